This is an optimization exercise on Yosys and OpenROAD, whose aim is small area, a short achievable clock period and few clock cycles per item, not a production implementation. In this exercise RTL edits were held to simulation tests only and were not proved equivalent to the original. The runs stand in the order in which they began. Some may have run side by side, so a run need not build on the results above it, and the first need not be the original design. Some runs may be left out. An edit can pass the tests and still lose a function that they never use. No activity file was given, so power comes from the tool's default toggle rates.

==> flow/design.v <==
`default_nettype none
package cache_pkg;
    typedef enum logic [1:0] {
        MesiInvalid   = 2'b00,
        MesiShared    = 2'b01,
        MesiExclusive = 2'b10,
        MesiModified  = 2'b11
    } mesiState;
    typedef enum logic [2:0] {
        StIdle,
        StLookup,
        StWriteBack,
        StFill,
        StUpgrade,
        StUpdate,
        StDone
    } ctrlState;
    typedef enum logic [2:0] {
        OpNone,
        OpRead,
        OpReadEx,
        OpInvalidate,
        OpWriteBack
    } busOp;
endpackage
`default_nettype wire
`timescale 1ns/1ps
`default_nettype none
module cache_top (
    input  logic                     clk,
    input  logic                     reset,
    input  logic                     cpuRead,
    input  logic                     cpuWrite,
    input  logic [32-1:0] cpuAddr,
    input  logic [32-1:0] cpuWriteData,
    output logic [32-1:0] cpuReadData,
    output logic                     cpuDone,
    output logic                     busReq,
    input  logic                     busGnt,
    output logic [32-1:0] busAddr,
    output logic [32-1:0] busWriteData,
    output logic                     busRead,
    output logic                     busReadEx,
    output logic                     busInvalidate,
    output logic                     memWrite,
    input  logic [32-1:0] busReadData,
    input  logic                     dataInBus,
    input  logic                     sharedIn,
    input  logic                     memWriteDone,
    input  logic                     allInvalidationDone,
    input  logic                     snoopValid,
    input  logic                     snoopInvalidate,
    input  logic [32-1:0] snoopAddr,
    output logic                     invalidationDone
);
    localparam int TW = 26;
    localparam int DW = 32;
    localparam int IW = 4;
    localparam int NS = 16;
    localparam int NW = 4;
    localparam logic [1:0] StIdle = 2'd0;
    localparam logic [1:0] StWb   = 2'd1;
    localparam logic [1:0] StFill = 2'd2;
    localparam logic [1:0] StUpg  = 2'd3;
    logic [NS-1:0][NW-1:0][TW-1:0] lineTag;
    logic [NS-1:0][NW-1:0][1:0]    lineState;
    logic [NS-1:0][NW-1:0][DW-1:0] lineData;
    logic [NS-1:0][1:0]            pointer;
    logic [1:0] state;
    logic [1:0] wayReg;
    logic       noFreeReg;
    logic          req;
    logic [31:0]   la;
    logic [IW-1:0] idx;
    logic [TW-1:0] tag;
    assign req = cpuRead | cpuWrite;
    assign la  = req ? cpuAddr : snoopAddr;
    assign idx = la[2 +: IW];
    assign tag = la[32-1 -: TW];
    logic [NW-1:0][TW-1:0] setTag;
    logic [NW-1:0][1:0]    setState;
    logic [NW-1:0][DW-1:0] setData;
    logic [NW-1:0]         hitVec;
    logic [NW-1:0]         freeVec;
    assign setTag   = lineTag[idx];
    assign setState = lineState[idx];
    assign setData  = lineData[idx];
    always_comb
    begin
        for (int w = 0; w < NW; w++)
        begin
            freeVec[w] = (setState[w] == cache_pkg::MesiInvalid);
            hitVec[w]  = !freeVec[w] && (setTag[w] == tag);
        end
    end
    logic          hit;
    logic [1:0]    hitState;
    logic [DW-1:0] hitData;
    logic          freeFound;
    logic [1:0]    freeWay;
    logic [1:0]    victim;
    logic          victimDirty;
    always_comb
    begin
        hitState = '0;
        hitData  = '0;
        for (int w = 0; w < NW; w++)
        begin
            hitState = hitState | ({2{hitVec[w]}} & setState[w]);
            hitData  = hitData  | ({DW{hitVec[w]}} & setData[w]);
        end
    end
    assign hit = |hitVec;
    assign freeFound = |freeVec;
    assign freeWay   = freeVec[0] ? 2'd0 : freeVec[1] ? 2'd1 : freeVec[2] ? 2'd2 : 2'd3;
    assign victim    = freeFound ? freeWay : pointer[idx];
    assign victimDirty = (setState[victim] == cache_pkg::MesiModified);
    logic [1:0] wbWay;
    assign wbWay = (state == StIdle) ? victim : wayReg;
    logic idleReq;
    logic rdHit;
    logic wrHitOwn;
    logic wrHitShared;
    logic missReq;
    logic snoopHit;
    logic fillDone;
    logic upgDone;
    assign idleReq     = (state == StIdle) && req;
    assign rdHit       = idleReq && hit && !cpuWrite;
    assign wrHitShared = idleReq && hit && cpuWrite && (hitState == cache_pkg::MesiShared);
    assign wrHitOwn    = idleReq && hit && cpuWrite && (hitState != cache_pkg::MesiShared);
    assign missReq     = idleReq && !hit;
    assign snoopHit    = (state == StIdle) && !req && snoopValid && snoopInvalidate && hit;
    assign fillDone    = (state == StFill) && dataInBus;
    assign upgDone     = (state == StUpg) && allInvalidationDone;
    logic opWb;
    logic opFill;
    logic opUpg;
    assign opWb   = (missReq && victimDirty) || (state == StWb);
    assign opFill = (missReq && !victimDirty) || (state == StFill);
    assign opUpg  = wrHitShared || (state == StUpg);
    assign busReq        = opWb || opFill || opUpg;
    assign memWrite      = busGnt && opWb;
    assign busRead       = busGnt && opFill && !cpuWrite;
    assign busReadEx     = busGnt && opFill && cpuWrite;
    assign busInvalidate = busGnt && opUpg;
    assign busAddr      = {(opWb ? setTag[wbWay] : cpuAddr[32-1 -: TW]),
                           cpuAddr[2 +: IW], {2{1'b0}}};
    assign busWriteData = setData[wbWay];
    assign cpuDone     = rdHit || wrHitOwn || fillDone || upgDone;
    assign cpuReadData = (state == StFill) ? busReadData : hitData;
    logic [NW-1:0] wrWayVec;
    logic          wrState;
    logic          wrData;
    logic          wrTag;
    logic [1:0]    newState;
    logic [DW-1:0] newData;
    always_comb
    begin
        for (int w = 0; w < NW; w++)
            wrWayVec[w] = (state == StIdle) ? hitVec[w] : (wayReg == 2'(w));
    end
    assign wrData  = wrHitOwn || fillDone || upgDone;
    assign wrState = wrData || snoopHit;
    assign wrTag   = fillDone;
    assign newData = cpuWrite ? cpuWriteData : busReadData;
    always_comb
    begin
        if (state == StIdle)
            newState = req ? cache_pkg::MesiModified : cache_pkg::MesiInvalid;
        else if (state == StFill && !cpuWrite)
            newState = sharedIn ? cache_pkg::MesiShared : cache_pkg::MesiExclusive;
        else
            newState = cache_pkg::MesiModified;
    end
    for (genvar s = 0; s < NS; s++)
    begin : g_set
        logic setSel;
        assign setSel = (idx == IW'(s));
        for (genvar w = 0; w < NW; w++)
        begin : g_way
            logic lineSel;
            assign lineSel = setSel && wrWayVec[w];
            always_ff @(posedge clk)
            begin
                if (reset)
                    lineState[s][w] <= cache_pkg::MesiInvalid;
                else if (wrState && lineSel)
                    lineState[s][w] <= newState;
            end
            always_ff @(posedge clk)
            begin
                if (wrTag && lineSel)
                    lineTag[s][w] <= cpuAddr[32-1 -: TW];
            end
            always_ff @(posedge clk)
            begin
                if (wrData && lineSel)
                    lineData[s][w] <= newData;
            end
        end
        always_ff @(posedge clk)
        begin
            if (reset)
                pointer[s] <= '0;
            else if (fillDone && noFreeReg && setSel)
                pointer[s] <= pointer[s] + 2'd1;
        end
    end
    always_ff @(posedge clk)
    begin
        if (reset)
            state <= StIdle;
        else
        begin
            case (state)
                StIdle:
                begin
                    if (missReq)
                        state <= victimDirty ? StWb : StFill;
                    else if (wrHitShared)
                        state <= StUpg;
                end
                StWb:
                    if (memWriteDone)
                        state <= StFill;
                StFill:
                    if (dataInBus)
                        state <= StIdle;
                default:
                    if (allInvalidationDone)
                        state <= StIdle;
            endcase
        end
    end
    always_ff @(posedge clk)
    begin
        if (state == StIdle)
        begin
            wayReg    <= missReq ? victim : hitVec[3] ? 2'd3 : hitVec[2] ? 2'd2 : hitVec[1] ? 2'd1 : 2'd0;
            noFreeReg <= !freeFound;
        end
    end
    always_ff @(posedge clk)
    begin
        if (reset)
            invalidationDone <= 1'b0;
        else
            invalidationDone <= snoopHit;
    end
endmodule
`default_nettype wire
==> flow/run.sh <==
#!/bin/bash
# synth_recipe.tcl (not shown) runs the flow's synth.tcl, then flattens the netlist and writes it again
# the make line also repeats each setting of config.mk as NAME=value (left out here)
make -C /OpenROAD-flow-scripts/flow DESIGN_CONFIG=/design/flow/config.mk WORK_HOME=/design/flow/orfs CLKGATE_MAP_FILE= SYNTH_SCRIPT=/design/flow/synth_recipe.tcl finish
==> flow/config.mk <==
export PLATFORM = sky130hd
export DESIGN_NAME = cache_top
export DESIGN_NICKNAME = cache_top
export VERILOG_FILES = /design/flow/design.v
export SDC_FILE = /design/flow/constraint.sdc
export NUM_CORES = 4
export LEC_CHECK = 0
export CAP_MARGIN = 20
export CORE_MARGIN = 2
export CORE_UTILIZATION = 50
export PLACE_DENSITY = 0.6
export SETUP_SLACK_MARGIN = 5
export SLEW_MARGIN = 20
==> flow/constraint.sdc <==
create_clock -name core_clock -period 14.0 [get_ports {clk}]
set_input_delay 2.8000 -clock core_clock [delete_from_list [all_inputs] [get_ports {clk}]]
set_output_delay 2.8000 -clock core_clock [all_outputs]
set_load 0.01 [all_outputs]
==> impl_summary.txt, run 1 <==
----------------------------------------------------
[Yosys]
  Most area-consuming cells after synthesis ... sky130_fd_sc_hd__edfxtp_1, sky130_fd_sc_hd__a22oi_1, sky130_fd_sc_hd__o22ai_1, sky130_fd_sc_hd__dfxtp_1, sky130_fd_sc_hd__a21oi_1
  Flop and latch count out of synthesis ... 3878
  Most area-hungry cell type in the Yosys netlist ... sky130_fd_sc_hd__edfxtp_1
  Number of flops mapped to enable cells by yosys ... 3715
  Yosys cell types ... 68
  Average size of a mapped cell ... 15.9 µm²
  Most used DFF post-synth ... sky130_fd_sc_hd__edfxtp_1
  Top cell type's share of synthesized area ... 0.758
  Sequential element share of the synthesized area ... 0.781
  Synthesis warning total ... 1
  Syn Inst Count ... 9265
  Async set-reset flop share out of synthesis ... 0
  Cell area after synthesis ... 147000 µm²

[Global route]
  Antenna violations before repair ... 12
  Via count of the first global-routing pass ... 92400
  Pin count of the biggest net entering global routing ... 165
  Global route overflow ... 0
  Wire length of the first global-routing pass ... 697 mm
  Total routing resource utilization after global routing ... 0.328

[Detailed routing]
  Post-Route WL ... 506 mm
  Via total after detailed routing ... 96500
  Post-detailed-route DRC marker count ... 0
  Via/cell ratio ... 6.70
  Number of DRC markers after the initial detailed-route iteration ... 14100
  Number of iterations in the first detailed-routing pass ... 7
  Remaining antenna violation count after routing ... 0
  Routed WL per cell ... 35.2 µm

[Worst setup path]
  Family of cells with the greatest summed delay on the critical path ... simple AND/OR/NAND/NOR gates
  Longest individual stage delay on the worst path ... 0.55 ns
  Crit Reg-Reg Startpoint ... lineTag[306]
  Crit path capture type ... output pin
  Critical Path Fanout Max ... 6
  Buf+Inv Stages, Crit Path ... 10
  Start-to-end type of the worst setup path ... in2out
  Endpoint of the worst-slack reg-to-reg timing path ... lineData[56]
  Slowest cell on the critical path ... sky130_fd_sc_hd__or4b_4
  Cell-by-cell listing of the critical path ... buf_16 -> or4b_4 -> o21a_4 -> buf_12 -> buf_12 -> buf_8 -> buf_4 -> o22ai_2 -> o21ai_1 -> nand4_1 -> buf_6 -> xor2_4 -> nor4_4 -> nand4_1 -> or3_4 -> and4_4 -> a41oi_4 -> buf_12 -> buf_6 -> buf_6 -> a211oi_2 -> a21o_1 -> buf_2
  Data arrival time at the worst-slack endpoint ... 7.59 ns
  Internal reg-to-reg setup slack ... 7.76 ns
  Number of cells on the worst reg-to-reg path ... 17
  Worst Setup Start Kind ... input port
  Crit path required time ... 11.20 ns

[Floorplan]
  DIE AREA ... 299000 µm²
  Core region area ... 293000 µm²
  Height of the die ... 546 µm
  Initial core utilization ... 0.502
  Die width ... 546 µm
  Num ports ... 242
  Num rows ... 199

[STA]
  Final Hold Vio Count ... 0
  Final setup violation count ... 0
  Clock tree skew after final layout ... 0.0785 ns
  Total count of max-transition violations in the final report ... 1
  Relative slew slack ... -0.0230
  Setup repair after global routing missed its margin ... yes
  Slew at the pin closest to its max-slew limit ... 1.49 ns
  Max frequency ... 96.3 MHz
  Final Cycle Share ... 0.742
  Post-route minimum period ... 10.39 ns
  Total Negative Setup Slacks ... 0 ns

[Final layout]
  Area grow syn2layout ... 23.6%
  Fraction of layout instances using a drive strength above 1 ... 0.223
  Final design instance area without fill ... 182000 µm²
  Number of fill cells in the layout ... 21100
  Post-layout nets ... 10300
  Fraction of the core area covered by cells at the end of the flow ... 0.620

[Outcome]
  Layout violations ..... max-capacitance violations, max-slew violations
  Outcome ... complete, but fails checks

[Min path]
  Class of the most critical hold timing path ... reg2reg
  Hold wc startpoint ... lineState[24]
  Destination of the worst hold path ... lineState[24]
  Number of cells on the worst hold path ... 2

[Pwr]
  Total chip power ... 27.5 mW
  PD cells ... 151 nW/µm²
  Worst supply voltage drop on vdd ... 141 µV
  Leak Pwr ... 58.4 nW

[Place]
  Port Buf Inserts ... 235
  Placer's final routability congestion estimate ... 0.989
  Total placed instance area ... 156000 µm²
  Detailed-placement wirelength estimate ... 256 mm

[Clocking]
  Clock latency at the later pin of the worst-skew pair ... 0.99 ns
  Clock tree from TritonCTS ... done
  Clock Path Buffers ... 4
  Total clock buffers created by CTS ... 393
  Cell at the root of the clock tree ... sky130_fd_sc_hd__clkbuf_16
  Clock transition at the register clock pins on the worst setup and hold paths after CTS ... 0.06 ns
  H-tree depth reported by CTS ... 5
  Hold_buf cts ... 0
  # clock sinks ... 3878

[Job]
  Max-cap violation count ... 1

----------------------------------------------------
-- Yosys cell counts (44+ instances only) --
library cell,number
sky130_fd_sc_hd__mux2i_1,154
sky130_fd_sc_hd__buf_1,45
sky130_fd_sc_hd__nand4_1,111
sky130_fd_sc_hd__nor2_1,281
sky130_fd_sc_hd__buf_4,44
sky130_fd_sc_hd__o21ai_0,495
sky130_fd_sc_hd__o22ai_1,906
sky130_fd_sc_hd__dfxtp_1,163
sky130_fd_sc_hd__nand2_1,294
sky130_fd_sc_hd__nand2b_1,135
sky130_fd_sc_hd__o211ai_1,57
sky130_fd_sc_hd__a21oi_1,582
sky130_fd_sc_hd__buf_2,183
sky130_fd_sc_hd__clkbuf_1,401
sky130_fd_sc_hd__nor3_1,54
sky130_fd_sc_hd__xor2_1,97
sky130_fd_sc_hd__edfxtp_1,3715
sky130_fd_sc_hd__nor4_1,175
sky130_fd_sc_hd__a22oi_1,1096
-- registers in the layout (all words and copies together), names as in the netlist --
| signal | cells |
|---|---|
| lineState | 128 |
| invalidationDone | 1 |
| lineTag | 1664 |
| state | 2 |
| lineData | 2048 |
| noFreeReg | 1 |
| pointer | 32 |
| wayReg | 2 |
-- layout by cell type, fill, tap and decap left out, types with 30 or more instances in the layout --
cell                                 n
sky130_fd_sc_hd__o22ai_4            52
sky130_fd_sc_hd__clkbuf_1           72
sky130_fd_sc_hd__dfxtp_1           163
sky130_fd_sc_hd__o21ai_0           285
sky130_fd_sc_hd__inv_1              39
sky130_fd_sc_hd__nor2_4            129
sky130_fd_sc_hd__clkinv_2           54
sky130_fd_sc_hd__a22oi_1          1079
sky130_fd_sc_hd__o211ai_1           57
sky130_fd_sc_hd__buf_12             96
sky130_fd_sc_hd__buf_6             148
sky130_fd_sc_hd__mux2i_1           146
sky130_fd_sc_hd__bufinv_16          53
sky130_fd_sc_hd__clkinv_1           89
sky130_fd_sc_hd__edfxtp_1         3715
sky130_fd_sc_hd__a21oi_1           539
sky130_fd_sc_hd__buf_4             530
sky130_fd_sc_hd__clkdlybuf4s50_1   103
sky130_fd_sc_hd__buf_2              77
sky130_fd_sc_hd__nor4_2             67
sky130_fd_sc_hd__o21ai_1           131
sky130_fd_sc_hd__nor2_1            153
sky130_fd_sc_hd__clkbuf_16         411
sky130_fd_sc_hd__o22ai_1           760
sky130_fd_sc_hd__buf_16            115
sky130_fd_sc_hd__xnor2_1            34
sky130_fd_sc_hd__nand2b_1          132
sky130_fd_sc_hd__o21ai_4            65
sky130_fd_sc_hd__nand2_1           279
sky130_fd_sc_hd__nor4_1             84
sky130_fd_sc_hd__bufbuf_16          30
sky130_fd_sc_hd__a21oi_2            40
sky130_fd_sc_hd__o22ai_2            95
sky130_fd_sc_hd__nand4_1           111
sky130_fd_sc_hd__xor2_1             64
-- worst max path at each step --
stage	startpoint	end	depth (start not counted)
floorplan	cpuWrite	busReq	20
global placement	cpuRead	busAddr[29]	18
detailed placement	cpuRead	busAddr[7]	19
CTS	cpuRead	busAddr[7]	24
global route	cpuWrite	busAddr[11]	23
finish	cpuWrite	busAddr[17]	23
-- cell families (layout without fill, tap and decap cells) --
logic type,Yosys count,after routing,synth area share
AOI/OAI and AO/OA,3227,3232,0.139
xor gates and xnor gates,133,133,0.00792
and+or+nand+nor,1134,1157,0.0381
muxes,166,167,0.0122
adders and majority gates,4,4,0.000340
other,1,10,0.0000255
buffers and inverters,722,1902,0.0216
DFF,3878,3878,0.781
-- layout make-up --
| type | count | area (µm²) | area share |
|---|---|---|---|
| diodes | 8 | 20.0 | 0.000110 |
| clock buffers | 481 | 10400 | 0.0572 |
| clock inverters | 241 | 2910 | 0.0160 |
| inverters | 40 | 150 | 0.000826 |
| multi-input cells | 4695 | 34800 | 0.192 |
| flip-flops and latches | 3878 | 115000 | 0.631 |
| well taps | 3919 | 4900 | 0.0270 |
| repair buffers | 1140 | 13800 | 0.0760 |
-- layer usage --
layer  share of wire  global-route usage
met5        0.000045                   0
met4           0.066               0.184
met3            0.11              0.0725
met2            0.47               0.523
met1            0.36               0.417
-- power by group --
group	switching [mW]	internal, mW	total, mW	leakage, nW
combinational	2.56	1.37	3.93	17.3
clock	4.50	6.28	10.8	6.42
sequential	0.0215	12.8	12.8	34.8
total	7.08	20.4	27.5	58.4
-- timing repair --
item / 4_1_cts / 5_1_grt
resized for setup: 1280 / 330
endpoints found under the hold margin: 0 / 0
cloned: 116 / 11
setup buffers: 338 / 113
endpoints found under the setup margin: 2512 / 639
pin swaps: 236 / 123
-- worst register-to-register path: stages (launching register included) --
cell and delay, ns:
sky130_fd_sc_hd__edfxtp_1 0.38, sky130_fd_sc_hd__o22ai_4 0.09, sky130_fd_sc_hd__o21ai_2 0.14, sky130_fd_sc_hd__nand4_1 0.14, sky130_fd_sc_hd__buf_6 0.17, sky130_fd_sc_hd__xor2_4 0.19, sky130_fd_sc_hd__nor4_4 0.43, sky130_fd_sc_hd__nand4_1 0.29
sky130_fd_sc_hd__or3_4 0.54, sky130_fd_sc_hd__buf_12 0.16, sky130_fd_sc_hd__buf_4 0.16, sky130_fd_sc_hd__buf_16 0.19, sky130_fd_sc_hd__a41o_1 0.23, sky130_fd_sc_hd__o21ai_4 0.26, sky130_fd_sc_hd__buf_6 0.57, sky130_fd_sc_hd__nand2_4 0.54
sky130_fd_sc_hd__nor2_4 0.78, sky130_fd_sc_hd__buf_4 0.54
-- through the flow --
step | hold slack, ns | std cells | setup slack (ns)
2_1_floorplan | 0.452 | 9266 | 4.84
3_3_place_gp | 0.461 | 13100 | 1.13
3_5_place_dp | 0.466 | 13100 | 1.09
4_1_cts | 0.483 | 14300 | 3.90
5_1_grt | 0.495 | 14400 | 3.58
6_report | 0.481 | 14400 | 3.61
Testbench counts, summed over its fixed seeds: cycles 70,240, accesses 24,000.
==> run 2, diff against run 1 <==
--- a/flow/config.mk
+++ b/flow/config.mk
@@ -9,5 +9,5 @@
 export CORE_MARGIN = 2
-export CORE_UTILIZATION = 50
-export PLACE_DENSITY = 0.6
-export SETUP_SLACK_MARGIN = 5
+export CORE_UTILIZATION = 25
+export PLACE_DENSITY = 0.3
+export SETUP_SLACK_MARGIN = 0.3
 export SLEW_MARGIN = 20
==> run 2 against run 1 <==
The run now finishes clean. Synthesized cell count is the same. Cell count grew 24%. Design area decreased by 2.6%. Sequential cell count stayed put. Combinational power fell by about 20%. First-iteration DRC count shrank 50%. Register-to-register slack worse by 0.29 ns. Highest routed layer is now met4.
==> impl_summary.txt, run 2 <==
----------------------------------------------------
[Pwr]
  Internal power ... 20.2 mW (was 20.4 mW)
  Worst supply voltage drop on vdd ... 122 µV (was 141 µV)
  PD cells ... 155 nW/µm² (was 151 nW/µm²)
  Leak Pwr ... 54.3 nW (was 58.4 nW)
  Switching share of power ... 0.262 (was 0.257)
  Share of power burned in combinational logic ... 0.115 (was 0.143)
  Share of power burned in the clock network ... 0.418 (was 0.392)
  Net load switching power ... 7.20 mW (was 7.08 mW)
  Sequential Power Share ... 0.467 (was 0.466)

[Place]
  Placer's final routability congestion estimate ... 0.788 (was 0.989)
  Port Buf Inserts ... 235 (unchanged)
  Cell total after placement ... 17100 (was 13100)
  Detailed-placement wirelength estimate ... 337 mm (was 256 mm)

[Detailed routing]
  Via total after detailed routing ... 89500 (was 96500)
  Via/cell ratio ... 4.99 (was 6.70)
  Post-Route WL ... 587 mm (was 506 mm)
  Remaining antenna violation count after routing ... 0 (unchanged)
  Post-detailed-route DRC marker count ... 0 (unchanged)
  Routed WL per cell ... 32.8 µm (was 35.2 µm)
  Number of DRC markers after the initial detailed-route iteration ... 7066 (was 14100)
  Number of iterations in the first detailed-routing pass ... 6 (was 7)

[STA]
  Final Cycle Share ... 0.945 (was 0.742)
  Final setup violation count ... 0 (unchanged)
  Max frequency ... 75.6 MHz (was 96.3 MHz)
  Post-route minimum period ... 13.23 ns (was 10.39 ns)
  Setup repair after global routing missed its margin ... no (was yes)
  Final Hold Vio Count ... 0 (unchanged)
  Clock tree skew after final layout ... 0.0791 ns (was 0.0785 ns)
  Slew at the pin closest to its max-slew limit ... 1.28 ns (was 1.49 ns)
  Relative slew slack ... 0.120 (was -0.0230)
  Total count of max-transition violations in the final report ... 0 (was 1)
  Final-layout worst hold slack ... 0.477 ns (was 0.481 ns)
  Total Negative Setup Slacks ... 0 ns (unchanged)

[Global route]
  Via count of the first global-routing pass ... 90600 (was 92400)
  Antenna violations before repair ... 26 (was 12)
  Total routing resource utilization after global routing ... 0.191 (was 0.328)
  Wire length of the first global-routing pass ... 794 mm (was 697 mm)
  Global route overflow ... 0 (unchanged)
  Pin count of the biggest net entering global routing ... 129 (was 165)

[Final layout]
  Most frequent cells in the layout ... sky130_fd_sc_hd__edfxtp_1, sky130_fd_sc_hd__a22oi_1, sky130_fd_sc_hd__o22ai_1, sky130_fd_sc_hd__a21oi_1, sky130_fd_sc_hd__o21ai_0 (was sky130_fd_sc_hd__edfxtp_1, sky130_fd_sc_hd__a22oi_1, sky130_fd_sc_hd__o22ai_1, sky130_fd_sc_hd__a21oi_1, sky130_fd_sc_hd__buf_4)
  Area used by multi-input combinational logic ... 31100 µm² (was 34800 µm²)
  Area grow syn2layout ... 20.4% (was 23.6%)
  Register bank with the most flops ... lineData (unchanged)
  Number of flip-flops in the largest register ... 2048 (unchanged)
  Number of fill cells in the layout ... 58100 (was 21100)
  Non-Filler Instances ... 17900 (was 14400)
  Commonest non-fill, non-tap cell in the layout ... sky130_fd_sc_hd__edfxtp_1 (unchanged)
  Sequential standard cell area ... 115000 µm² (unchanged)
  Largest registers ranked by flip-flop count ... lineData: 2048 flops, lineTag: 1664 flops, lineState: 128 flops (unchanged)
  Post-layout nets ... 9890 (was 10300)
  Fraction of layout instances using a drive strength above 1 ... 0.138 (was 0.223)

[Clocking]
  Count of buffers added by post-CTS timing repair for setup ... 0 (was 338)
  Clock tree from TritonCTS ... done (unchanged)
  Total clock buffers created by CTS ... 455 (was 393)
  Clock transition at the register clock pins on the worst setup and hold paths after CTS ... 0.06 ns (about the same)
  Post-CTS Resized ... 0 (was 1280)
  Clock Path Buffers ... 4 (unchanged)
  H-tree depth reported by CTS ... 5 (unchanged)
  Hold_buf cts ... 0 (unchanged)
  Clock latency at the later pin of the worst-skew pair ... 1.05 ns (was 0.99 ns)
  # clock sinks ... 3878 (unchanged)
  Cell at the root of the clock tree ... sky130_fd_sc_hd__clkbuf_16 (unchanged)

[Yosys]
  Area share of fa/ha/maj cells after synthesis ... 0.000340 (unchanged)
  Average size of a mapped cell ... 15.9 µm² (unchanged)
  Synthesized-area fraction occupied by xor and xnor cells ... 0.00792 (unchanged)
  Top post-synthesis cells by count ... sky130_fd_sc_hd__edfxtp_1, sky130_fd_sc_hd__a22oi_1, sky130_fd_sc_hd__o22ai_1 (unchanged)
  Synthesis warning total ... 1 (unchanged)
  Dominant combinational cell family by area after synthesis ... compound AO/OA/AOI/OAI gates (unchanged)
  Most area-hungry cell type in the Yosys netlist ... sky130_fd_sc_hd__edfxtp_1 (unchanged)
  Cell area after synthesis ... 147000 µm² (unchanged)
  Most area-consuming cells after synthesis ... sky130_fd_sc_hd__edfxtp_1, sky130_fd_sc_hd__a22oi_1, sky130_fd_sc_hd__o22ai_1, sky130_fd_sc_hd__dfxtp_1, sky130_fd_sc_hd__a21oi_1 (unchanged)
  Yosys cell types ... 68 (unchanged)
  Post-synthesis mux area share ... 0.0122 (unchanged)
  Most used DFF post-synth ... sky130_fd_sc_hd__edfxtp_1 (unchanged)
  Async set-reset flop share out of synthesis ... 0 (unchanged)
  Sequential element share of the synthesized area ... 0.781 (unchanged)
  Simple-gate area share of the yosys netlist ... 0.0381 (unchanged)
  Complex-gate fraction of the synthesized area ... 0.139 (unchanged)
  Top cell type's share of synthesized area ... 0.758 (unchanged)
  Number of flops mapped to enable cells by yosys ... 3715 (unchanged)
  Flop and latch count out of synthesis ... 3878 (unchanged)
  Syn Inst Count ... 9265 (unchanged)
  Leading cell type by number of instances after synthesis ... sky130_fd_sc_hd__edfxtp_1 (unchanged)

[Floorplan]
  Die width ... 771 µm (was 546 µm)
  Height of the die ... 771 µm (was 546 µm)
  Core region area ... 586000 µm² (was 293000 µm²)
  Initial core utilization ... 0.251 (was 0.502)
  DIE AREA ... 595000 µm² (was 299000 µm²)
  Num rows ... 281 (was 199)
  Num ports ... 242 (unchanged)

[Worst setup path]
  Data arrival time at the worst-slack endpoint ... 10.43 ns (was 7.59 ns)
  Crit path required time ... 11.20 ns (about the same)
  Start-to-end type of the worst setup path ... in2out (unchanged)
  Worst Setup Start Kind ... input port (unchanged)
  Crit path capture type ... output pin (unchanged)
  Critical Path Fanout Max ... 52 (was 6)

[Outcome]
  Outcome ... no timing/DRC/antenna violations (was complete, but fails checks)

[Min path]
  Class of the most critical hold timing path ... reg2reg (unchanged)

[Job]
  Max-cap violation count ... 0 (was 1)

----------------------------------------------------
-- run 2: cell counts after synthesis --
No cell type changed its count.
-- run 2: final timing paths --
kind                   from             end  slack, ns  depth (start not counted)
max                 cpuRead      busAddr[6]       0.77                         16
min          lineState[111]  lineState[111]       0.48                          2
max reg2reg     lineTag[83]  lineData[1272]       7.47                         13
min reg2reg  lineState[111]  lineState[111]       0.48                          2
-- run 2: final cells by class --
class,count,share of cell area
timing repair buffer,706,0.0387
multi-input combinational,4666,0.176
clock buffer,574,0.0679
clock inverter,265,0.0131
inverter,40,0.000848
antenna,18,0.000254
sequential,3878,0.648
tap,7782,0.0550
-- run 2: per-layer routing --
layer | global-route usage | up-vias | share of wire
li1 | - | 38800 | -
met1 | 0.257 | 47900 | 0.44
met2 | 0.331 | 2187 | 0.49
met3 | 0.0224 | 640 | 0.040
met4 | 0.0406 | 0 | 0.022
met5 | 0 | - | 0
-- run 2: per-stage QoR --
step | utilization | power, mW | cell area (µm²) | setup WS (ns)
after floorplan | - | 14.4 | 147000 | 4.64
after global placement | 0.277 | 16.3 | 163000 | 0.582
after detailed placement | 0.278 | 16.3 | 163000 | 0.602
after CTS | 0.302 | 27.8 | 177000 | 0.582
after global routing | 0.302 | 28.4 | 177000 | 0.575
final | 0.302 | 27.4 | 177000 | 0.770
-- run 2: power by group through the flow --
stage / Clock (mW) / Sequential, mW / Combinational, mW
detailed placement: 0 / 13.1 / 3.21
global route: 12.2 / 12.8 / 3.33
floorplan: 0 / 13.1 / 1.31
finish: 11.5 / 12.8 / 3.15
global placement: 0 / 13.1 / 3.20
CTS: 11.8 / 12.8 / 3.21
-- run 2: kinds of logic after synthesis --
| logic type | after synthesis |
|---|---|
| AND/OR/NAND/NOR | 1134 |
| XOR/XNOR | 133 |
| adder cells (fa/ha/maj) | 4 |
| buffers and inverters | 722 |
| multiplexers | 166 |
| flip-flops | 3878 |
| other | 1 |
| AO/OA/AOI/OAI | 3227 |
-- run 2: worst max-delay path: stages --
cell and delay, ns:
sky130_fd_sc_hd__clkdlybuf4s50_1 0.68, sky130_fd_sc_hd__or4_1 0.24, sky130_fd_sc_hd__o31a_2 0.84, sky130_fd_sc_hd__buf_4 0.62, sky130_fd_sc_hd__o22ai_1 0.14, sky130_fd_sc_hd__o21ai_0 0.24
sky130_fd_sc_hd__nand4_1 0.75, sky130_fd_sc_hd__xor2_1 0.38, sky130_fd_sc_hd__nor4_1 0.23, sky130_fd_sc_hd__nand4_1 0.32, sky130_fd_sc_hd__or3_2 0.74, sky130_fd_sc_hd__and4_1 0.34
sky130_fd_sc_hd__a41oi_4 0.49, sky130_fd_sc_hd__buf_12 0.29, sky130_fd_sc_hd__a21o_1 0.29, sky130_fd_sc_hd__clkdlybuf4s50_1 0.81
==> run 3, diff against run 2 <==
==> flow/design.v (replaced) <==
`default_nettype none
package cache_pkg;
    typedef enum logic [1:0] {
        MesiInvalid   = 2'b00,
        MesiShared    = 2'b01,
        MesiExclusive = 2'b10,
        MesiModified  = 2'b11
    } mesiState;
    typedef enum logic [2:0] {
        StIdle,
        StLookup,
        StWriteBack,
        StFill,
        StUpgrade,
        StUpdate,
        StDone
    } ctrlState;
    typedef enum logic [2:0] {
        OpNone,
        OpRead,
        OpReadEx,
        OpInvalidate,
        OpWriteBack
    } busOp;
endpackage
`default_nettype wire
`timescale 1ns/1ps
`default_nettype none
module cache_top (
    input  logic                     clk,
    input  logic                     reset,
    input  logic                     cpuRead,
    input  logic                     cpuWrite,
    input  logic [32-1:0] cpuAddr,
    input  logic [32-1:0] cpuWriteData,
    output logic [32-1:0] cpuReadData,
    output logic                     cpuDone,
    output logic                     busReq,
    input  logic                     busGnt,
    output logic [32-1:0] busAddr,
    output logic [32-1:0] busWriteData,
    output logic                     busRead,
    output logic                     busReadEx,
    output logic                     busInvalidate,
    output logic                     memWrite,
    input  logic [32-1:0] busReadData,
    input  logic                     dataInBus,
    input  logic                     sharedIn,
    input  logic                     memWriteDone,
    input  logic                     allInvalidationDone,
    input  logic                     snoopValid,
    input  logic                     snoopInvalidate,
    input  logic [32-1:0] snoopAddr,
    output logic                     invalidationDone
);
    localparam int TW = 26;
    localparam int DW = 32;
    localparam int IW = 4;
    localparam int NS = 16;
    localparam int NW = 4;
    localparam logic [1:0] StIdle = 2'd0;
    localparam logic [1:0] StBus  = 2'd1;
    localparam logic [1:0] StDone = 2'd2;
    logic [NS-1:0][NW-1:0][TW-1:0] lineTag;
    logic [NS-1:0][NW-1:0][1:0]    lineState;
    logic [NS-1:0][NW-1:0][DW-1:0] lineData;
    logic [NS-1:0][1:0]            pointer;
    logic [1:0] state;
    logic          req;
    logic [IW-1:0] cpuIdx;
    logic [IW-1:0] snpIdx;
    logic [TW-1:0] cpuTag;
    logic [TW-1:0] tag;
    logic [3:0]    selHi;
    logic [3:0]    selLo;
    logic [NS-1:0] setSelVec;
    assign req    = cpuRead | cpuWrite;
    assign cpuIdx = cpuAddr[2 +: IW];
    assign snpIdx = snoopAddr[2 +: IW];
    assign cpuTag = cpuAddr[32-1 -: TW];
    assign tag    = snoopValid ? snoopAddr[32-1 -: TW] : cpuTag;
    always_comb
    begin
        for (int k = 0; k < 4; k++)
        begin
            selHi[k] = snoopValid ? (snpIdx[3:2] == 2'(k)) : (cpuIdx[3:2] == 2'(k));
            selLo[k] = snoopValid ? (snpIdx[1:0] == 2'(k)) : (cpuIdx[1:0] == 2'(k));
        end
        for (int s = 0; s < NS; s++)
            setSelVec[s] = selHi[s / 4] && selLo[s % 4];
    end
    logic [3:0][NW-1:0][TW-1:0] grpTag;
    logic [3:0][NW-1:0][1:0]    grpState;
    logic [3:0][NW-1:0]         grpMatch;
    always_comb
    begin
        grpTag   = '0;
        grpState = '0;
        for (int lo = 0; lo < 4; lo++)
            for (int k = 0; k < 4; k++)
            begin
                grpTag[lo]   = grpTag[lo]   | ({(NW*TW){selHi[k]}} & lineTag[k*4 + lo]);
                grpState[lo] = grpState[lo] | ({(NW*2){selHi[k]}}  & lineState[k*4 + lo]);
            end
        for (int lo = 0; lo < 4; lo++)
            for (int w = 0; w < NW; w++)
                grpMatch[lo][w] = (grpState[lo][w] != cache_pkg::MesiInvalid) &&
                                  (grpTag[lo][w] == tag);
    end
    logic [NW-1:0][TW-1:0] setTag;
    logic [NW-1:0][1:0]    setState;
    logic [NW-1:0][DW-1:0] setData;
    logic [1:0]            ptrWay;
    logic [NW-1:0]         hitVec;
    logic [NW-1:0]         freeVec;
    always_comb
    begin
        setTag   = '0;
        setState = '0;
        hitVec   = '0;
        for (int lo = 0; lo < 4; lo++)
        begin
            setTag   = setTag   | ({(NW*TW){selLo[lo]}} & grpTag[lo]);
            setState = setState | ({(NW*2){selLo[lo]}}  & grpState[lo]);
            hitVec   = hitVec   | ({NW{selLo[lo]}}      & grpMatch[lo]);
        end
        setData  = '0;
        ptrWay   = '0;
        for (int s = 0; s < NS; s++)
        begin
            setData  = setData  | ({(NW*DW){setSelVec[s]}} & lineData[s]);
            ptrWay   = ptrWay   | ({2{setSelVec[s]}}       & pointer[s]);
        end
        for (int w = 0; w < NW; w++)
            freeVec[w] = (setState[w] == cache_pkg::MesiInvalid);
    end
    logic          hit;
    logic [DW-1:0] hitData;
    logic [NW-1:0] ownVec;
    logic          freeFound;
    logic [1:0]    freeWay;
    logic [1:0]    hitWay;
    logic [1:0]    victim;
    logic          victimDirty;
    always_comb
    begin
        hitData = '0;
        for (int w = 0; w < NW; w++)
        begin
            hitData   = hitData | ({DW{hitVec[w]}} & setData[w]);
            ownVec[w] = hitVec[w] && setState[w][1];
        end
    end
    assign hit    = |hitVec;
    assign hitWay = {hitVec[3] | hitVec[2], hitVec[3] | hitVec[1]};
    assign freeFound   = |freeVec;
    assign freeWay     = freeVec[0] ? 2'd0 : freeVec[1] ? 2'd1 : freeVec[2] ? 2'd2 : 2'd3;
    assign victim      = freeFound ? freeWay : ptrWay;
    assign victimDirty = !freeFound && (setState[ptrWay] == cache_pkg::MesiModified);
    logic idleReq;
    logic snoopHit;
    assign idleReq  = (state == StIdle) && req;
    assign snoopHit = (state == StIdle) && snoopValid && snoopInvalidate && hit;
    logic [NS-1:0] setQ;
    logic [1:0]    wayQ;
    logic          isWriteQ;
    logic          noFreeQ;
    logic          hitWrQ;
    logic [DW-1:0] readQ;
    logic          busReqQ;
    logic          opWbQ;
    logic          opRdQ;
    logic          opRdxQ;
    logic          opInvQ;
    logic [TW-1:0] busTagQ;
    logic [IW-1:0] busIdxQ;
    logic [DW-1:0] busDataQ;
    logic wbDone;
    logic fillDone;
    logic upgDone;
    assign wbDone   = opWbQ && memWriteDone;
    assign fillDone = (opRdQ || opRdxQ) && dataInBus;
    assign upgDone  = opInvQ && allInvalidationDone;
    always_ff @(posedge clk)
    begin
        if (reset)
        begin
            state   <= StIdle;
            busReqQ <= 1'b0;
            opWbQ   <= 1'b0;
            opRdQ   <= 1'b0;
            opRdxQ  <= 1'b0;
            opInvQ  <= 1'b0;
        end
        else
        begin
            case (state)
                StIdle:
                begin
                    if (idleReq)
                    begin
                        if (hit && (!cpuWrite || (|ownVec)))
                            state <= StDone;
                        else
                        begin
                            state   <= StBus;
                            busReqQ <= 1'b1;
                            opWbQ   <= !hit && victimDirty;
                            opRdQ   <= !hit && !victimDirty && !cpuWrite;
                            opRdxQ  <= !hit && !victimDirty && cpuWrite;
                            opInvQ  <= hit;
                        end
                    end
                end
                StBus:
                begin
                    if (wbDone)
                    begin
                        opWbQ  <= 1'b0;
                        opRdQ  <= !isWriteQ;
                        opRdxQ <= isWriteQ;
                    end
                    else if (fillDone || upgDone)
                    begin
                        state   <= StIdle;
                        busReqQ <= 1'b0;
                        opRdQ   <= 1'b0;
                        opRdxQ  <= 1'b0;
                        opInvQ  <= 1'b0;
                    end
                end
                default:
                    state <= StIdle;
            endcase
        end
    end
    always_ff @(posedge clk)
    begin
        if (idleReq)
        begin
            setQ     <= setSelVec;
            wayQ     <= hit ? hitWay : victim;
            isWriteQ <= cpuWrite;
            noFreeQ  <= !freeFound;
            hitWrQ   <= cpuWrite;
            readQ    <= hitData;
            busTagQ  <= setTag[ptrWay];
            busIdxQ  <= cpuIdx;
            busDataQ <= setData[ptrWay];
        end
        else if (state == StBus && (!opWbQ || wbDone))
            busTagQ <= cpuTag;
    end
    assign busReq        = busReqQ;
    assign memWrite      = busGnt && opWbQ;
    assign busRead       = busGnt && opRdQ;
    assign busReadEx     = busGnt && opRdxQ;
    assign busInvalidate = busGnt && opInvQ;
    assign busAddr       = {busTagQ, busIdxQ, {2{1'b0}}};
    assign busWriteData  = busDataQ;
    assign cpuDone     = (state == StDone) || fillDone || upgDone;
    assign cpuReadData = opRdQ ? busReadData : readQ;
    logic          upd;
    logic          tagUpd;
    logic [1:0]    newState;
    logic [DW-1:0] newData;
    assign upd     = ((state == StDone) && hitWrQ) || fillDone || upgDone;
    assign tagUpd  = fillDone;
    assign newData = opRdQ ? busReadData : cpuWriteData;
    assign newState = !opRdQ ? cache_pkg::MesiModified :
                      sharedIn ? cache_pkg::MesiShared : cache_pkg::MesiExclusive;
    for (genvar s = 0; s < NS; s++)
    begin : g_set
        for (genvar w = 0; w < NW; w++)
        begin : g_way
            logic reqSel;
            logic snpSel;
            assign reqSel = upd && setQ[s] && (wayQ == 2'(w));
            assign snpSel = snoopHit && setSelVec[s] && hitVec[w];
            always_ff @(posedge clk)
            begin
                if (reset)
                    lineState[s][w] <= cache_pkg::MesiInvalid;
                else if (reqSel)
                    lineState[s][w] <= newState;
                else if (snpSel)
                    lineState[s][w] <= cache_pkg::MesiInvalid;
            end
            always_ff @(posedge clk)
            begin
                if (reqSel && tagUpd)
                    lineTag[s][w] <= cpuTag;
            end
            always_ff @(posedge clk)
            begin
                if (reqSel)
                    lineData[s][w] <= newData;
            end
        end
        always_ff @(posedge clk)
        begin
            if (reset)
                pointer[s] <= '0;
            else if (fillDone && noFreeQ && setQ[s])
                pointer[s] <= pointer[s] + 2'd1;
        end
    end
    always_ff @(posedge clk)
    begin
        if (reset)
            invalidationDone <= 1'b0;
        else
            invalidationDone <= snoopHit;
    end
endmodule
`default_nettype wire
==> flow/flow/run.sh (new file) <==
#!/bin/bash
# Standard ORFS layout, with a tighter setup margin for timing repair
bash standard.sh SETUP_SLACK_MARGIN=8 finish > standard.log 2>&1
==> flow/standard.sh (new file) <==
#!/bin/bash
# synth_recipe.tcl (not shown) runs the flow's synth.tcl, then flattens the netlist and writes it again
# the make line also repeats each setting of config.mk as NAME=value (left out here)
make -C /OpenROAD-flow-scripts/flow DESIGN_CONFIG=/design/flow/config.mk WORK_HOME=/design/flow/orfs CLKGATE_MAP_FILE= SYNTH_SCRIPT=/design/flow/synth_recipe.tcl "${@:-finish}"
--- a/flow/config.mk
+++ b/flow/config.mk
@@ -9,5 +9,5 @@
 export CORE_MARGIN = 2
-export CORE_UTILIZATION = 25
-export PLACE_DENSITY = 0.3
-export SETUP_SLACK_MARGIN = 0.3
+export CORE_UTILIZATION = 35
+export PLACE_DENSITY = 0.45
+export SETUP_SLACK_MARGIN = 5
 export SLEW_MARGIN = 20
removed: flow/run.sh
==> run 3 against run 2 <==
Count of clock-buffer cells in the layout decreased by 41. Non-clock buffer count rose by 327. Setup slack improved by 6.9 ns. Critical path type unchanged. Largest cell class unchanged. Largest power group unchanged.
==> impl_summary.txt, run 3 <==
----------------------------------------------------
[Place]
  Placer's final routability congestion estimate ... 0.935 (was 0.788)
  Dpl ws ... 3.96 ns (was 0.602 ns)
  Detailed-placement wirelength estimate ... 410 mm (was 337 mm)
  Port Buf Inserts ... 235 (unchanged)

[Worst setup path]
  Internal reg-to-reg setup slack ... 8.32 ns (was 7.47 ns)
  Number of cells on the worst reg-to-reg path ... 31 (was 13)
  Start-to-end type of the worst setup path ... in2out (unchanged)
  Critical path startpoint ... dataInBus (was cpuRead)
  Crit path capture type ... output pin (unchanged)
  Critical path destination ... cpuDone (was busAddr[6])
  Crit path required time ... 11.20 ns (about the same)
  Data arrival time at the worst-slack endpoint ... 3.53 ns (was 10.43 ns)
  Critical Path Fanout Max ... 2 (was 52)
  Worst Setup Start Kind ... input port (unchanged)
  Endpoint of the worst-slack reg-to-reg timing path ... lineData[2003] (was lineData[1272])
  Crit Reg-Reg Startpoint ... opRdQ (was lineTag[83])

[Floorplan]
  Num rows ... 250 (was 281)
  Initial core utilization ... 0.351 (was 0.251)
  DIE AREA ... 470000 µm² (was 595000 µm²)
  Height of the die ... 685 µm (was 771 µm)
  Num ports ... 242 (unchanged)
  Die width ... 685 µm (was 771 µm)
  Core region area ... 463000 µm² (was 586000 µm²)

[Final layout]
  Sequential standard cell area ... 118000 µm² (was 115000 µm²)
  Number of flip-flops in the largest register ... 2048 (unchanged)
  Number of fill cells in the layout ... 41700 (was 58100)
  Area grow syn2layout ... 20.4% (about the same)
  Register bank with the most flops ... lineData (unchanged)
  Post-layout nets ... 11800 (was 9890)
  Largest registers ranked by flip-flop count ... lineData: 2048 flops, lineTag: 1664 flops, lineState: 128 flops (unchanged)
  Area used by multi-input combinational logic ... 43200 µm² (was 31100 µm²)
  Most frequent cells in the layout ... sky130_fd_sc_hd__edfxtp_1, sky130_fd_sc_hd__nand2_1, sky130_fd_sc_hd__a22oi_1, sky130_fd_sc_hd__o21ai_0, sky130_fd_sc_hd__buf_4 (was sky130_fd_sc_hd__edfxtp_1, sky130_fd_sc_hd__a22oi_1, sky130_fd_sc_hd__o22ai_1, sky130_fd_sc_hd__a21oi_1, sky130_fd_sc_hd__o21ai_0)
  Commonest non-fill, non-tap cell in the layout ... sky130_fd_sc_hd__edfxtp_1 (unchanged)
  Fraction of layout instances using a drive strength above 1 ... 0.181 (was 0.138)

[Detailed routing]
  Routed WL per cell ... 41.3 µm (was 32.8 µm)
  Via total after detailed routing ... 112000 (was 89500)
  Post-detailed-route DRC marker count ... 0 (unchanged)
  Number of DRC markers after the initial detailed-route iteration ... 17300 (was 7066)
  Post-Route WL ... 752 mm (was 587 mm)
  Number of iterations in the first detailed-routing pass ... 8 (was 6)
  Via/cell ratio ... 6.18 (was 4.99)
  Remaining antenna violation count after routing ... 0 (unchanged)

[Outcome]
  Outcome ... no timing/DRC/antenna violations (unchanged)

[STA]
  Max frequency ... 158 MHz (was 75.6 MHz)
  Slew at the pin closest to its max-slew limit ... 1.19 ns (was 1.28 ns)
  Final setup violation count ... 0 (unchanged)
  Final Hold Vio Count ... 0 (unchanged)
  Final worst slack ... 7.67 ns (was 0.770 ns)
  Relative slew slack ... 0.206 (was 0.120)
  Total Negative Setup Slacks ... 0 ns (unchanged)
  Clock tree skew after final layout ... 0.0730 ns (was 0.0791 ns)
  Post-route minimum period ... 6.33 ns (was 13.23 ns)
  Setup repair after global routing missed its margin ... yes (was no)
  Final Cycle Share ... 0.452 (was 0.945)
  Total count of max-transition violations in the final report ... 0 (unchanged)

[Clocking]
  # clock sinks ... 3994 (was 3878)
  Clock transition at the register clock pins on the worst setup and hold paths after CTS ... 0.06 ns (about the same)
  Clock tree from TritonCTS ... done (unchanged)
  Clock Path Buffers ... 4 (unchanged)
  H-tree depth reported by CTS ... 5 (unchanged)
  Hold_buf cts ... 0 (unchanged)
  Clock latency at the later pin of the worst-skew pair ... 1.05 ns (about the same)
  Cell at the root of the clock tree ... sky130_fd_sc_hd__clkbuf_16 (unchanged)
  Total clock buffers created by CTS ... 437 (was 455)

[Yosys]
  Most area-hungry cell type in the Yosys netlist ... sky130_fd_sc_hd__edfxtp_1 (unchanged)
  Number of flops mapped to enable cells by yosys ... 3826 (was 3715)
  Syn Inst Count ... 10900 (was 9265)
  Flop and latch count out of synthesis ... 3994 (was 3878)
  Most used DFF post-synth ... sky130_fd_sc_hd__edfxtp_1 (unchanged)
  Average size of a mapped cell ... 14.9 µm² (was 15.9 µm²)
  Sequential element share of the synthesized area ... 0.728 (was 0.781)
  Most area-consuming cells after synthesis ... sky130_fd_sc_hd__edfxtp_1, sky130_fd_sc_hd__a22oi_1, sky130_fd_sc_hd__mux2i_1, sky130_fd_sc_hd__nand2_1, sky130_fd_sc_hd__o21ai_0 (was sky130_fd_sc_hd__edfxtp_1, sky130_fd_sc_hd__a22oi_1, sky130_fd_sc_hd__o22ai_1, sky130_fd_sc_hd__dfxtp_1, sky130_fd_sc_hd__a21oi_1)
  Top cell type's share of synthesized area ... 0.707 (was 0.758)
  Async set-reset flop share out of synthesis ... 0 (unchanged)
  Yosys cell types ... 94 (was 68)
  Cell area after synthesis ... 162000 µm² (was 147000 µm²)
  Synthesis warning total ... 1 (unchanged)
  Leading cell type by number of instances after synthesis ... sky130_fd_sc_hd__edfxtp_1 (unchanged)
  Top post-synthesis cells by count ... sky130_fd_sc_hd__edfxtp_1, sky130_fd_sc_hd__nand2_1, sky130_fd_sc_hd__a22oi_1 (was sky130_fd_sc_hd__edfxtp_1, sky130_fd_sc_hd__a22oi_1, sky130_fd_sc_hd__o22ai_1)

[Min path]
  Number of cells on the worst hold path ... 2 (unchanged)
  Class of the most critical hold timing path ... reg2reg (unchanged)

[Global route]
  Pin count of the biggest net entering global routing ... 110 (was 129)
  Via count of the first global-routing pass ... 106000 (was 90600)
  Total routing resource utilization after global routing ... 0.306 (was 0.191)
  Global route overflow ... 0 (unchanged)
  Antenna violations before repair ... 58 (was 26)
  Wire length of the first global-routing pass ... 974 mm (was 794 mm)

[Pwr]
  Leak Pwr ... 64.6 nW (was 54.3 nW)
  Total chip power ... 27.7 mW (was 27.4 mW)
  PD cells ... 142 nW/µm² (was 155 nW/µm²)
  Worst supply voltage drop on vdd ... 118 µV (was 122 µV)

[Job]
  Max-cap violation count ... 0 (unchanged)

----------------------------------------------------
## run 3: metal layers
layer	vias up	wire [µm]	GRT usage
li1	44500	-	-
met1	59000	292000	0.408
met2	7194	338000	0.478
met3	1610	72400	0.0544
met4	10	49500	0.161
met5	-	61	0
## run 3: repair_timing
item,4_1_cts,5_1_grt
cloned,59,17
setup buffers,296,70
pin swaps,61,43
endpoints found under the setup margin,1901,512
gates resized for setup,882,174
## run 3: metrics by stage
step	instances	utilization	hold WS [ns]	cell area [µm²]
6_report	18200	0.422	0.449	196000
5_1_grt	18200	0.422	0.470	196000
4_1_cts	18100	0.419	0.449	194000
3_5_place_dp	16900	0.376	0.438	174000
3_3_place_gp	16900	0.375	0.434	174000
2_1_floorplan	10900	-	0.419	163000
## run 3: cell families after synthesis
family,count (synthesis),synth area share
and+or+nand+nor,2208,0.0625
other,1,0.0000231
AOI/OAI and AO/OA,2704,0.116
buffers and inverters,954,0.0257
DFF,3994,0.728
xor gates and xnor gates,387,0.0209
muxes,654,0.0472
## run 3: how the worst min path moves through the flow
stage	to	start
after floorplan	lineState[106]	lineState[106]
after detailed placement	lineState[84]	lineState[84]
after CTS	lineState[84]	lineState[84]
after global routing	lineState[20]	lineState[20]
final	lineState[118]	lineState[118]
after global placement	lineState[36]	lineState[36]
## run 3: report_power, final
part           switching (mW)  internal, mW
registers              0.0600          13.3
clock network            4.94          6.54
logic                    2.06         0.848
## run 3: final cells by class
cell class,count,area share
well taps,6174,0.0395
clock inverters,262,0.0130
inverters,202,0.00546
clock buffers,533,0.0584
repair inverters,12,0.000627
flip-flops and latches,3994,0.605
repair buffers,1033,0.0573
multi-input cells,5968,0.221
diodes,21,0.000269
## run 3: critical path, stage by stage
cell	delay, ns
sky130_fd_sc_hd__buf_12	0.12
sky130_fd_sc_hd__o21ai_4	0.09
sky130_fd_sc_hd__nand2_2	0.11
sky130_fd_sc_hd__a21o_4	0.25
sky130_fd_sc_hd__buf_6	0.14
Testbench counts for the RTL of run 3, summed over its fixed seeds: cycles 100,378, accesses 24,000.
==> run 4, diff against run 3 <==
--- a/flow/design.v
+++ b/flow/design.v
@@ -174,2 +174,4 @@
     logic          opInvQ;
+    logic          fillingQ;
+    logic          doneQ;
     logic [TW-1:0] busTagQ;
@@ -181,3 +183,3 @@
     assign wbDone   = opWbQ && memWriteDone;
-    assign fillDone = (opRdQ || opRdxQ) && dataInBus;
+    assign fillDone = fillingQ && dataInBus;
     assign upgDone  = opInvQ && allInvalidationDone;
@@ -193,2 +195,4 @@
             opInvQ  <= 1'b0;
+            fillingQ <= 1'b0;
+            doneQ   <= 1'b0;
         end
@@ -196,2 +200,3 @@
         begin
+            doneQ <= idleReq && hit && (!cpuWrite || (|ownVec));
             case (state)
@@ -210,2 +215,3 @@
                             opRdxQ  <= !hit && !victimDirty && cpuWrite;
+                            fillingQ <= !hit && !victimDirty;
                             opInvQ  <= hit;
@@ -221,2 +227,3 @@
                         opRdxQ <= isWriteQ;
+                        fillingQ <= 1'b1;
                     end
@@ -228,2 +235,3 @@
                         opRdxQ  <= 1'b0;
+                        fillingQ <= 1'b0;
                         opInvQ  <= 1'b0;
@@ -260,3 +268,3 @@
     assign busWriteData  = busDataQ;
-    assign cpuDone     = (state == StDone) || fillDone || upgDone;
+    assign cpuDone     = doneQ || fillDone || upgDone;
     assign cpuReadData = opRdQ ? busReadData : readQ;
==> flow/flow/run.sh (replaced) <==
#!/bin/bash
# Standard ORFS layout with a tighter setup margin for timing repair and a
# clock tree of clkbuf_8 cells without dummy loads
bash standard.sh SETUP_SLACK_MARGIN=8 \
  "CTS_ARGS=-sink_clustering_enable -repair_clock_nets -dont_use_dummy_load -buf_list sky130_fd_sc_hd__clkbuf_8" \
  finish > standard.log 2>&1
==> run 4 against run 3 <==
Still clean. Cell count shrank 0.18%. Routed wire length grew 1.7%. Synthesized cell count shrank 1.5%. Critical path depth is the same. Count of clock-buffer cells in the layout grew 150. Sequential cell count grew 2. Hold slack gained 0.041 ns. Area after synthesis grew 0.90%. Maximum frequency grew 0.57%. Design area shrank 0.25%. Clock power shrank 24%. Non-clock buffer count grew 187.
==> impl_summary.txt, run 4 <==
----------------------------------------------------
[Worst setup path]
  Start-to-end type of the worst setup path ... in2out (unchanged)
  Crit path required time ... 11.20 ns (about the same)
  Crit path capture type ... output pin (unchanged)
  Cell-by-cell listing of the critical path ... buf_12 -> nand2_8 -> nand2_4 -> or2_4 -> buf_6 (was buf_12 -> o21ai_4 -> nand2_2 -> a21o_4 -> buf_6)
  Slowest cell on the critical path ... sky130_fd_sc_hd__or2_4 (was sky130_fd_sc_hd__a21o_4)
  Critical Path Fanout Max ... 2 (unchanged)
  Data arrival time at the worst-slack endpoint ... 3.49 ns (was 3.53 ns)
  Worst Setup Start Kind ... input port (unchanged)
  Longest individual stage delay on the worst path ... 0.28 ns (was 0.25 ns)

[Floorplan]
  Height of the die ... 688 µm (was 685 µm)
  Initial core utilization ... 0.351 (about the same)
  Core region area ... 467000 µm² (was 463000 µm²)
  Num rows ... 251 (was 250)
  Num ports ... 242 (unchanged)
  DIE AREA ... 474000 µm² (was 470000 µm²)
  Die width ... 688 µm (was 685 µm)

[Final layout]
  Number of fill cells in the layout ... 41900 (was 41700)
  Fraction of layout instances using a drive strength above 1 ... 0.219 (was 0.181)
  Area used by multi-input combinational logic ... 45700 µm² (was 43200 µm²)
  Commonest non-fill, non-tap cell in the layout ... sky130_fd_sc_hd__edfxtp_1 (unchanged)
  Most frequent cells in the layout ... sky130_fd_sc_hd__edfxtp_1, sky130_fd_sc_hd__nand2_1, sky130_fd_sc_hd__buf_4, sky130_fd_sc_hd__clkbuf_8, sky130_fd_sc_hd__a22o_1 (was sky130_fd_sc_hd__edfxtp_1, sky130_fd_sc_hd__nand2_1, sky130_fd_sc_hd__a22oi_1, sky130_fd_sc_hd__o21ai_0, sky130_fd_sc_hd__buf_4)
  Number of flip-flops in the largest register ... 2048 (unchanged)
  Area grow syn2layout ... 19.0% (was 20.4%)
  Register bank with the most flops ... lineData (unchanged)
  Largest registers ranked by flip-flop count ... lineData: 2048 flops, lineTag: 1664 flops, lineState: 128 flops (unchanged)
  Final design instance area without fill ... 195000 µm² (was 196000 µm²)
  Sequential standard cell area ... 118000 µm² (about the same)
  Post-layout nets ... 12100 (was 11800)

[Place]
  Placer's final routability congestion estimate ... 0.987 (was 0.935)
  Total placed instance area ... 175000 µm² (was 174000 µm²)
  Detailed-placement wirelength estimate ... 429 mm (was 410 mm)
  Port Buf Inserts ... 235 (unchanged)

[Detailed routing]
  Routed WL per cell ... 42.1 µm (was 41.3 µm)
  Via total after detailed routing ... 114000 (was 112000)
  Post-Route WL ... 764 mm (was 752 mm)
  Remaining antenna violation count after routing ... 0 (unchanged)
  Via/cell ratio ... 6.30 (was 6.18)
  Number of iterations in the first detailed-routing pass ... 7 (was 8)
  Number of DRC markers after the initial detailed-route iteration ... 17400 (was 17300)
  Post-detailed-route DRC marker count ... 0 (unchanged)

[Outcome]
  Outcome ... no timing/DRC/antenna violations (unchanged)

[Yosys]
  Flop and latch count out of synthesis ... 3996 (was 3994)
  Most area-hungry cell type in the Yosys netlist ... sky130_fd_sc_hd__edfxtp_1 (unchanged)
  Most area-consuming cells after synthesis ... sky130_fd_sc_hd__edfxtp_1, sky130_fd_sc_hd__mux2i_1, sky130_fd_sc_hd__a22o_1, sky130_fd_sc_hd__a221o_1, sky130_fd_sc_hd__nand2_1 (was sky130_fd_sc_hd__edfxtp_1, sky130_fd_sc_hd__a22oi_1, sky130_fd_sc_hd__mux2i_1, sky130_fd_sc_hd__nand2_1, sky130_fd_sc_hd__o21ai_0)
  Cell area after synthesis ... 164000 µm² (was 162000 µm²)
  Top cell type's share of synthesized area ... 0.701 (was 0.707)
  Sequential element share of the synthesized area ... 0.722 (was 0.728)
  Async set-reset flop share out of synthesis ... 0 (unchanged)
  Top post-synthesis cells by count ... sky130_fd_sc_hd__edfxtp_1, sky130_fd_sc_hd__nand2_1, sky130_fd_sc_hd__mux2i_1 (was sky130_fd_sc_hd__edfxtp_1, sky130_fd_sc_hd__nand2_1, sky130_fd_sc_hd__a22oi_1)
  Number of flops mapped to enable cells by yosys ... 3826 (unchanged)
  Yosys cell types ... 102 (was 94)
  Most used DFF post-synth ... sky130_fd_sc_hd__edfxtp_1 (unchanged)
  Synthesis warning total ... 1 (unchanged)
  Leading cell type by number of instances after synthesis ... sky130_fd_sc_hd__edfxtp_1 (unchanged)
  Average size of a mapped cell ... 15.3 µm² (was 14.9 µm²)
  Syn Inst Count ... 10700 (was 10900)

[STA]
  Final Cycle Share ... 0.449 (was 0.452)
  Clock tree skew after final layout ... 0.0947 ns (was 0.0730 ns)
  Final setup violation count ... 0 (unchanged)
  Final-layout worst hold slack ... 0.490 ns (was 0.449 ns)
  Max frequency ... 159 MHz (was 158 MHz)
  Total count of max-transition violations in the final report ... 0 (unchanged)
  Post-route minimum period ... 6.29 ns (was 6.33 ns)
  Setup repair after global routing missed its margin ... yes (unchanged)
  Final Hold Vio Count ... 0 (unchanged)
  Slew at the pin closest to its max-slew limit ... 1.33 ns (was 1.19 ns)
  Total Negative Setup Slacks ... 0 ns (unchanged)
  Relative slew slack ... 0.106 (was 0.206)

[Pwr]
  Leak Pwr ... 64.9 nW (was 64.6 nW)
  Worst supply voltage drop on vdd ... 111 µV (was 118 µV)
  PD cells ... 131 nW/µm² (was 142 nW/µm²)
  Total chip power ... 25.6 mW (was 27.7 mW)

[Clocking]
  Clock tree from TritonCTS ... done (unchanged)
  # clock sinks ... 3996 (was 3994)
  Clock transition at the register clock pins on the worst setup and hold paths after CTS ... 0.06 ns (about the same)
  Cell at the root of the clock tree ... sky130_fd_sc_hd__clkbuf_8 (was sky130_fd_sc_hd__clkbuf_16)
  H-tree depth reported by CTS ... 6 (was 5)
  Hold_buf cts ... 0 (unchanged)
  Clock latency at the later pin of the worst-skew pair ... 1.32 ns (was 1.05 ns)
  Total clock buffers created by CTS ... 683 (was 437)
  Clock Path Buffers ... 4 (unchanged)

[Global route]
  Via count of the first global-routing pass ... 108000 (was 106000)
  Pin count of the biggest net entering global routing ... 111 (was 110)
  Total routing resource utilization after global routing ... 0.312 (was 0.306)
  Wire length of the first global-routing pass ... 1000 mm (was 974 mm)
  Antenna violations before repair ... 66 (was 58)
  Global route overflow ... 0 (unchanged)

[Min path]
  Class of the most critical hold timing path ... reg2reg (unchanged)

[Job]
  Max-cap violation count ... 0 (unchanged)

----------------------------------------------------
==> run 4: cells by family after synthesis <==
logic type      after synthesis  synth area share
buf+inv                     878            0.0254
mux                         810            0.0563
xor+xnor                    368            0.0197
flops                      3996             0.722
compound gates             2513             0.117
other cells                   1         0.0000229
simple gates               2169            0.0596
==> run 4: final cells by class <==
type | count | share of cell area
inverters | 150 | 0.00446
repair inverters | 6 | 0.000282
repair buffers | 1220 | 0.0662
well taps | 6198 | 0.0398
multi-input cells | 5876 | 0.234
flip-flops and latches | 3996 | 0.606
diodes | 37 | 0.000475
clock buffers | 683 | 0.0482
==> run 4: metal layers <==
metal	up-vias	track usage	wire (µm)
li1	44800	-	-
met1	60100	0.415	300000
met2	7665	0.480	339000
met3	1802	0.0720	78600
met4	30	0.160	47200
met5	-	0	167
==> run 4: worst paths after layout <==
kind	to	start	slack (ns)	cells past startpoint
worst max register to register	lineData[1973]	opRdQ	8.26	33
worst min-delay path	lineState[96]	lineState[96]	0.49	2
worst min register to register	lineState[96]	lineState[96]	0.49	2
worst max-delay path	cpuDone	dataInBus	7.71	5
==> run 4: power breakdown <==
part	switching [mW]	internal (mW)
combinational	2.36	1.05
sequential	0.0714	13.4
clock	4.42	4.27
==> run 4: timing repair <==
item	4_1_cts	5_1_grt
setup buffers	449	60
pin swaps	51	40
setup endpoints to repair	332	893
gates resized for setup	1057	232
hold endpoints to repair	0	0
gates cloned	71	11
==> run 4: worst max-delay path: cells and delay by family <==
kind	cells	cell delay, ns
buffers and inverters	2	0.27
and+or+nand+nor	3	0.41
==> run 4: through the flow <==
| step | std cells | setup WS [ns] | util |
|---|---|---|---|
| final | 18200 | 7.71 | 0.418 |
| after global routing | 18100 | 7.72 | 0.418 |
| after CTS | 18100 | 7.70 | 0.414 |
| after detailed placement | 16800 | 4.22 | 0.376 |
| after global placement | 16800 | 4.05 | 0.375 |
| after floorplan | 10700 | 7.99 | - |
Testbench counts for the RTL of run 4, summed over its fixed seeds: cycles 100,378, accesses 24,000.
==> run 5, diff against run 4 <==
==> flow/flow/run.sh (replaced) <==
#!/bin/bash
# Standard ORFS layout with a tighter setup margin for timing repair and a
# clock tree of larger sink clusters without dummy loads
bash standard.sh SETUP_SLACK_MARGIN=8 \
  "CTS_ARGS=-sink_clustering_enable -repair_clock_nets -dont_use_dummy_load -sink_clustering_size 20 -sink_clustering_max_diameter 80 -buf_list sky130_fd_sc_hd__clkbuf_16" \
  finish > standard.log 2>&1
--- a/flow/config.mk
+++ b/flow/config.mk
@@ -9,4 +9,4 @@
 export CORE_MARGIN = 2
-export CORE_UTILIZATION = 35
-export PLACE_DENSITY = 0.45
+export CORE_UTILIZATION = 40
+export PLACE_DENSITY = 0.5
 export SETUP_SLACK_MARGIN = 5
==> run 5 against run 4 <==
Count of clock-buffer cells in the layout decreased by 448. Clock skew decreased by 0.00075 ns. Sequential cell count unchanged. Core utilization increased by 5.2 points. Sequential share of layout area increased by 0.99 points. Area after synthesis unchanged. Global-route usage increased by 3.3 points. Hold slack improved by 0.0048 ns. Routed wire length decreased by 2.4%. Synthesized cell count unchanged. Die area decreased by 12%. Design area decreased by 1.6%. Largest power group unchanged.
==> impl_summary.txt, run 5 <==
----------------------------------------------------
[Worst setup path]
  Worst Setup Start Kind ... input port (unchanged)
  Start-to-end type of the worst setup path ... in2reg (was in2out)
  Data arrival time at the worst-slack endpoint ... 7.37 ns (was 3.49 ns)
  Internal reg-to-reg setup slack ... 8.09 ns (was 8.26 ns)
  Critical Path Fanout Max ... 18 (was 2)
  Crit path capture type ... flip-flop (was output pin)
  Crit path required time ... 14.84 ns (was 11.20 ns)

[Yosys]
  Cell area after synthesis ... 164000 µm² (unchanged)
  Async set-reset flop share out of synthesis ... 0 (unchanged)
  Sequential element share of the synthesized area ... 0.722 (unchanged)
  Syn Inst Count ... 10700 (unchanged)
  Top post-synthesis cells by count ... sky130_fd_sc_hd__edfxtp_1, sky130_fd_sc_hd__nand2_1, sky130_fd_sc_hd__mux2i_1 (unchanged)
  Yosys cell types ... 102 (unchanged)
  Most area-consuming cells after synthesis ... sky130_fd_sc_hd__edfxtp_1, sky130_fd_sc_hd__mux2i_1, sky130_fd_sc_hd__a22o_1, sky130_fd_sc_hd__a221o_1, sky130_fd_sc_hd__nand2_1 (unchanged)
  Most used DFF post-synth ... sky130_fd_sc_hd__edfxtp_1 (unchanged)
  Leading cell type by number of instances after synthesis ... sky130_fd_sc_hd__edfxtp_1 (unchanged)
  Synthesis warning total ... 1 (unchanged)
  Number of flops mapped to enable cells by yosys ... 3826 (unchanged)
  Average size of a mapped cell ... 15.3 µm² (unchanged)
  Top cell type's share of synthesized area ... 0.701 (unchanged)
  Most area-hungry cell type in the Yosys netlist ... sky130_fd_sc_hd__edfxtp_1 (unchanged)
  Flop and latch count out of synthesis ... 3996 (unchanged)

[Global route]
  Total routing resource utilization after global routing ... 0.345 (was 0.312)
  Pin count of the biggest net entering global routing ... 94 (was 111)
  Antenna violations before repair ... 56 (was 66)
  Via count of the first global-routing pass ... 104000 (was 108000)
  Global route overflow ... 0 (unchanged)
  Wire length of the first global-routing pass ... 967 mm (was 1000 mm)

[Final layout]
  Area used by multi-input combinational logic ... 46700 µm² (was 45700 µm²)
  Area grow syn2layout ... 17.1% (was 19.0%)
  Sequential standard cell area ... 118000 µm² (unchanged)
  Number of fill cells in the layout ... 35300 (was 41900)
  Post-layout nets ... 11600 (was 12100)
  Register bank with the most flops ... lineData (unchanged)
  Most frequent cells in the layout ... sky130_fd_sc_hd__edfxtp_1, sky130_fd_sc_hd__nand2_1, sky130_fd_sc_hd__buf_4, sky130_fd_sc_hd__a22o_1, sky130_fd_sc_hd__mux2i_1 (was sky130_fd_sc_hd__edfxtp_1, sky130_fd_sc_hd__nand2_1, sky130_fd_sc_hd__buf_4, sky130_fd_sc_hd__clkbuf_8, sky130_fd_sc_hd__a22o_1)
  Final design instance area without fill ... 192000 µm² (was 195000 µm²)
  Largest registers ranked by flip-flop count ... lineData: 2048 flops, lineTag: 1664 flops, lineState: 128 flops (unchanged)
  Commonest non-fill, non-tap cell in the layout ... sky130_fd_sc_hd__edfxtp_1 (unchanged)
  Number of flip-flops in the largest register ... 2048 (unchanged)
  Fraction of layout instances using a drive strength above 1 ... 0.195 (was 0.219)

[STA]
  Final Hold Vio Count ... 0 (unchanged)
  Total Negative Setup Slacks ... 0 ns (unchanged)
  Max frequency ... 153 MHz (was 159 MHz)
  Total count of max-transition violations in the final report ... 0 (unchanged)
  Final Cycle Share ... 0.466 (was 0.449)
  Final setup violation count ... 0 (unchanged)
  Clock tree skew after final layout ... 0.0940 ns (was 0.0947 ns)
  Final worst slack ... 7.47 ns (was 7.71 ns)
  Slew at the pin closest to its max-slew limit ... 1.38 ns (was 1.33 ns)
  Post-route minimum period ... 6.53 ns (was 6.29 ns)
  Setup repair after global routing missed its margin ... yes (unchanged)
  Relative slew slack ... 0.0813 (was 0.106)
  Final-layout worst hold slack ... 0.495 ns (was 0.490 ns)

[Place]
  Detailed-placement wirelength estimate ... 416 mm (was 429 mm)
  Port Buf Inserts ... 235 (unchanged)
  Placer's final routability congestion estimate ... 1.04 (was 0.987)
  Total placed instance area ... 174000 µm² (was 175000 µm²)
  Dpl ws ... 3.81 ns (was 4.22 ns)

[Pwr]
  PD cells ... 124 nW/µm² (was 131 nW/µm²)
  Share of power burned in the clock network ... 0.289 (was 0.339)
  Sequential Power Share ... 0.567 (was 0.527)
  Internal power ... 17.4 mW (was 18.7 mW)
  Switching share of power ... 0.267 (was 0.268)
  Worst supply voltage drop on vdd ... 126 µV (was 111 µV)
  Net load switching power ... 6.34 mW (was 6.85 mW)
  Leak Pwr ... 63.3 nW (was 64.9 nW)
  Share of power burned in combinational logic ... 0.145 (was 0.133)

[Detailed routing]
  Routed WL per cell ... 44.0 µm (was 42.1 µm)
  Remaining antenna violation count after routing ... 0 (unchanged)
  Post-detailed-route DRC marker count ... 0 (unchanged)
  Via total after detailed routing ... 113000 (was 114000)
  Via/cell ratio ... 6.67 (was 6.30)
  Number of DRC markers after the initial detailed-route iteration ... 17700 (was 17400)
  Number of iterations in the first detailed-routing pass ... 9 (was 7)
  Post-Route WL ... 746 mm (was 764 mm)

[Floorplan]
  Die width ... 644 µm (was 688 µm)
  Core region area ... 409000 µm² (was 467000 µm²)
  Num rows ... 235 (was 251)
  Num ports ... 242 (unchanged)
  DIE AREA ... 415000 µm² (was 474000 µm²)
  Height of the die ... 644 µm (was 688 µm)
  Initial core utilization ... 0.401 (was 0.351)

[Outcome]
  Outcome ... no timing/DRC/antenna violations (unchanged)

[Clocking]
  Cell at the root of the clock tree ... sky130_fd_sc_hd__clkbuf_16 (was sky130_fd_sc_hd__clkbuf_8)
  Total clock buffers created by CTS ... 235 (was 683)
  # clock sinks ... 3996 (unchanged)
  Clock tree from TritonCTS ... done (unchanged)
  Clock Path Buffers ... 4 (unchanged)
  H-tree depth reported by CTS ... 4 (was 6)
  Clock transition at the register clock pins on the worst setup and hold paths after CTS ... 0.08 ns (was 0.06 ns)
  Clock latency at the later pin of the worst-skew pair ... 1.03 ns (was 1.32 ns)

[Min path]
  Class of the most critical hold timing path ... reg2reg (unchanged)

[Job]
  Max-cap violation count ... 0 (unchanged)

----------------------------------------------------
[run 5: critical path: stages]
cell                        delay, ns
sky130_fd_sc_hd__buf_16          0.13
sky130_fd_sc_hd__buf_4           0.13
sky130_fd_sc_hd__buf_12          0.11
sky130_fd_sc_hd__bufbuf_16       0.31
sky130_fd_sc_hd__mux2i_4         0.23
sky130_fd_sc_hd__buf_4           0.65
sky130_fd_sc_hd__xnor2_1         0.16
sky130_fd_sc_hd__nor4_1          0.31
sky130_fd_sc_hd__nand4_1         0.65
sky130_fd_sc_hd__o32ai_2         0.34
sky130_fd_sc_hd__buf_4           0.24
sky130_fd_sc_hd__a311oi_4        0.09
sky130_fd_sc_hd__buf_12          0.21
sky130_fd_sc_hd__buf_12          0.12
sky130_fd_sc_hd__nand2b_4        0.25
sky130_fd_sc_hd__clkbuf_16       0.25
sky130_fd_sc_hd__o211ai_1        0.19
sky130_fd_sc_hd__a21oi_1         0.10
[run 5: power groups by stage]
stage | logic, mW | registers, mW | clock network [mW]
after floorplan | 1.31 | 13.7 | 0
after global placement | 2.74 | 13.7 | 0
after detailed placement | 2.77 | 13.7 | 0
after CTS | 3.15 | 13.5 | 6.90
after global routing | 3.45 | 13.5 | 7.26
final | 3.44 | 13.5 | 6.86
[run 5: path summary, 6_finish.rpt]
path                 start       endpoint  cells after the start
min          lineState[45]  lineState[45]                      2
max             snoopValid   lineState[8]                     18
min reg2reg  lineState[45]  lineState[45]                      2
max reg2reg          opRdQ  lineData[517]                     32
[run 5: what timing repair did]
item,in CTS,in global routing
gates resized for setup,1162,379
setup endpoints to repair,274,748
gates cloned,61,27
hold buffers,0,0
setup buffers,406,105
pin swaps,58,68
[run 5: cell families (layout without fill, tap and decap cells)]
group / Yosys count / in the layout / share of synthesized area
multiplexers: 810 / 819 / 0.0563
other: 1 / 33 / 0.0000229
flip-flops: 3996 / 3996 / 0.722
AND/OR/NAND/NOR: 2169 / 2175 / 0.0596
AO/OA/AOI/OAI: 2513 / 2513 / 0.117
buffers and inverters: 878 / 1601 / 0.0254
XOR/XNOR: 368 / 368 / 0.0197
[run 5: final cells by class]
class	count	share of cell area
diodes	31	0.000404
clock buffers	235	0.0306
inverters	150	0.00436
multi-input cells	5877	0.243
flip-flops and latches	3996	0.616
well taps	5451	0.0355
repair buffers	1211	0.0694
repair inverters	5	0.000241
[run 5: metal layers]
metal / up-vias / track usage / share of wire
met1: 59100 / 0.445 / 0.37
met5: - / 0 / 0.00018
li1: 44000 / - / -
met4: 20 / 0.221 / 0.079
met2: 8039 / 0.529 / 0.44
met3: 1917 / 0.0749 / 0.11
[run 5: stage by stage]
stage	utilization	total power, mW	cells
6_report	0.470	23.8	17000
4_1_cts	0.460	23.5	16800
3_5_place_dp	0.426	16.5	16100
3_3_place_gp	0.425	16.5	16100
2_1_floorplan	-	15.1	10700
5_1_grt	0.470	24.2	16900
==> run 6, diff against run 5 <==
--- a/flow/config.mk
+++ b/flow/config.mk
@@ -9,4 +9,4 @@
 export CORE_MARGIN = 2
-export CORE_UTILIZATION = 40
-export PLACE_DENSITY = 0.5
+export CORE_UTILIZATION = 45
+export PLACE_DENSITY = 0.55
 export SETUP_SLACK_MARGIN = 5
==> run 6 against run 5 <==
Synthesized cell count unchanged. Core utilization up 6.2 points. Area after synthesis did not move. Count of clock-buffer cells in the layout stayed put. Design area rose by 0.37%. Die area fell by 11%. Power grew 0.21%. First-iteration DRC count increased by 17%. Routed wire length decreased by 1.4%. Clock power about the same. Global-route usage is 4.0 points higher. Hold slack worse by 0.0027 ns. Critical path type unchanged. Critical endpoint is now readQ[19]. Largest cell class unchanged.
==> impl_summary.txt, run 6 <==
----------------------------------------------------
[Worst setup path]
  Family of cells with the greatest summed delay on the critical path ... buffers and inverters (unchanged)
  Number of cells on the worst reg-to-reg path ... 31 (was 32)
  Longest individual stage delay on the worst path ... 0.49 ns (was 0.65 ns)
  Crit path capture type ... flip-flop (unchanged)
  Cell-by-cell listing of the critical path ... buf_6 -> buf_12 -> mux2_8 -> buf_16 -> buf_12 -> buf_16 -> buf_12 -> mux2i_4 -> xnor2_1 -> nor4_1 -> o21ai_0 -> o32ai_1 -> a311o_2 -> buf_12 -> buf_16 -> buf_4 -> buf_4 -> a21oi_1 -> o221ai_1 (was buf_16 -> buf_4 -> buf_12 -> bufbuf_16 -> mux2i_4 -> buf_4 -> xnor2_1 -> nor4_1 -> nand4_1 -> o32ai_2 -> buf_4 -> a311oi_4 -> buf_12 -> buf_12 -> nand2b_4 -> clkbuf_16 -> o211ai_1 -> a21oi_1)
  Data arrival time at the worst-slack endpoint ... 6.92 ns (was 7.37 ns)
  Critical path depth ... 19 (was 18)
  Start-to-end type of the worst setup path ... in2reg (unchanged)
  Crit path required time ... 14.75 ns (was 14.84 ns)
  Slowest cell on the critical path ... sky130_fd_sc_hd__nor4_1 (was sky130_fd_sc_hd__buf_4)
  Library cell appearing most often on the critical path ... sky130_fd_sc_hd__buf_12
  Worst Setup Start Kind ... input port (unchanged)
  Critical Path Fanout Max ... 15 (was 18)
  Buf+Inv Stages, Crit Path ... 10 (was 9)

[Detailed routing]
  Via/cell ratio ... 7.01 (was 6.67)
  Post-detailed-route DRC marker count ... 0 (unchanged)
  Number of DRC markers after the initial detailed-route iteration ... 20700 (was 17700)
  Routed WL per cell ... 44.7 µm (was 44.0 µm)
  Remaining antenna violation count after routing ... 0 (unchanged)
  Via total after detailed routing ... 115000 (was 113000)
  Number of iterations in the first detailed-routing pass ... 7 (was 9)
  Post-Route WL ... 736 mm (was 746 mm)

[Global route]
  Global route overflow ... 0 (unchanged)
  Via count of the first global-routing pass ... 106000 (was 104000)
  Wire length of the first global-routing pass ... 962 mm (was 967 mm)
  Antenna violations before repair ... 62 (was 56)
  Pin count of the biggest net entering global routing ... 104 (was 94)
  Total routing resource utilization after global routing ... 0.385 (was 0.345)

[Yosys]
  Most area-hungry cell type in the Yosys netlist ... sky130_fd_sc_hd__edfxtp_1 (unchanged)
  Dominant combinational cell family by area after synthesis ... compound AO/OA/AOI/OAI gates (unchanged)
  Leading cell type by number of instances after synthesis ... sky130_fd_sc_hd__edfxtp_1 (unchanged)
  Synthesis warning total ... 1 (unchanged)
  Most area-consuming cells after synthesis ... sky130_fd_sc_hd__edfxtp_1, sky130_fd_sc_hd__mux2i_1, sky130_fd_sc_hd__a22o_1, sky130_fd_sc_hd__a221o_1, sky130_fd_sc_hd__nand2_1 (unchanged)
  Top cell type's share of synthesized area ... 0.701 (unchanged)
  Complex-gate fraction of the synthesized area ... 0.117 (unchanged)
  Sequential element share of the synthesized area ... 0.722 (unchanged)
  Number of flops mapped to enable cells by yosys ... 3826 (unchanged)
  Async set-reset flop share out of synthesis ... 0 (unchanged)
  Simple-gate area share of the yosys netlist ... 0.0596 (unchanged)
  Post-synthesis mux area share ... 0.0563 (unchanged)
  Yosys cell types ... 102 (unchanged)
  Top post-synthesis cells by count ... sky130_fd_sc_hd__edfxtp_1, sky130_fd_sc_hd__nand2_1, sky130_fd_sc_hd__mux2i_1 (unchanged)
  Flop and latch count out of synthesis ... 3996 (unchanged)
  Syn Inst Count ... 10700 (unchanged)
  Synthesized-area fraction occupied by xor and xnor cells ... 0.0197 (unchanged)
  Most used DFF post-synth ... sky130_fd_sc_hd__edfxtp_1 (unchanged)
  Average size of a mapped cell ... 15.3 µm² (unchanged)
  Cell area after synthesis ... 164000 µm² (unchanged)
  Area share of fa/ha/maj cells after synthesis ... 0 (unchanged)

[STA]
  Final Cycle Share ... 0.441 (was 0.466)
  Post-route minimum period ... 6.17 ns (was 6.53 ns)
  Final setup violation count ... 0 (unchanged)
  Final-layout worst hold slack ... 0.492 ns (was 0.495 ns)
  Clock tree skew after final layout ... 0.0931 ns (was 0.0940 ns)
  Final Hold Vio Count ... 0 (unchanged)
  Total count of max-transition violations in the final report ... 0 (unchanged)
  Setup repair after global routing missed its margin ... yes (unchanged)
  Slew at the pin closest to its max-slew limit ... 1.21 ns (was 1.38 ns)
  Total Negative Setup Slacks ... 0 ns (unchanged)
  Max frequency ... 162 MHz (was 153 MHz)
  Relative slew slack ... 0.192 (was 0.0813)

[Min path]
  Class of the most critical hold timing path ... reg2reg (unchanged)
  Number of cells on the worst hold path ... 2 (unchanged)

[Place]
  Detailed-placement wirelength estimate ... 391 mm (was 416 mm)
  Port Buf Inserts ... 235 (unchanged)
  Total placed instance area ... 173000 µm² (was 174000 µm²)
  Placer's final routability congestion estimate ... 0.997 (was 1.04)
  Cell total after placement ... 15400 (was 16100)

[Clocking]
  Hold_buf cts ... 0 (unchanged)
  Clock Path Buffers ... 4 (unchanged)
  H-tree depth reported by CTS ... 4 (unchanged)
  # clock sinks ... 3996 (unchanged)
  Cell at the root of the clock tree ... sky130_fd_sc_hd__clkbuf_16 (unchanged)
  Clock transition at the register clock pins on the worst setup and hold paths after CTS ... 0.09 ns (was 0.08 ns)
  Clock tree from TritonCTS ... done (unchanged)
  Clock latency at the later pin of the worst-skew pair ... 1.03 ns (about the same)
  Total clock buffers created by CTS ... 235 (unchanged)

[Pwr]
  PD cells ... 124 nW/µm² (about the same)
  Leak Pwr ... 64.1 nW (was 63.3 nW)
  Total chip power ... 23.8 mW (about the same)
  Worst supply voltage drop on vdd ... 113 µV (was 126 µV)

[Final layout]
  Area grow syn2layout ... 17.6% (was 17.1%)
  Register bank with the most flops ... lineData (unchanged)
  Number of fill cells in the layout ... 29200 (was 35300)
  Largest registers ranked by flip-flop count ... lineData: 2048 flops, lineTag: 1664 flops, lineState: 128 flops (unchanged)
  Non-Filler Instances ... 16500 (was 17000)
  Fraction of layout instances using a drive strength above 1 ... 0.206 (was 0.195)
  Number of flip-flops in the largest register ... 2048 (unchanged)
  Most frequent cells in the layout ... sky130_fd_sc_hd__edfxtp_1, sky130_fd_sc_hd__nand2_1, sky130_fd_sc_hd__buf_4, sky130_fd_sc_hd__a22o_1, sky130_fd_sc_hd__mux2i_1 (unchanged)
  Post-layout nets ... 11800 (was 11600)
  Final design instance area without fill ... 193000 µm² (was 192000 µm²)
  Commonest non-fill, non-tap cell in the layout ... sky130_fd_sc_hd__edfxtp_1 (unchanged)

[Floorplan]
  Die width ... 608 µm (was 644 µm)
  Num rows ... 221 (was 235)
  Initial core utilization ... 0.452 (was 0.401)
  Height of the die ... 608 µm (was 644 µm)
  DIE AREA ... 369000 µm² (was 415000 µm²)
  Core region area ... 363000 µm² (was 409000 µm²)
  Num ports ... 242 (unchanged)

[Outcome]
  Outcome ... no timing/DRC/antenna violations (unchanged)

[Job]
  Max-cap violation count ... 0 (unchanged)

----------------------------------------------------
run 6: layout make-up:
type / instances / area [µm²] / share of cell area
flip-flops and latches: 3996 / 118000 / 0.614
multi-input cells: 5875 / 46700 / 0.243
repair buffers: 1358 / 14700 / 0.0762
well taps: 4794 / 6000 / 0.0311
clock buffers: 235 / 5880 / 0.0305
inverters: 150 / 872 / 0.00453
repair inverters: 12 / 113 / 0.000584
diodes: 42 / 105 / 0.000545
run 6: timing repair:
item                       in CTS  in global routing
gates resized for setup      1278                319
setup endpoints to repair     408               1126
setup buffers                 569                 90
gates cloned                   86                 18
pin swaps                      97                 68
run 6: worst register-to-register path: cells and delay by family, from the launching register on:
kind | cells | cell delay, ns
compound gates | 1 | 0.18
buf+inv | 29 | 4.41
flops | 1 | 0.92
simple gates | 1 | 0.30
run 6: report_power, final:
| part | switching, mW | internal (mW) | leakage [nW] |
|---|---|---|---|
| Clock | 3.86 | 2.96 | 2.90 |
| Sequential | 0.0790 | 13.4 | 36.0 |
| Combinational | 2.37 | 1.13 | 25.2 |
run 6: cell families after synthesis:
group           after synthesis
xor+xnor                    368
buf+inv                     878
flops                      3996
simple gates               2169
other cells                   1
mux                         810
compound gates             2513
run 6: path summary, 6_finish.rpt:
kind | startpoint | endpoint | slack, ns
setup / recovery | cpuAddr[4] | readQ[19] | 7.83
hold / removal | lineState[112] | lineState[112] | 0.49
setup reg to reg | opRdQ | lineData[1821] | 7.98
hold reg to reg | lineState[112] | lineState[112] | 0.49
run 6: routing by layer:
layer	GRT usage	share of wire
met4	0.261	0.087
met1	0.495	0.35
met5	0	0.00027
met3	0.0945	0.12
met2	0.578	0.44
run 6: through the flow:
| step | setup slack [ns] | util |
|---|---|---|
| 2_1_floorplan | 7.99 | - |
| 3_3_place_gp | 3.76 | 0.477 |
| 3_5_place_dp | 3.73 | 0.478 |
| 4_1_cts | 7.82 | 0.524 |
| 5_1_grt | 7.83 | 0.531 |
| 6_report | 7.83 | 0.532 |
==> run 7, diff against run 6 <==
--- a/flow/flow/run.sh
+++ b/flow/flow/run.sh
@@ -3,3 +3,3 @@
 # clock tree of larger sink clusters without dummy loads
-bash standard.sh SETUP_SLACK_MARGIN=8 \
+bash standard.sh SETUP_SLACK_MARGIN=8.5 \
   "CTS_ARGS=-sink_clustering_enable -repair_clock_nets -dont_use_dummy_load -sink_clustering_size 20 -sink_clustering_max_diameter 80 -buf_list sky130_fd_sc_hd__clkbuf_16" \
--- a/flow/config.mk
+++ b/flow/config.mk
@@ -9,4 +9,4 @@
 export CORE_MARGIN = 2
-export CORE_UTILIZATION = 45
-export PLACE_DENSITY = 0.55
+export CORE_UTILIZATION = 35
+export PLACE_DENSITY = 0.45
 export SETUP_SLACK_MARGIN = 5
==> run 7 against run 6 <==
Still clean. Register-to-register slack improved by 0.92 ns. Non-clock buffer count fell by 122. Hold slack got worse by 0.0038 ns. Clock power up 2%.
==> impl_summary.txt, run 7 <==
----------------------------------------------------
[STA]
  Total count of max-transition violations in the final report ... 0 (unchanged)
  Clock tree skew after final layout ... 0.132 ns (was 0.0931 ns)
  Final Hold Vio Count ... 0 (unchanged)
  Final-layout worst hold slack ... 0.488 ns (was 0.492 ns)
  Total Negative Setup Slacks ... 0 ns (unchanged)
  Max frequency ... 159 MHz (was 162 MHz)
  Final setup violation count ... 0 (unchanged)
  Relative slew slack ... 0.161 (was 0.192)
  Post-route minimum period ... 6.28 ns (was 6.17 ns)
  Setup repair after global routing missed its margin ... yes (unchanged)
  Final Cycle Share ... 0.448 (was 0.441)
  Final worst slack ... 7.72 ns (was 7.83 ns)
  Slew at the pin closest to its max-slew limit ... 1.26 ns (was 1.21 ns)

[Worst setup path]
  Number of cells on the worst reg-to-reg path ... 32 (was 31)
  Crit Reg-Reg Startpoint ... opRdQ (unchanged)
  Start-to-end type of the worst setup path ... in2out (was in2reg)
  Data arrival time at the worst-slack endpoint ... 3.48 ns (was 6.92 ns)
  Crit path capture type ... output pin (was flip-flop)
  Crit path required time ... 11.20 ns (was 14.75 ns)
  Slowest cell on the critical path ... sky130_fd_sc_hd__or2_4 (was sky130_fd_sc_hd__nor4_1)
  Critical Path Fanout Max ... 2 (was 15)
  Cell-by-cell listing of the critical path ... buf_16 -> nand2_8 -> nand2_4 -> or2_4 -> buf_6 (was buf_6 -> buf_12 -> mux2_8 -> buf_16 -> buf_12 -> buf_16 -> buf_12 -> mux2i_4 -> xnor2_1 -> nor4_1 -> o21ai_0 -> o32ai_1 -> a311o_2 -> buf_12 -> buf_16 -> buf_4 -> buf_4 -> a21oi_1 -> o221ai_1)
  Longest individual stage delay on the worst path ... 0.28 ns (was 0.49 ns)
  Endpoint of the worst-slack reg-to-reg timing path ... lineData[957] (was lineData[1821])
  Worst Setup Start Kind ... input port (unchanged)
  Internal reg-to-reg setup slack ... 8.90 ns (was 7.98 ns)

[Pwr]
  Share of power burned in the clock network ... 0.290 (was 0.287)
  Worst supply voltage drop on vdd ... 119 µV (was 113 µV)
  Leak Pwr ... 65.0 nW (was 64.1 nW)
  PD cells ... 121 nW/µm² (was 124 nW/µm²)
  Total chip power ... 24.1 mW (was 23.8 mW)
  Net load switching power ... 6.50 mW (was 6.31 mW)
  Sequential Power Share ... 0.559 (was 0.566)
  Share of power burned in combinational logic ... 0.152 (was 0.147)
  Switching share of power ... 0.270 (was 0.265)
  Internal power ... 17.6 mW (was 17.5 mW)

[Detailed routing]
  Routed WL per cell ... 44.7 µm (about the same)
  Number of DRC markers after the initial detailed-route iteration ... 18200 (was 20700)
  Number of iterations in the first detailed-routing pass ... 7 (unchanged)
  Via total after detailed routing ... 114000 (was 115000)
  Post-Route WL ... 794 mm (was 736 mm)
  Via/cell ratio ... 6.41 (was 7.01)
  Post-detailed-route DRC marker count ... 0 (unchanged)
  Remaining antenna violation count after routing ... 0 (unchanged)

[Yosys]
  Leading cell type by number of instances after synthesis ... sky130_fd_sc_hd__edfxtp_1 (unchanged)
  Async set-reset flop share out of synthesis ... 0 (unchanged)
  Most used DFF post-synth ... sky130_fd_sc_hd__edfxtp_1 (unchanged)
  Sequential element share of the synthesized area ... 0.722 (unchanged)
  Most area-consuming cells after synthesis ... sky130_fd_sc_hd__edfxtp_1, sky130_fd_sc_hd__mux2i_1, sky130_fd_sc_hd__a22o_1, sky130_fd_sc_hd__a221o_1, sky130_fd_sc_hd__nand2_1 (unchanged)
  Flop and latch count out of synthesis ... 3996 (unchanged)
  Most area-hungry cell type in the Yosys netlist ... sky130_fd_sc_hd__edfxtp_1 (unchanged)
  Number of flops mapped to enable cells by yosys ... 3826 (unchanged)
  Average size of a mapped cell ... 15.3 µm² (unchanged)
  Syn Inst Count ... 10700 (unchanged)
  Yosys cell types ... 102 (unchanged)
  Top post-synthesis cells by count ... sky130_fd_sc_hd__edfxtp_1, sky130_fd_sc_hd__nand2_1, sky130_fd_sc_hd__mux2i_1 (unchanged)
  Synthesis warning total ... 1 (unchanged)
  Cell area after synthesis ... 164000 µm² (unchanged)
  Top cell type's share of synthesized area ... 0.701 (unchanged)

[Final layout]
  Number of flip-flops in the largest register ... 2048 (unchanged)
  Commonest non-fill, non-tap cell in the layout ... sky130_fd_sc_hd__edfxtp_1 (unchanged)
  Non-Filler Instances ... 17800 (was 16500)
  Most frequent cells in the layout ... sky130_fd_sc_hd__edfxtp_1, sky130_fd_sc_hd__nand2_1, sky130_fd_sc_hd__buf_4, sky130_fd_sc_hd__a22o_1, sky130_fd_sc_hd__a221o_1 (was sky130_fd_sc_hd__edfxtp_1, sky130_fd_sc_hd__nand2_1, sky130_fd_sc_hd__buf_4, sky130_fd_sc_hd__a22o_1, sky130_fd_sc_hd__mux2i_1)
  Area grow syn2layout ... 21.3% (was 17.6%)
  Largest registers ranked by flip-flop count ... lineData: 2048 flops, lineTag: 1664 flops, lineState: 128 flops (unchanged)
  Fraction of the core area covered by cells at the end of the flow ... 0.426 (was 0.532)
  Fraction of layout instances using a drive strength above 1 ... 0.228 (was 0.206)
  Final design instance area without fill ... 199000 µm² (was 193000 µm²)
  Post-layout nets ... 11700 (was 11800)
  Number of fill cells in the layout ... 41600 (was 29200)
  Register bank with the most flops ... lineData (unchanged)

[Place]
  Placer's final routability congestion estimate ... 0.980 (was 0.997)
  Detailed-placement wirelength estimate ... 426 mm (was 391 mm)
  Cell total after placement ... 16800 (was 15400)
  Total placed instance area ... 176000 µm² (was 173000 µm²)
  Port Buf Inserts ... 235 (unchanged)
  Dpl ws ... 3.50 ns (was 3.73 ns)

[Global route]
  Antenna violations before repair ... 75 (was 62)
  Pin count of the biggest net entering global routing ... 103 (was 104)
  Total routing resource utilization after global routing ... 0.323 (was 0.385)
  Via count of the first global-routing pass ... 105000 (was 106000)
  Wire length of the first global-routing pass ... 1020 mm (was 962 mm)
  Global route overflow ... 0 (unchanged)

[Clocking]
  Clock transition at the register clock pins on the worst setup and hold paths after CTS ... 0.06 ns (was 0.09 ns)
  Clock tree from TritonCTS ... done (unchanged)
  Cell at the root of the clock tree ... sky130_fd_sc_hd__clkbuf_16 (unchanged)
  Clock Path Buffers ... 4 (unchanged)
  Clock latency at the later pin of the worst-skew pair ... 1.07 ns (was 1.03 ns)
  # clock sinks ... 3996 (unchanged)
  H-tree depth reported by CTS ... 4 (unchanged)
  Total clock buffers created by CTS ... 240 (was 235)

[Floorplan]
  Num rows ... 251 (was 221)
  Initial core utilization ... 0.351 (was 0.452)
  DIE AREA ... 474000 µm² (was 369000 µm²)
  Num ports ... 242 (unchanged)
  Core region area ... 467000 µm² (was 363000 µm²)
  Die width ... 688 µm (was 608 µm)
  Height of the die ... 688 µm (was 608 µm)

[Min path]
  Hold wc startpoint ... lineState[114] (was lineState[112])
  Number of cells on the worst hold path ... 2 (unchanged)
  Class of the most critical hold timing path ... reg2reg (unchanged)
  Destination of the worst hold path ... lineState[114] (was lineState[112])

[Job]
  Max-cap violation count ... 0 (unchanged)

[Outcome]
  Outcome ... no timing/DRC/antenna violations (unchanged)

----------------------------------------------------
[run 7: cell count changes in the layout (fill, tap and decap cells not counted), moves of 43 or more]
cell                      before  now
sky130_fd_sc_hd__a21oi_1     238  195
sky130_fd_sc_hd__buf_4       859  572
sky130_fd_sc_hd__buf_6        92  176
sky130_fd_sc_hd__mux2i_1     483  415
sky130_fd_sc_hd__mux2i_2      82  125
sky130_fd_sc_hd__nor4_1       86   40
sky130_fd_sc_hd__o21ai_0     351  300
[run 7: metal layers]
layer | wire length, µm | vias to the layer above | global-route usage
li1 | - | 44100 | -
met1 | 300000 | 60000 | 0.415
met2 | 359000 | 7778 | 0.506
met3 | 80200 | 1832 | 0.0701
met4 | 55600 | 20 | 0.181
met5 | 124 | - | 0
[run 7: critical path, delay by kind of cell]
family                 cells  cell delay [ns]
buffers and inverters      2             0.26
AND/OR/NAND/NOR            3             0.40
[run 7: layout make-up]
cell class	instances	area, µm²	area share
tap	6198	7750	0.0390
timing repair inverter	24	244	0.00123
sequential	3996	118000	0.595
timing repair buffer	1236	15700	0.0788
inverter	150	878	0.00442
multi-input combinational	5880	49900	0.251
clock buffer	240	6010	0.0302
antenna	30	75.1	0.000378
[run 7: how the worst max path moves through the flow]
stage | to | from | cells past startpoint
floorplan | busReqQ | cpuAddr[4] | 17
detailed placement | lineState[92] | cpuAddr[4] | 13
global placement | lineState[92] | cpuAddr[4] | 14
CTS | cpuDone | dataInBus | 5
global route | cpuDone | allInvalidationDone | 5
finish | cpuDone | dataInBus | 5
[run 7: repair_timing]
action | 4_1_cts | 5_1_grt
gates cloned | 129 | 26
pin swaps | 201 | 135
hold buffers | 0 | 0
setup buffers | 362 | 139
resized for setup | 1678 | 404
setup endpoints to repair | 2582 | 328
[run 7: kinds of logic (layout without fill, tap and decap cells)]
family / count (synthesis) / count (layout) / synth area share
AOI/OAI and AO/OA: 2513 / 2513 / 0.117
xor gates and xnor gates: 368 / 368 / 0.0197
buffers and inverters: 878 / 1650 / 0.0254
DFF: 3996 / 3996 / 0.722
muxes: 810 / 816 / 0.0563
other: 1 / 32 / 0.0000229
and+or+nand+nor: 2169 / 2181 / 0.0596
[run 7: power by group through the flow]
stage / Clock (mW) / Sequential [mW] / Combinational (mW)
after global routing: 7.39 / 13.5 / 3.68
after floorplan: 0 / 13.7 / 1.39
final: 6.98 / 13.5 / 3.65
after detailed placement: 0 / 13.7 / 2.81
after CTS: 7.03 / 13.5 / 3.38
after global placement: 0 / 13.7 / 2.78

==> what the ideal ports hide <==
Ports are ideal in the flow. The routed layouts listed here were re-timed in OpenROAD.
Step 1 assumes that a clkbuf_16 drives the clock port and a buf_2 every other input.
Step 2, shift: input delay + t, output delay - t, t = (earliest + latest rising clock arrival at the registers) / 2. This alone moves slack from input paths to output paths.
a / b / c = ideal ports / drivers / drivers and shift; a / b = the first two.
run	t, ns	setup WS [ns]	hold WS [ns]	worst setup path after step 2	worst data-port slew with drivers (ns)
run 1	1.041	3.613 / 3.344 / 3.344	0.481 / 0.481 / 0.481	input to output	0.47
run 2	1.132	0.770 / 0.712 / 0.712	0.477 / 0.477 / 0.477	input to output	0.09
run 3	1.147	7.672 / 7.624 / 6.699	0.449 / 0.449 / 0.449	input to register	0.28
run 4	1.379	7.708 / 7.577 / 6.198	0.490 / 0.490 / 0.490	input to register	0.40
run 5	1.099	7.472 / 7.324 / 6.225	0.495 / 0.495 / 0.495	input to register	0.28
run 6	1.090	7.827 / 7.599 / 6.509	0.492 / 0.492 / 0.492	input to register	0.39
run 7	1.111	7.721 / 7.474 / 6.363	0.488 / 0.488 / 0.488	input to register	0.50
For run 4, which loses most, drivers alone change the setup slack by -0.131 ns; drivers and shift together by -1.510 ns.
